From an optimization exercise on the open Yosys and OpenROAD flow, aimed at small area; shortcuts taken in it are not production practice.
At most, simulation tests tie the RTL to the original design; equivalence was not proved.
Order is by start time. A run may have started before the one above it ended, and the first run may already hold edits.
Not every run is shown, and edits may drop behaviour that the tests do not exercise.
Only the layout flow was run in runs 2 to 6; the RTL was not checked for function there.
Power is estimated from default activity; no workload was simulated.

File: config.mk
export PLATFORM = sky130hd
export DESIGN_NAME = mesh_xy_hop_and_die_crossing_counter
export DESIGN_NICKNAME = mesh_xy_hop_and_die_crossing_counter
export VERILOG_FILES = /design/flow/design.v
export SDC_FILE = /design/flow/constraint.sdc
export NUM_CORES = 4
export LEC_CHECK = 0
export ABC_AREA = 1
export CAP_MARGIN = 20
export CORE_MARGIN = 2
export CORE_UTILIZATION = 40
export SLEW_MARGIN = 20
File: constraint.sdc
create_clock -name core_clock -period 8.0 [get_ports {clk}]
set_input_delay 1.6000 -clock core_clock [delete_from_list [all_inputs] [get_ports {clk}]]
set_output_delay 1.6000 -clock core_clock [all_outputs]
set_load 0.01 [all_outputs]
File: run.sh
#!/bin/bash
# synth_recipe.tcl (not shown) runs the flow's synth.tcl, then flattens the netlist and writes it again
# the make line also repeats each setting of config.mk as NAME=value (left out here)
make -C /OpenROAD-flow-scripts/flow DESIGN_CONFIG=/design/flow/config.mk WORK_HOME=/design/flow/orfs CLKGATE_MAP_FILE= SYNTH_SCRIPT=/design/flow/synth_recipe.tcl finish
File: design.v
package mxhd_pkg;
  localparam int COORD_BITS_DEF = 6;
  localparam int TOTAL_BITS_DEF = 48;
  localparam int STEP_BITS      = 6;
  localparam int TREE_BITS      = 14;
  localparam int VOL_BITS       = 32;
  localparam int CFG_IDX_BITS   = 2;
  localparam int UPC_BITS       = 6;
  localparam logic [STEP_BITS-1:0] STEP_X_RST = STEP_BITS'(4);
  localparam logic [STEP_BITS-1:0] STEP_Y_RST = STEP_BITS'(4);
  typedef enum logic [CFG_IDX_BITS-1:0] {
    CFG_STEP_X     = 2'd0,
    CFG_STEP_Y     = 2'd1,
    CFG_SINGLE_DIE = 2'd2
  } cfg_idx_t;
  typedef struct packed {
    logic [STEP_BITS-1:0] step_x;
    logic [STEP_BITS-1:0] step_y;
    logic                 single_die;
  } cfg_t;
  typedef enum logic [3:0] {
    COND_NEXT        = 4'd0,
    COND_ALWAYS      = 4'd1,
    COND_WAIT_IN     = 4'd2,
    COND_MCAST       = 4'd3,
    COND_DIV_BUSY    = 4'd4,
    COND_NO_RUN      = 4'd5,
    COND_SAME_COL    = 4'd6,
    COND_NOT_LAST    = 4'd7,
    COND_OUT_BLOCKED = 4'd8
  } cond_t;
  typedef enum logic [3:0] {
    ACT_NONE     = 4'd0,
    ACT_LATCH    = 4'd1,
    ACT_CLR_UNI  = 4'd2,
    ACT_LOAD     = 4'd3,
    ACT_DIV_HI   = 4'd4,
    ACT_DIV_LO   = 4'd5,
    ACT_ACC      = 4'd6,
    ACT_MUL      = 4'd7,
    ACT_ADD      = 4'd8,
    ACT_NEWCOL   = 4'd9,
    ACT_INIT     = 4'd10,
    ACT_SET_PREV = 4'd11,
    ACT_EMIT     = 4'd12
  } act_t;
  localparam logic [1:0] SPAN_UNI_X    = 2'd0;
  localparam logic [1:0] SPAN_UNI_Y    = 2'd1;
  localparam logic [1:0] SPAN_COL_Y    = 2'd2;
  localparam logic [1:0] SPAN_RUN_X    = 2'd3;
  localparam logic [1:0] ACC_UNI       = 2'd0;
  localparam logic [1:0] ACC_TREE      = 2'd1;
  localparam logic [1:0] MUL_UNI_HOP   = 2'd0;
  localparam logic [1:0] MUL_UNI_CR    = 2'd1;
  localparam logic [1:0] MUL_TREE_HOP  = 2'd2;
  localparam logic [1:0] MUL_TREE_CR   = 2'd3;
  localparam logic [1:0] ADD_ONCHIP    = 2'd0;
  localparam logic [1:0] ADD_CROSS     = 2'd1;
  localparam logic [1:0] ADD_CROSS_END = 2'd2;
  localparam logic [1:0] SEL_NONE      = 2'd0;
  localparam logic [UPC_BITS-1:0] A_IDLE    = UPC_BITS'(0);
  localparam logic [UPC_BITS-1:0] A_MCAST   = UPC_BITS'(18);
  localparam logic [UPC_BITS-1:0] A_INIT    = UPC_BITS'(27);
  localparam logic [UPC_BITS-1:0] A_PREV    = UPC_BITS'(28);
  localparam logic [UPC_BITS-1:0] A_LASTCHK = UPC_BITS'(29);
  localparam logic [UPC_BITS-1:0] A_FINISH  = UPC_BITS'(46);
  typedef struct packed {
    cond_t               cond;
    logic [UPC_BITS-1:0] jmp;
    act_t                act;
    logic [1:0]          sel;
  } uword_t;
  typedef struct packed {
    act_t       act;
    logic [1:0] sel;
    logic       idle;
  } ctrl_t;
  typedef struct packed {
    logic div_busy;
    logic mcast;
    logic in_run;
    logic same_col;
    logic last;
    logic out_blocked;
  } stat_t;
endpackage
module mesh_xy_hop_and_die_crossing_counter #(
  parameter int COORD_BITS = mxhd_pkg::COORD_BITS_DEF,
  parameter int TOTAL_BITS = mxhd_pkg::TOTAL_BITS_DEF
) (
  input  logic                              clk,
  input  logic                              rst_n,
  input  logic                              in_valid,
  output logic                              in_stall,
  input  logic                              in_operation,
  input  logic [COORD_BITS-1:0]             in_src_x,
  input  logic [COORD_BITS-1:0]             in_src_y,
  input  logic [COORD_BITS-1:0]             in_dest_x,
  input  logic [COORD_BITS-1:0]             in_dest_y,
  input  logic [mxhd_pkg::VOL_BITS-1:0]     in_volume,
  input  logic                              in_last_dest,
  output logic                              out_valid,
  input  logic                              out_stall,
  output logic [TOTAL_BITS-1:0]             out_onchip_hops_total,
  output logic [TOTAL_BITS-1:0]             out_crossing_hops_total,
  output logic                              out_saturated,
  input  logic                              cfg_valid,
  output logic                              cfg_ready,
  input  logic [mxhd_pkg::CFG_IDX_BITS-1:0] cfg_index,
  input  logic [mxhd_pkg::STEP_BITS-1:0]    cfg_data
);
  localparam int CB = COORD_BITS;
  localparam int TB = mxhd_pkg::TREE_BITS;
  localparam int UB = 7;
  localparam int SB = mxhd_pkg::STEP_BITS;
  typedef enum logic [2:0] {
    S_RST   = 3'd0,   
    S_CLEAN = 3'd1,   
    S_IDLE  = 3'd2,
    S_MC    = 3'd3,   
    S_WALK  = 3'd4,
    S_MULT  = 3'd5,
    S_FINAL = 3'd6,
    S_ACC   = 3'd7    
  } state_t;
  state_t st;
  logic [SB-1:0] step_x, step_y;
  logic          single_die;
  logic          in_run;
  logic [CB-1:0] first_x, col_x, col_min_y, prev_y;
  logic [TB-1:0] th, tc;           
  logic [UB-1:0] uh, uc;           
  logic          wk_y, wk_run, col1;
  logic [CB-1:0] p, r;
  logic [TOTAL_BITS-1:0] tot_o, tot_c;
  logic                  c_o, c_c, ovf_o, ovf_c, sat, ov;
  assign cfg_ready = 1'b1;
  always_ff @(posedge clk) begin
    if (!rst_n) begin
      step_x     <= SB'(4);
      step_y     <= SB'(4);
      single_die <= 1'b0;
    end else if (cfg_valid) begin
      case (cfg_index)
        2'd0: step_x <= cfg_data;
        2'd1: step_y <= cfg_data;
        2'd2: single_die <= cfg_data[0];
        default: begin
        end
      endcase
    end
  end
  wire op   = in_operation;
  wire walk = (st == S_WALK);
  wire mult = (st == S_MULT);
  wire rot  = (st == S_CLEAN) || mult || (st == S_FINAL);
  logic [CB-1:0] ca, cs, cb;
  logic [SB-1:0] s;
  always_comb begin
    cs = wk_y ? in_src_y : in_src_x;
    cb = wk_y ? (wk_run ? prev_y : in_dest_y) : in_dest_x;
    ca = wk_run ? (wk_y ? col_min_y : first_x) : (wk_y ? in_dest_y : in_dest_x);
    s  = wk_y ? step_y : step_x;
  end
  wire ga     = (p > ca);
  wire gs     = (p > cs);
  wire gb     = (p > cb);
  wire inspan = (ga && !gs) || (gs && !gb);
  wire cr_en  = (s != '0) && !(op && single_die);
  wire iscr   = inspan && (r == '0) && cr_en;
  wire ishop  = inspan && !iscr;
  wire p_end  = (p == CB'(63));
  wire [CB-1:0] r_inc = r + CB'(1);
  wire k_end  = (r == CB'(47));
  wire j_end  = (p == CB'(48));
  wire th_full = &th;
  wire tc_full = &tc;
  wire tree_sat = walk && op && ((ishop && th_full) || (iscr && tc_full));
  wire amt_o = op ? th[0] : uh[0];
  wire amt_c = op ? tc[0] : uc[0];
  wire rest_zero = op ? ((th[TB-1:1] == '0) && (tc[TB-1:1] == '0))
                      : ((uh[UB-1:1] == '0) && (uc[UB-1:1] == '0));
  wire vbit  = in_volume[p[4:0]] && !p[5];
  wire add_o = mult && amt_o && vbit;
  wire add_c = mult && amt_c && vbit;
  wire b_o   = tot_o[0];
  wire b_c   = tot_c[0];
  wire sum_o = b_o ^ add_o ^ c_o;
  wire sum_c = b_c ^ add_c ^ c_c;
  wire co_o  = (b_o & add_o) | (b_o & c_o) | (add_o & c_o);
  wire co_c  = (b_c & add_c) | (b_c & c_c) | (add_c & c_c);
  wire clean = (st == S_CLEAN);
  wire sin_o = !clean && (sum_o || ovf_o);
  wire sin_c = !clean && (sum_c || ovf_c);
  wire shift_all = clean;
  wire shift_sel = mult && j_end;
  always_ff @(posedge clk) begin
    if (rot) begin
      tot_o <= {sin_o, tot_o[TOTAL_BITS-1:1]};
      tot_c <= {sin_c, tot_c[TOTAL_BITS-1:1]};
    end
    c_o   <= mult && !k_end && co_o;
    c_c   <= mult && !k_end && co_c;
    ovf_o <= (mult || (st == S_FINAL)) && (ovf_o || (k_end && co_o));
    ovf_c <= (mult || (st == S_FINAL)) && (ovf_c || (k_end && co_c));
  end
  always_ff @(posedge clk) begin
    if (shift_all || (shift_sel && !op)) begin
      uh <= uh >> 1;
      uc <= uc >> 1;
    end else if (walk && !op) begin
      if (ishop) uh <= uh + UB'(1);
      if (iscr) uc <= uc + UB'(1);
    end
    if (shift_all || (shift_sel && op)) begin
      th <= th >> 1;
      tc <= tc >> 1;
    end else if (walk && op) begin
      if (ishop && !th_full) th <= th + TB'(1);
      if (iscr && !tc_full) tc <= tc + TB'(1);
    end
  end
  always_ff @(posedge clk) begin
    case (st)
      S_WALK: begin
        p <= p + CB'(1);
        r <= (p_end || (r_inc == s)) ? '0 : r_inc;
      end
      S_MULT: begin
        p <= j_end ? '0 : p + CB'(1);
        r <= k_end ? '0 : r_inc;
      end
      S_CLEAN, S_FINAL: begin
        p <= '0;
        r <= k_end ? '0 : r_inc;
      end
      default: begin
        p <= '0;
        r <= '0;
      end
    endcase
  end
  wire new_col = in_run && (in_dest_x != col_x);
  wire last    = in_last_dest;
  always_ff @(posedge clk) begin
    if (!rst_n) begin
      st <= S_RST;
    end else begin
      case (st)
        S_RST:   st <= S_CLEAN;
        S_CLEAN: if (k_end) st <= S_IDLE;
        S_IDLE: begin
          if (in_valid && !out_valid) begin
            st     <= op ? S_MC : S_WALK;
            wk_y   <= 1'b0;
            wk_run <= 1'b0;
          end
        end
        S_MC: begin
          if (new_col) begin
            st     <= S_WALK;
            wk_y   <= 1'b1;
            wk_run <= 1'b1;
            col1   <= 1'b1;
          end else begin
            st     <= last ? S_WALK : S_ACC;
            wk_y   <= 1'b1;
            wk_run <= 1'b1;
            col1   <= 1'b0;
          end
        end
        S_WALK: begin
          if (p_end) begin
            case ({wk_y, wk_run})
              2'b00: wk_y <= 1'b1;
              2'b10: st <= S_MULT;
              2'b11: begin
                if (col1) begin
                  col1 <= 1'b0;
                  if (!last) st <= S_ACC;
                end else begin
                  wk_y <= 1'b0;
                end
              end
              default: st <= S_MULT;
            endcase
          end
        end
        S_MULT:  if (j_end && rest_zero) st <= S_FINAL;
        S_FINAL: if (k_end) st <= S_ACC;
        default: st <= S_IDLE;
      endcase
    end
  end
  wire col1_end = walk && p_end && wk_y && wk_run && col1;
  always_ff @(posedge clk) begin
    if (st == S_MC && !in_run) first_x <= in_dest_x;
    if ((st == S_MC && !in_run) || col1_end) begin
      col_x     <= in_dest_x;
      col_min_y <= in_dest_y;
    end
    if ((st == S_MC && !new_col) || col1_end) prev_y <= in_dest_y;
  end
  always_ff @(posedge clk) begin
    if (!rst_n) begin
      in_run <= 1'b0;
      sat    <= 1'b0;
      ov     <= 1'b0;
    end else begin
      if (st == S_MC && !in_run) in_run <= 1'b1;
      else if (walk && p_end && !wk_y && wk_run) in_run <= 1'b0;
      if (tree_sat || ovf_o || ovf_c) sat <= 1'b1;
      if (st == S_ACC) ov <= 1'b1;
      else if (!out_stall) ov <= 1'b0;
    end
  end
  assign out_valid = ov;
  assign in_stall  = (st != S_ACC);
  assign out_onchip_hops_total   = tot_o;
  assign out_crossing_hops_total = tot_c;
  assign out_saturated           = sat;
endmodule
==> flow_summary.json, run 1 <==
{
  "synth_cell_type_count": 43,
  "wl_per_cell_um": 15.0,
  "io_pins": 171,
  "ys_warn_count": 1,
  "grt_antenna_before_repair": 0,
  "track_usage_pct": 17.8,
  "synth_common_cells": "194 x nand2_1, 161 x edfxtp_1, 109 x nor2_1",
  "critPathKind": "flop to flop",
  "cp.arrival_ps": 4180,
  "cap_violations": 0,
  "ys_seq_elements": 200,
  "hp-start": "tot_c[5]$_DFFE_PN_",
  "place_area_um2": 11500,
  "finalHoldViolCount": 0,
  "numCtsBuffers": 17,
  "setup-violations-final": 0,
  "cp_num_buf_inv": 2,
  "start_kind": "flop",
  "num_vias": 7208,
  "ant_nets": 0,
  "core_um2": 23400,
  "synth_top_area_share_pct": 50.8,
  "worstPathMaxFanout": 20,
  "relSlewSlack_pct": 40.9,
  "htreeDepth": 4,
  "grt_pass1_wl_um": 34900,
  "synth_top_area_cell": "edfxtp_1",
  "critPathCaptureType": "flop",
  "hold_buffers": 0,
  "r2r_slack_ps": 3890,
  "syn_area_per_cell_um2": 9.83,
  "synthToLayoutAreaGrowth_pct": 27.2,
  "drt-pass1-iter-count": 5,
  "final_net_count": 1233,
  "r2r-end": "th[1]$_DFFE_PP_",
  "synth_area_um2": 9510,
  "worst_path_most_repeated_cell": "nand2_1",
  "hold_slack_ps": 443,
  "dieHeight_um": 158,
  "ys.flop_type": "edfxtp_1",
  "cts_resized": 0,
  "place_congestion": 0.805,
  "tns_ps": 0,
  "fin_crit_sh_pct": 51.4,
  "ys_async_sr_fraction_pct": 0,
  "power.leakage_nw": 4.75,
  "clk_latency_ps": 440,
  "dp_hpwl_um": 15900,
  "layout_setup_ws_ps": 3890,
  "cts_tree": "done",
  "wl_um": 22000,
  "timing.final.max_slew_violations": 0,
  "skew_ps": 19.2,
  "path_cells": "inv_1 -> nor2_1 -> inv_1 -> o22ai_1 -> a21oi_1 -> ha_1 -> nand2_1 -> nor2_1 -> nand3_1 -> o21ai_0 -> nand2_1 -> nand2_1 -> nand3_1 -> nand2_1",
  "ctsLongestPathBuffers": 2,
  "die-area_um2": 25000,
  "cp.required_ps": 8070,
  "grt_pass1_vias": 6696,
  "vdd_drop_max_v": 0.000144,
  "portBuffers": 169,
  "cp.depth": 14,
  "synth-edff-count": 161,
  "initial_core_util_pct": 40.6,
  "cts_sinks": 200,
  "total_power_mw": 3.96,
  "critPathSlowestCell": "edfxtp_1",
  "die_w_um": 158,
  "cts_setup_buffers": 0,
  "viasPerCell": 4.92,
  "clock-root-buffer": "clkbuf_16",
  "crit_end": "th[1]$_DFFE_PP_",
  "remaining_drc_errors": 0,
  "rsz0062_at_grt": "no",
  "dp_slack_ps": 3510,
  "ys_top_cells_by_area": "edfxtp_1 51%, dfxtp_1 8.2%, nand2_1 7.7%",
  "drive_above_1_share_pct": 5.32,
  "worst_pin_slew_ps": 886,
  "diodes": 0,
  "critPathLaunch": "wk_y$_DFFE_PP_",
  "worstHoldPathType": "flop to flop",
  "syn_inst": 967,
  "clk_pin_slew_worst_paths_ps": 80,
  "grt_max_degree": 91,
  "status": "timing/DRC/antenna clean",
  "synth_most_common_cell": "nand2_1",
  "overflow": 0,
  "crit_family": "simple AND/OR/NAND/NOR gates",
  "worstRegToRegCells": 14,
  "rows": 56,
  "p_per_area_nw_per_um2": 327,
  "r2r_start": "wk_y$_DFFE_PP_",
  "max_freq_mhz": 243,
  "drtIter0Drc": 447,
  "min_period_ps": 4110,
  "cp_slowest_stage_delay_ps": 930,
  "final_area_um2": 12100,
  "yosysSeqAreaShare_pct": 59.0
}
==> final cells by class <==
type / count / area, µm²
Fill cell: 2235 / 11300
Sequential cell: 200 / 5620
Multi-Input combinational cell: 633 / 3360
Timing Repair Buffer: 170 / 1700
Clock buffer: 17 / 425
Inverter: 112 / 420
Tap cell: 319 / 399
Clock inverter: 14 / 179
==> flip-flops by register name (all words and copies together), names as in the netlist, 3 cells and up <==
name and count:
tot_c 48, tot_o 48, tc 14, th 14, uc 7, uh 7, col_min_y 6, col_x 6
first_x 6, p 6, prev_y 6, r 6, step_x 6, step_y 6, st 3
==> worst min path at each step <==
stage / endpoint / slack (ps) / depth (start not counted)
4_1_cts: tot_c[1]$_DFFE_PN_ / 440 / 0
5_1_grt: tot_c[1]$_DFFE_PN_ / 440 / 0
3_3_place_gp: tot_c[4]$_DFFE_PN_ / 430 / 0
2_1_floorplan: single_die$_SDFFE_PN0P_ / 420 / 2
6_report: tot_c[4]$_DFFE_PN_ / 440 / 0
3_5_place_dp: tot_c[10]$_DFFE_PN_ / 430 / 0
==> power breakdown <==
group          internal, mW  switching, mW
Combinational         0.535          0.741
Sequential             1.59          0.232
Clock                 0.422          0.437
==> routing by layer <==
| metal | wire length (µm) | up-vias | part of all wire [%] | global-route usage (%) |
|---|---|---|---|---|
| li1 | - | 3647 | - | - |
| met1 | 10600 | 3442 | 48 | 25.0 |
| met2 | 10600 | 103 | 48 | 28.9 |
| met3 | 515 | 16 | 2.3 | 3.04 |
| met4 | 209 | 0 | 0.95 | 3.99 |
| met5 | 0 | - | 0 | 0 |
==> placed cells by master, fill, tap and decap left out, types with 5 or more instances in the layout <==
cell               n
ha_1              26
nor2_1           109
a21oi_1           29
xnor2_1            8
a221oi_1           6
nand4_1           19
nor3_1            20
nand2_2            5
xor2_1            28
clkinv_8           7
inv_2              8
nand3_1           59
o21ai_0           61
o211ai_1           6
mux2i_1            5
o22ai_1           12
clkdlybuf4s50_1  169
inv_1            104
o21ai_1           16
dfxtp_1           39
clkbuf_16         17
nand2_1          193
edfxtp_1         161
==> metrics by stage <==
| stage | cells | util [%] |
|---|---|---|
| 2_1_floorplan | 967 | - |
| 3_3_place_gp | 1434 | 49.1 |
| 3_5_place_dp | 1434 | 49.1 |
| 4_1_cts | 1465 | 51.7 |
| 5_1_grt | 1465 | 51.7 |
| 6_report | 1465 | 51.7 |
==> logic make-up (layout without fill, tap and decap cells) <==
kind of cell	after synthesis	after routing	share of synthesized area, %
compound gates	138	138	8.10
other cells	1	1	0.0394
simple gates	425	425	19.4
fa+ha+maj	28	28	3.84
flops	200	200	59.0
mux	5	5	0.526
xor+xnor	36	36	3.32
buf+inv	134	313	5.72
==> run 2: changes to the inputs <==
--- a/design.v
+++ b/design.v
@@ -113,15 +113,16 @@
   localparam int TB = mxhd_pkg::TREE_BITS;
   localparam int UB = 7;
   localparam int SB = mxhd_pkg::STEP_BITS;
-  typedef enum logic [2:0] {
-    S_RST   = 3'd0,   
-    S_CLEAN = 3'd1,   
-    S_IDLE  = 3'd2,
-    S_MC    = 3'd3,   
-    S_WALK  = 3'd4,
-    S_MULT  = 3'd5,
-    S_FINAL = 3'd6,
-    S_ACC   = 3'd7    
+  typedef enum logic [3:0] {
+    S_RST   = 4'd0,   
+    S_CLEAN = 4'd1,   
+    S_IDLE  = 4'd2,
+    S_MC    = 4'd3,   
+    S_WALK  = 4'd4,
+    S_MULT  = 4'd5,
+    S_FINAL = 4'd6,
+    S_ACC   = 4'd7,   
+    S_TADD  = 4'd8    
   } state_t;
   state_t st;
   logic [SB-1:0] step_x, step_y;
@@ -129,6 +130,7 @@
   logic          in_run;
   logic [CB-1:0] first_x, col_x, col_min_y, prev_y;
   logic [TB-1:0] th, tc;           
+  logic          th_ovf, tc_ovf;   
   logic [UB-1:0] uh, uc;           
   logic          wk_y, wk_run, col1;
   logic [CB-1:0] p, r;
@@ -153,6 +155,7 @@
   wire op   = in_operation;
   wire walk = (st == S_WALK);
   wire mult = (st == S_MULT);
+  wire tadd = (st == S_TADD);
   wire rot  = (st == S_CLEAN) || mult || (st == S_FINAL);
   logic [CB-1:0] ca, cs, cb;
   logic [SB-1:0] s;
@@ -173,12 +176,15 @@
   wire [CB-1:0] r_inc = r + CB'(1);
   wire k_end  = (r == CB'(47));
   wire j_end  = (p == CB'(48));
-  wire th_full = &th;
-  wire tc_full = &tc;
-  wire tree_sat = walk && op && ((ishop && th_full) || (iscr && tc_full));
-  wire amt_o = op ? th[0] : uh[0];
-  wire amt_c = op ? tc[0] : uc[0];
-  wire rest_zero = op ? ((th[TB-1:1] == '0) && (tc[TB-1:1] == '0))
+  wire t_end = (p == CB'(13));
+  wire ts_h  = th[0] ^ uh[0] ^ c_o;
+  wire ts_c  = tc[0] ^ uc[0] ^ c_c;
+  wire tco_h = (th[0] & uh[0]) | (th[0] & c_o) | (uh[0] & c_o);
+  wire tco_c = (tc[0] & uc[0]) | (tc[0] & c_c) | (uc[0] & c_c);
+  wire amt_o = op ? (th[0] || th_ovf) : uh[0];
+  wire amt_c = op ? (tc[0] || tc_ovf) : uc[0];
+  wire rest_zero = op ? ((th[TB-1:1] == '0) && (tc[TB-1:1] == '0) && !th_ovf && !tc_ovf)
+                        || (r == CB'(TB-1))
                       : ((uh[UB-1:1] == '0) && (uc[UB-1:1] == '0));
   wire vbit  = in_volume[p[4:0]] && !p[5];
   wire add_o = mult && amt_o && vbit;
@@ -199,25 +205,25 @@
       tot_o <= {sin_o, tot_o[TOTAL_BITS-1:1]};
       tot_c <= {sin_c, tot_c[TOTAL_BITS-1:1]};
     end
-    c_o   <= mult && !k_end && co_o;
-    c_c   <= mult && !k_end && co_c;
+    c_o   <= (mult && !k_end && co_o) || (tadd && !t_end && tco_h);
+    c_c   <= (mult && !k_end && co_c) || (tadd && !t_end && tco_c);
     ovf_o <= (mult || (st == S_FINAL)) && (ovf_o || (k_end && co_o));
     ovf_c <= (mult || (st == S_FINAL)) && (ovf_c || (k_end && co_c));
   end
   always_ff @(posedge clk) begin
-    if (shift_all || (shift_sel && !op)) begin
+    if (shift_all || (shift_sel && !op) || tadd) begin
       uh <= uh >> 1;
       uc <= uc >> 1;
-    end else if (walk && !op) begin
+    end else if (walk) begin
       if (ishop) uh <= uh + UB'(1);
       if (iscr) uc <= uc + UB'(1);
     end
     if (shift_all || (shift_sel && op)) begin
       th <= th >> 1;
       tc <= tc >> 1;
-    end else if (walk && op) begin
-      if (ishop && !th_full) th <= th + TB'(1);
-      if (iscr && !tc_full) tc <= tc + TB'(1);
+    end else if (tadd) begin
+      th <= {ts_h, th[TB-1:1]};
+      tc <= {ts_c, tc[TB-1:1]};
     end
   end
   always_ff @(posedge clk) begin
@@ -235,7 +241,7 @@
         r <= k_end ? '0 : r_inc;
       end
       default: begin
-        p <= '0;
+        p <= (tadd && !t_end) ? p + CB'(1) : '0;
         r <= '0;
       end
     endcase
@@ -271,19 +277,25 @@
         end
         S_WALK: begin
           if (p_end) begin
-            case ({wk_y, wk_run})
-              2'b00: wk_y <= 1'b1;
-              2'b10: st <= S_MULT;
-              2'b11: begin
-                if (col1) begin
-                  col1 <= 1'b0;
-                  if (!last) st <= S_ACC;
-                end else begin
-                  wk_y <= 1'b0;
-                end
-              end
-              default: st <= S_MULT;
-            endcase
+            if (!wk_run) begin
+              if (wk_y) st <= S_MULT;
+              wk_y <= 1'b1;
+            end else begin
+              st <= S_TADD;
+            end
+          end
+        end
+        S_TADD: begin
+          if (t_end) begin
+            if (!wk_y) begin
+              st <= S_MULT;
+            end else if (col1) begin
+              col1 <= 1'b0;
+              st   <= last ? S_WALK : S_ACC;
+            end else begin
+              st   <= S_WALK;
+              wk_y <= 1'b0;
+            end
           end
         end
         S_MULT:  if (j_end && rest_zero) st <= S_FINAL;
@@ -304,12 +316,21 @@
   always_ff @(posedge clk) begin
     if (!rst_n) begin
       in_run <= 1'b0;
+      th_ovf <= 1'b0;
+      tc_ovf <= 1'b0;
       sat    <= 1'b0;
       ov     <= 1'b0;
     end else begin
+      if (st == S_MC && !in_run) begin
+        th_ovf <= 1'b0;
+        tc_ovf <= 1'b0;
+      end else if (tadd && t_end) begin
+        if (tco_h) th_ovf <= 1'b1;
+        if (tco_c) tc_ovf <= 1'b1;
+      end
       if (st == S_MC && !in_run) in_run <= 1'b1;
       else if (walk && p_end && !wk_y && wk_run) in_run <= 1'b0;
-      if (tree_sat || ovf_o || ovf_c) sat <= 1'b1;
+      if (ovf_o || ovf_c || th_ovf || tc_ovf) sat <= 1'b1;
       if (st == S_ACC) ov <= 1'b1;
       else if (!out_stall) ov <= 1'b0;
     end
==> flow/run.sh (new file) <==
#!/bin/bash
# Standard layout, with each port buffered by the smallest buffer cell.
set -euo pipefail
bash standard.sh "BUFFER_PORTS_ARGS=-buffer_cell sky130_fd_sc_hd__buf_1" finish > standard_flow.log 2>&1
==> standard.sh (new file) <==
#!/bin/bash
# synth_recipe.tcl (not shown) runs the flow's synth.tcl, then flattens the netlist and writes it again
# the make line also repeats each setting of config.mk as NAME=value (left out here)
make -C /OpenROAD-flow-scripts/flow DESIGN_CONFIG=/design/flow/config.mk WORK_HOME=/design/flow/orfs CLKGATE_MAP_FILE= SYNTH_SCRIPT=/design/flow/synth_recipe.tcl "${@:-finish}"
--- a/config.mk
+++ b/config.mk
@@ -9,4 +9,6 @@
 export CAP_MARGIN = 20
 export CORE_MARGIN = 2
 export CORE_UTILIZATION = 40
+export CTS_BUF_LIST = sky130_fd_sc_hd__clkbuf_4
+export CTS_CLUSTER_SIZE = 10
 export SLEW_MARGIN = 20
removed: run.sh
==> flow_summary.json, run 2 <==
{
  "synth_comb_area_leader": "simple AND/OR/NAND/NOR gates",
  "grt_antenna_before_repair": 1,
  "reg_top3": "tot_c: 48 flops, tot_o: 48 flops",
  "track_usage_pct": 16.6,
  "numCtsBuffers": 54,
  "worstPathMaxFanout": 27,
  "wl_um": 19800,
  "ys_async_sr_fraction_pct": 0,
  "die_w_um": 154,
  "worst_pin_slew_ps": 983,
  "place_congestion": 0.832,
  "initial_core_util_pct": 41.0,
  "critPathCaptureType": "flop",
  "ys_seq_elements": 203,
  "synth_top_area_share_pct": 53.9,
  "fillers": 2088,
  "relSlewSlack_pct": 34.5,
  "layout_commonest_cell": "buf_1",
  "rsz0062_at_grt": "no",
  "synth_common_cells": "161 x edfxtp_1, 161 x nand2_1, 104 x nor2_1",
  "grt_pass1_vias": 6359,
  "cts_sinks": 203,
  "synth_area_um2": 8970,
  "skew_ps": 45.9,
  "io_pins": 171,
  "vdd_drop_max_v": 0.000152,
  "worstHoldPathType": "flop to flop",
  "ant_nets": 0,
  "min_period_ps": 3340,
  "status": "timing/DRC/antenna clean",
  "htreeDepth": 2,
  "power.leakage_nw": 4.15,
  "cts_tree": "done",
  "total_power_mw": 3.59,
  "drive_above_1_share_pct": 11.6,
  "ys.flop_type": "edfxtp_1",
  "multi_input_area_um2": 2810,
  "clk_latency_ps": 650,
  "synth_cell_type_count": 47,
  "cp.arrival_ps": 3640,
  "tns_ps": 0,
  "dieHeight_um": 154,
  "clk_pin_slew_worst_paths_ps": 70,
  "finalHoldViolCount": 0,
  "fin_crit_sh_pct": 41.8,
  "critPathKind": "flop to flop",
  "viasPerCell": 4.78,
  "core_um2": 21900,
  "synth_compound_area_share_pct": 7.23,
  "p_per_area_nw_per_um2": 339,
  "stdcell_count": 1376,
  "num_vias": 6583,
  "drtIter0Drc": 382,
  "yosysSeqAreaShare_pct": 63.3,
  "ys_warn_count": 1,
  "setup-violations-final": 0,
  "muxShareOfSynthArea_pct": 0.558,
  "wl_per_cell_um": 14.4,
  "hold_buffers": 0,
  "synth_xor_area_share_pct": 1.86,
  "synthToLayoutAreaGrowth_pct": 18.3,
  "cts_resized": 0,
  "remaining_drc_errors": 0,
  "syn_area_per_cell_um2": 10.7,
  "rows": 54,
  "final_net_count": 1150,
  "start_kind": "flop",
  "clock-root-buffer": "clkbuf_4",
  "ys_top_cells_by_area": "edfxtp_1 54%, dfxtp_1 9.4%, nand2_1 6.7%",
  "syn_inst": 840,
  "cts_setup_buffers": 0,
  "final_cell_mix": "169 x buf_1, 161 x edfxtp_1, 160 x nand2_1",
  "cp.required_ps": 8300,
  "grt_max_degree": 82,
  "dp_cells": 1273,
  "max_freq_mhz": 299,
  "ctsLongestPathBuffers": 3,
  "synth-simple-area-share_pct": 17.1,
  "dp_hpwl_um": 14100,
  "synth_fa_ha_area_share_pct": 4.52,
  "die-area_um2": 23600,
  "grt_pass1_wl_um": 31900,
  "synth_top_area_cell": "edfxtp_1",
  "overflow": 0,
  "portBuffers": 169,
  "drt-pass1-iter-count": 5,
  "register_area_um2": 5680,
  "synth-edff-count": 161,
  "cap_violations": 0,
  "timing.final.max_slew_violations": 0
}
[run 2: cell count changes in the layout (fill, tap and decap cells not counted), moves of 7 or more]
cell / before / now
clkbuf_16: 17 / 0
buf_1: 0 / 169
o21ai_0: 61 / 52
nand3_1: 59 / 48
nor3_1: 20 / 7
o21ai_1: 16 / 2
inv_1: 104 / 90
clkinv_8: 7 / 0
clkdlybuf4s50_1: 169 / 0
nand4_1: 19 / 8
clkbuf_4: 0 / 85
nand2_1: 193 / 160
xor2_1: 28 / 15
clkinv_1: 0 / 12
[run 2: kinds of logic after synthesis]
kind of cell | count (synthesis)
AOI/OAI and AO/OA | 114
xor gates and xnor gates | 19
adders and majority gates | 30
buffers and inverters | 116
DFF | 203
muxes | 5
other | 1
and+or+nand+nor | 352
[run 2: worst paths after layout]
| path | startpoint | endpoint | cells past startpoint | slack [ps] |
|---|---|---|---|---|
| worst max-delay path | wk_y$_DFFE_PP_ | uh[0]$_DFFE_PP_ | 15 | 4660 |
| worst min-delay path | tot_c[15]$_DFFE_PN_ | tot_c[14]$_DFFE_PN_ | 0 | 440 |
| worst max register to register | wk_y$_DFFE_PP_ | uh[0]$_DFFE_PP_ | 15 | 4660 |
| worst min register to register | tot_c[15]$_DFFE_PN_ | tot_c[14]$_DFFE_PN_ | 0 | 440 |
[run 2: through the flow]
step	setup slack, ps	utilization (%)	hold slack, ps	area (µm²)
finish	4660	48.4	444	10600
global route	4320	48.4	455	10600
CTS	4650	48.4	432	10600
detailed placement	4210	45.0	429	9860
global placement	4280	45.0	428	9860
floorplan	4560	-	417	8970
[run 2: area by class of cell]
class | count | share of cell area, %
clock buffers | 85 | 6.02
clock inverters | 17 | 0.979
inverters | 97 | 3.49
multi-input cells | 521 | 26.5
repair buffers | 172 | 6.20
diodes | 1 | 0.0236
flip-flops and latches | 203 | 53.5
well taps | 280 | 3.30
[run 2: report_power, final]
group / leakage [nW] / total [mW] / switching (mW) / internal, mW
sequential: 1.82 / 1.75 / 0.176 / 1.58
combinational: 1.89 / 0.889 / 0.624 / 0.265
clock: 0.438 / 0.949 / 0.431 / 0.518
[run 2: worst max-delay path, cell delays in order, from the launching register on]
cell and delay [ps]:
edfxtp_1 320, buf_4 320, inv_2 260, nor2_1 450, nand2_1 80, o21ai_0 130
o21ai_0 130, ha_1 330, nand2_1 60, nor2_1 140, o21ai_0 100, nand3_1 100
nand3_1 70, nand2_1 210, nand2_1 100, nand2_1 210
[run 2: layer usage]
metal	routed length [µm]	part of all wire (%)	track usage, %	vias up
met4	456	2.3	5.99	0
met5	0	0	0	-
li1	-	-	-	3306
met2	8690	44	25.6	212
met3	1380	7.0	3.97	36
met1	9270	47	23.0	3029
==> run 3: changes to the inputs <==
--- a/config.mk
+++ b/config.mk
@@ -9,6 +9,5 @@
 export CAP_MARGIN = 20
 export CORE_MARGIN = 2
 export CORE_UTILIZATION = 40
-export CTS_BUF_LIST = sky130_fd_sc_hd__clkbuf_4
-export CTS_CLUSTER_SIZE = 10
+export CTS_BUF_LIST = sky130_fd_sc_hd__clkbuf_8
 export SLEW_MARGIN = 20
==> flow_summary.json, run 3 <==
{
  "status": "timing/DRC/antenna clean",
  "remaining_drc_errors": 0,
  "die_w_um": 154,
  "path_cells": "buf_4 -> inv_2 -> nor2_1 -> nand2_1 -> o21ai_0 -> o21ai_0 -> ha_1 -> nand2_1 -> nor2_1 -> o21ai_0 -> nand3_1 -> nand3_1 -> nand2_1 -> nand2_1 -> nand2_1",
  "dp_slack_ps": 4210,
  "cts_sinks": 203,
  "syn_inst": 840,
  "diodes": 0,
  "register_area_um2": 5680,
  "clock-root-buffer": "clkbuf_8",
  "rsz0062_at_grt": "no",
  "cts_setup_buffers": 0,
  "vdd_drop_max_v": 0.000137,
  "cp_slowest_stage_delay_ps": 460,
  "grt_antenna_before_repair": 0,
  "hold_buffers": 0,
  "wl_met2_um": 8430,
  "critPathKind": "flop to flop",
  "synth-edff-count": 161,
  "wl_um": 19500,
  "yosysSeqAreaShare_pct": 63.3,
  "synth_area_um2": 8970,
  "relSlewSlack_pct": 35.2,
  "stdcell_count": 1340,
  "min_period_ps": 3320,
  "htreeDepth": 2,
  "numCtsBuffers": 37,
  "die-area_um2": 23600,
  "overflow": 0,
  "synth_top_area_cell": "edfxtp_1",
  "clk_pin_slew_worst_paths_ps": 60,
  "synthToLayoutAreaGrowth_pct": 17.6,
  "final_net_count": 1133,
  "cts_resized": 0,
  "timing.final.max_slew_violations": 0,
  "ys_top_cells_by_area": "edfxtp_1 54%, dfxtp_1 9.4%, nand2_1 6.7%",
  "dieHeight_um": 154,
  "hold_slack_ps": 419,
  "cp.arrival_ps": 3530,
  "worst_path_most_repeated_cell": "nand2_1",
  "portBuffers": 169,
  "final_cell_mix": "169 x buf_1, 161 x edfxtp_1, 160 x nand2_1",
  "ys_seq_elements": 203,
  "fillers": 2082,
  "layout_commonest_cell": "buf_1",
  "finalHoldViolCount": 0,
  "drt-pass1-iter-count": 5,
  "wl_per_cell_um": 14.6,
  "ctsLongestPathBuffers": 3,
  "ant_nets": 0,
  "worstHoldPathType": "flop to flop",
  "start_kind": "flop",
  "multi_input_area_um2": 2810,
  "ys_warn_count": 1,
  "worstPathMaxFanout": 27,
  "dp_hpwl_um": 14100,
  "max_freq_mhz": 301,
  "initial_core_util_pct": 41.0,
  "wl_met1_um": 9310,
  "r2r_slack_ps": 4680,
  "wl_met3_um": 1260,
  "critPathSlowestCell": "nor2_1",
  "num_vias": 6417,
  "cp_num_buf_inv": 2,
  "grt_pass1_vias": 6165,
  "cap_violations": 0,
  "total_power_mw": 3.56,
  "critPathCaptureType": "flop",
  "drive_above_1_share_pct": 7.83,
  "synth_cell_type_count": 47,
  "rows": 54,
  "worst_pin_slew_ps": 972,
  "crit_family": "simple AND/OR/NAND/NOR gates",
  "tns_ps": 0,
  "synth_common_cells": "161 x edfxtp_1, 161 x nand2_1, 104 x nor2_1",
  "dp_cells": 1273,
  "core_um2": 21900,
  "place_area_um2": 9860,
  "place_congestion": 0.832,
  "ys_async_sr_fraction_pct": 0,
  "cts_tree": "done",
  "p_per_area_nw_per_um2": 337,
  "postLayoutCoreUtil_pct": 48.2,
  "grt_pass1_wl_um": 31600,
  "grt_max_degree": 82,
  "skew_ps": 36.3,
  "final_area_um2": 10500,
  "cp.required_ps": 8210,
  "drtIter0Drc": 351,
  "track_usage_pct": 16.5,
  "ys.flop_type": "edfxtp_1",
  "viasPerCell": 4.79,
  "fin_crit_sh_pct": 41.5,
  "setup-violations-final": 0,
  "syn_area_per_cell_um2": 10.7,
  "clk_latency_ps": 530,
  "reg_top3": "tot_c: 48 flops, tot_o: 48 flops",
  "power.leakage_nw": 4.12,
  "dr.max_layer_used": "met4",
  "io_pins": 171,
  "layout_setup_ws_ps": 4680,
  "synth_top_area_share_pct": 53.9
}
## run 3: metal layers
layer,up-vias,GRT usage (%)
li1,3240,-
met1,2939,23.2
met2,193,25.2
met3,45,3.95
met4,0,5.90
met5,-,0
## run 3: worst reg2reg max path: stages, from the launching register on
cell,delay [ps]
edfxtp_1,320
buf_4,310
inv_2,260
nor2_1,460
nand2_1,80
o21ai_0,130
o21ai_0,130
ha_1,320
nand2_1,60
nor2_1,140
o21ai_0,100
nand3_1,100
nand3_1,70
nand2_1,210
nand2_1,100
nand2_1,210
## run 3: kinds of logic (layout without fill, tap and decap cells)
logic type	count (synthesis)	in the layout	synth area share (%)
and+or+nand+nor	352	352	17.1
DFF	203	203	63.3
buffers and inverters	116	336	5.44
AOI/OAI and AO/OA	114	114	7.23
adders and majority gates	30	30	4.52
xor gates and xnor gates	19	19	1.86
muxes	5	5	0.558
other	1	1	0.0418
## run 3: area by class of cell
| class | instances | share of cell area (%) |
|---|---|---|
| Sequential cell | 203 | 53.8 |
| Timing Repair Buffer | 172 | 6.23 |
| Clock buffer | 38 | 4.96 |
| Clock inverter | 29 | 1.57 |
| Tap cell | 280 | 3.32 |
| Multi-Input combinational cell | 521 | 26.6 |
| Inverter | 97 | 3.51 |
## run 3: power breakdown
group	total [mW]	internal, mW	switching, mW
Clock	0.913	0.481	0.432
Combinational	0.888	0.265	0.623
Sequential	1.75	1.58	0.174
Total	3.56	2.33	1.23
## run 3: worst paths after layout
kind,cells after the start,endpoint,from
hold reg to reg,0,tc[11]$_DFFE_PP_,tc[12]$_DFFE_PP_
hold / removal,0,tc[11]$_DFFE_PP_,tc[12]$_DFFE_PP_
setup reg to reg,15,uh[0]$_DFFE_PP_,wk_y$_DFFE_PP_
setup / recovery,15,uh[0]$_DFFE_PP_,wk_y$_DFFE_PP_
==> run 4: changes to the inputs <==
==> flow/run.sh (replaced) <==
#!/bin/bash
# Standard layout, with each port buffered by the smallest buffer cell and a leaner clock tree.
set -euo pipefail
bash standard.sh "BUFFER_PORTS_ARGS=-buffer_cell sky130_fd_sc_hd__buf_1" \
  "CTS_ARGS=-sink_clustering_enable -repair_clock_nets -buf_list sky130_fd_sc_hd__clkbuf_16 -sink_clustering_size 30 -sink_clustering_max_diameter 100 -dont_use_dummy_load" \
  finish > standard_flow.log 2>&1
--- a/config.mk
+++ b/config.mk
@@ -9,5 +9,4 @@
 export CAP_MARGIN = 20
 export CORE_MARGIN = 2
 export CORE_UTILIZATION = 40
-export CTS_BUF_LIST = sky130_fd_sc_hd__clkbuf_8
 export SLEW_MARGIN = 20
==> flow_summary.json, run 4 <==
{
  "ctsLongestPathBuffers": 3,
  "power_frac_seq_pct": 54.8,
  "worstPathMaxFanout": 27,
  "grt_pass1_wl_um": 30600,
  "r2r_slack_ps": 4640,
  "core_um2": 21900,
  "final_cell_mix": "169 x buf_1, 161 x edfxtp_1, 160 x nand2_1",
  "synth_common_cells": "161 x edfxtp_1, 161 x nand2_1, 104 x nor2_1",
  "critPathLaunch": "wk_y$_DFFE_PP_",
  "die-area_um2": 23600,
  "rows": 54,
  "setup-violations-final": 0,
  "clk_pin_slew_worst_paths_ps": 110,
  "max_freq_mhz": 298,
  "tns_ps": 0,
  "overflow": 0,
  "viasPerCell": 4.84,
  "timing.final.max_slew_violations": 0,
  "ant_nets": 0,
  "wl_um": 19000,
  "drt-pass1-iter-count": 7,
  "synth_area_um2": 8970,
  "worst_pin_slew_ps": 964,
  "skew_ps": 46.4,
  "synth_top_area_cell": "edfxtp_1",
  "hold_buffers": 0,
  "cts_sinks": 203,
  "worstRegToRegCells": 15,
  "numCtsBuffers": 11,
  "clk_latency_ps": 470,
  "r2r-end": "uh[1]$_DFFE_PP_",
  "relSlewSlack_pct": 35.7,
  "p_comb_share_pct": 27.8,
  "ys_top_cells_by_area": "edfxtp_1 54%, dfxtp_1 9.4%, nand2_1 6.7%",
  "dieHeight_um": 154,
  "crit_family": "simple AND/OR/NAND/NOR gates",
  "dp_slack_ps": 4210,
  "cp.arrival_ps": 3470,
  "drive_above_1_share_pct": 4.78,
  "worst_path_most_repeated_cell": "nand2_1",
  "cp.required_ps": 8120,
  "fin_crit_sh_pct": 42.0,
  "worstHoldPathType": "flop to flop",
  "syn_inst": 840,
  "place_congestion": 0.832,
  "remaining_drc_errors": 0,
  "r2r_start": "wk_y$_DFFE_PP_",
  "ys.flop_type": "edfxtp_1",
  "switching_share_pct": 34.5,
  "critPathKind": "flop to flop",
  "crit_end": "uh[1]$_DFFE_PP_",
  "grt_max_degree": 82,
  "cp_num_buf_inv": 2,
  "cp.depth": 15,
  "grt_antenna_before_repair": 0,
  "ys_seq_elements": 203,
  "final_net_count": 1107,
  "layout_commonest_cell": "buf_1",
  "critPathSlowestCell": "nor2_1",
  "clkPwrFrac_pct": 17.4,
  "synth-edff-count": 161,
  "finalHoldViolCount": 0,
  "min_period_ps": 3360,
  "synthToLayoutAreaGrowth_pct": 13.0,
  "power.net_switching_mw": 1.10,
  "status": "timing/DRC/antenna clean",
  "clock-root-buffer": "clkbuf_16",
  "io_pins": 171,
  "diodes": 0,
  "drtIter0Drc": 384,
  "htreeDepth": 1,
  "cts_setup_buffers": 0,
  "p_int_mw": 2.09,
  "cts_tree": "done",
  "p_per_area_nw_per_um2": 315,
  "synth_top_area_share_pct": 53.9,
  "reg_top3": "tot_c: 48 flops, tot_o: 48 flops",
  "rsz0062_at_grt": "no",
  "die_w_um": 154,
  "start_kind": "flop",
  "num_vias": 6220,
  "grt_pass1_vias": 5892,
  "ys_async_sr_fraction_pct": 0,
  "initial_core_util_pct": 41.0,
  "critPathCaptureType": "flop",
  "synth_cell_type_count": 47,
  "cap_violations": 0,
  "wl_per_cell_um": 14.8,
  "power.leakage_nw": 3.85,
  "dp_hpwl_um": 14100,
  "syn_area_per_cell_um2": 10.7,
  "cp_slowest_stage_delay_ps": 450,
  "path_cells": "buf_4 -> inv_2 -> nor2_1 -> nand2_1 -> o21ai_0 -> o21ai_0 -> ha_1 -> nand2_1 -> nor2_1 -> o21ai_0 -> nand3_1 -> nand3_1 -> nand2_1 -> nand2_1 -> nand2_1",
  "layout_setup_ws_ps": 4640,
  "portBuffers": 169,
  "ys_warn_count": 1,
  "vdd_drop_max_v": 0.000146,
  "yosysSeqAreaShare_pct": 63.3,
  "cts_resized": 0,
  "track_usage_pct": 15.9
}
## run 4: cell counts after synthesis
No cell type changed its count.
## run 4: layout make-up
class / count / area [µm²]
fillers: 2089 / 11800
flip-flops and latches: 203 / 5680
multi-input cells: 521 / 2810
repair buffers: 172 / 657
inverters: 97 / 370
well taps: 280 / 350
clock buffers: 11 / 275
## run 4: worst min path at each step
| stage | cells after the start | start | to | slack (ps) |
|---|---|---|---|---|
| detailed placement | 0 | tot_o[17]$_DFFE_PN_ | tot_o[16]$_DFFE_PN_ | 430 |
| global route | 0 | tc[12]$_DFFE_PP_ | tc[11]$_DFFE_PP_ | 450 |
| finish | 0 | tc[9]$_DFFE_PP_ | tc[8]$_DFFE_PP_ | 430 |
| global placement | 0 | tot_c[30]$_DFFE_PN_ | tot_c[29]$_DFFE_PN_ | 430 |
| CTS | 0 | tc[9]$_DFFE_PP_ | tc[8]$_DFFE_PP_ | 430 |
| floorplan | 0 | tc[11]$_DFFE_PP_ | tc[10]$_DFFE_PP_ | 420 |
## run 4: per-stage QoR
step	hold WS [ps]	instances	power [mW]	cell area [µm²]	util, %
2_1_floorplan	417	840	2.36	8970	-
3_3_place_gp	428	1273	2.66	9860	45.0
3_5_place_dp	429	1273	2.68	9860	45.0
4_1_cts	431	1284	3.24	10100	46.3
5_1_grt	449	1284	3.41	10100	46.3
6_report	430	1284	3.19	10100	46.3
## run 4: kinds of logic (layout without fill, tap and decap cells)
| family | Yosys count | count (layout) | share of synthesized area [%] |
|---|---|---|---|
| AOI/OAI and AO/OA | 114 | 114 | 7.23 |
| xor gates and xnor gates | 19 | 19 | 1.86 |
| adders and majority gates | 30 | 30 | 4.52 |
| buffers and inverters | 116 | 280 | 5.44 |
| DFF | 203 | 203 | 63.3 |
| muxes | 5 | 5 | 0.558 |
| other | 1 | 1 | 0.0418 |
| and+or+nand+nor | 352 | 352 | 17.1 |
## run 4: power groups by stage
stage	Clock, mW	Sequential, mW	Combinational, mW
2_1_floorplan	0	1.82	0.540
3_3_place_gp	0	1.76	0.892
3_5_place_dp	0	1.78	0.900
4_1_cts	0.581	1.76	0.903
5_1_grt	0.612	1.79	1.01
6_report	0.554	1.75	0.887
## run 4: metal layers
metal / routed length (µm) / track usage (%) / vias to the layer above
li1: - / - / 3159
met1: 9140 / 23.0 / 2885
met2: 8430 / 25.1 / 153
met3: 1050 / 2.62 / 23
met4: 392 / 4.02 / 0
met5: 0 / 0 / -
==> run 5: changes to the inputs <==
--- a/design.v
+++ b/design.v
@@ -115,16 +115,17 @@
   localparam int SB = mxhd_pkg::STEP_BITS;
   typedef enum logic [3:0] {
     S_RST   = 4'd0,   
-    S_CLEAN = 4'd1,   
-    S_IDLE  = 4'd2,
-    S_MC    = 4'd3,   
-    S_WALK  = 4'd4,
-    S_MULT  = 4'd5,
-    S_FINAL = 4'd6,
-    S_ACC   = 4'd7,   
-    S_TADD  = 4'd8    
+    S_IDLE  = 4'd1,
+    S_MC    = 4'd2,   
+    S_WALK  = 4'd3,
+    S_ACC   = 4'd4,   
+    S_TADD  = 4'd5,   
+    S_CLEAN = 4'd8,   
+    S_MULT  = 4'd9,
+    S_FINAL = 4'd10
   } state_t;
-  state_t st;
+  state_t st, st_n;
+  logic   ring_q;     
   logic [SB-1:0] step_x, step_y;
   logic          single_die;
   logic          in_run;
@@ -156,18 +157,18 @@
   wire walk = (st == S_WALK);
   wire mult = (st == S_MULT);
   wire tadd = (st == S_TADD);
-  wire rot  = (st == S_CLEAN) || mult || (st == S_FINAL);
+  wire rot  = st[3];
   logic [CB-1:0] ca, cs, cb;
   logic [SB-1:0] s;
   always_comb begin
     cs = wk_y ? in_src_y : in_src_x;
     cb = wk_y ? (wk_run ? prev_y : in_dest_y) : in_dest_x;
-    ca = wk_run ? (wk_y ? col_min_y : first_x) : (wk_y ? in_dest_y : in_dest_x);
+    ca = wk_y ? col_min_y : first_x;
     s  = wk_y ? step_y : step_x;
   end
-  wire ga     = (p > ca);
   wire gs     = (p > cs);
   wire gb     = (p > cb);
+  wire ga     = wk_run ? (p > ca) : gb;
   wire inspan = (ga && !gs) || (gs && !gb);
   wire cr_en  = (s != '0) && !(op && single_die);
   wire iscr   = inspan && (r == '0) && cr_en;
@@ -183,9 +184,7 @@
   wire tco_c = (tc[0] & uc[0]) | (tc[0] & c_c) | (uc[0] & c_c);
   wire amt_o = op ? (th[0] || th_ovf) : uh[0];
   wire amt_c = op ? (tc[0] || tc_ovf) : uc[0];
-  wire rest_zero = op ? ((th[TB-1:1] == '0) && (tc[TB-1:1] == '0) && !th_ovf && !tc_ovf)
-                        || (r == CB'(TB-1))
-                      : ((uh[UB-1:1] == '0) && (uc[UB-1:1] == '0));
+  wire rest_zero = (r == (op ? CB'(TB-1) : CB'(UB-1)));
   wire vbit  = in_volume[p[4:0]] && !p[5];
   wire add_o = mult && amt_o && vbit;
   wire add_c = mult && amt_c && vbit;
@@ -218,12 +217,9 @@
       if (ishop) uh <= uh + UB'(1);
       if (iscr) uc <= uc + UB'(1);
     end
-    if (shift_all || (shift_sel && op)) begin
-      th <= th >> 1;
-      tc <= tc >> 1;
-    end else if (tadd) begin
-      th <= {ts_h, th[TB-1:1]};
-      tc <= {ts_c, tc[TB-1:1]};
+    if (ring_q) begin
+      th <= {tadd && ts_h, th[TB-1:1]};
+      tc <= {tadd && ts_c, tc[TB-1:1]};
     end
   end
   always_ff @(posedge clk) begin
@@ -248,62 +244,48 @@
   end
   wire new_col = in_run && (in_dest_x != col_x);
   wire last    = in_last_dest;
-  always_ff @(posedge clk) begin
+  always_comb begin
+    st_n = st;
     if (!rst_n) begin
-      st <= S_RST;
+      st_n = S_RST;
     end else begin
       case (st)
-        S_RST:   st <= S_CLEAN;
-        S_CLEAN: if (k_end) st <= S_IDLE;
-        S_IDLE: begin
-          if (in_valid && !out_valid) begin
-            st     <= op ? S_MC : S_WALK;
-            wk_y   <= 1'b0;
-            wk_run <= 1'b0;
-          end
-        end
-        S_MC: begin
-          if (new_col) begin
-            st     <= S_WALK;
-            wk_y   <= 1'b1;
-            wk_run <= 1'b1;
-            col1   <= 1'b1;
-          end else begin
-            st     <= last ? S_WALK : S_ACC;
-            wk_y   <= 1'b1;
-            wk_run <= 1'b1;
-            col1   <= 1'b0;
-          end
-        end
-        S_WALK: begin
-          if (p_end) begin
-            if (!wk_run) begin
-              if (wk_y) st <= S_MULT;
-              wk_y <= 1'b1;
-            end else begin
-              st <= S_TADD;
-            end
-          end
-        end
-        S_TADD: begin
-          if (t_end) begin
-            if (!wk_y) begin
-              st <= S_MULT;
-            end else if (col1) begin
-              col1 <= 1'b0;
-              st   <= last ? S_WALK : S_ACC;
-            end else begin
-              st   <= S_WALK;
-              wk_y <= 1'b0;
-            end
-          end
-        end
-        S_MULT:  if (j_end && rest_zero) st <= S_FINAL;
-        S_FINAL: if (k_end) st <= S_ACC;
-        default: st <= S_IDLE;
+        S_RST:   st_n = S_CLEAN;
+        S_CLEAN: if (k_end) st_n = S_IDLE;
+        S_IDLE:  if (in_valid && !out_valid) st_n = op ? S_MC : S_WALK;
+        S_MC:    st_n = (new_col || last) ? S_WALK : S_ACC;
+        S_WALK:  if (p_end) st_n = !wk_run ? (wk_y ? S_MULT : S_WALK) : S_TADD;
+        S_TADD:  if (t_end) st_n = !wk_y ? S_MULT : ((col1 && !last) ? S_ACC : S_WALK);
+        S_MULT:  if (j_end && rest_zero) st_n = S_FINAL;
+        S_FINAL: if (k_end) st_n = S_ACC;
+        default: st_n = S_IDLE;
       endcase
     end
   end
+  always_ff @(posedge clk) begin
+    st     <= st_n;
+    ring_q <= (st_n == S_TADD) || (st_n == S_CLEAN) || (mult && op && (p == CB'(47)));
+    case (st)
+      S_IDLE: begin
+        wk_y   <= 1'b0;
+        wk_run <= 1'b0;
+      end
+      S_MC: begin
+        wk_y   <= 1'b1;
+        wk_run <= 1'b1;
+        col1   <= new_col;
+      end
+      S_WALK:  if (p_end && !wk_run) wk_y <= 1'b1;
+      S_TADD: begin
+        if (t_end) begin
+          col1 <= 1'b0;
+          if (!col1) wk_y <= 1'b0;
+        end
+      end
+      default: begin
+      end
+    endcase
+  end
   wire col1_end = walk && p_end && wk_y && wk_run && col1;
   always_ff @(posedge clk) begin
     if (st == S_MC && !in_run) first_x <= in_dest_x;
==> flow/run.sh (replaced) <==
#!/bin/bash
# Standard layout, with each port buffered by the smallest buffer cell and a leaner clock tree.
set -euo pipefail
bash standard.sh "BUFFER_PORTS_ARGS=-buffer_cell sky130_fd_sc_hd__buf_1" \
  "CTS_ARGS=-sink_clustering_enable -repair_clock_nets -buf_list sky130_fd_sc_hd__clkbuf_8 -sink_clustering_size 16 -sink_clustering_max_diameter 100 -dont_use_dummy_load" \
  REMOVE_ABC_BUFFERS=1 finish > standard_flow.log 2>&1
==> flow_summary.json, run 5 <==
{
  "layout_commonest_cell": "nand2_1",
  "yosysSeqAreaShare_pct": 63.9,
  "cp.required_ps": 8180,
  "fin_crit_sh_pct": 39.0,
  "ys_warn_count": 1,
  "ctsLongestPathBuffers": 3,
  "numCtsBuffers": 16,
  "drtIter0Drc": 408,
  "cp.arrival_ps": 3300,
  "initial_core_util_pct": 40.9,
  "viasPerCell": 4.94,
  "p_per_area_nw_per_um2": 243,
  "synth_area_um2": 8950,
  "grt_pass1_vias": 6109,
  "dp_hpwl_um": 14500,
  "wl_per_cell_um": 15.4,
  "place_congestion": 0.889,
  "syn_area_per_cell_um2": 10.7,
  "die-area_um2": 23600,
  "cts_resized": 0,
  "cts_sinks": 204,
  "worstHoldPathType": "flop to flop",
  "finalHoldViolCount": 0,
  "synthToLayoutAreaGrowth_pct": 12.2,
  "synth_cell_type_count": 42,
  "clock-root-buffer": "clkbuf_8",
  "core_um2": 21900,
  "diodes": 0,
  "p_comb_share_pct": 17.6,
  "overflow": 0,
  "skew_ps": 20.1,
  "worst_pin_slew_ps": 1020,
  "rsz0062_at_grt": "no",
  "ys_top_cells_by_area": "edfxtp_1 55%, dfxtp_1 9.2%, nand2_1 7.3%",
  "critPathKind": "input pin to flop",
  "power.net_switching_mw": 0.725,
  "clk_pin_slew_worst_paths_ps": 90,
  "max_freq_mhz": 321,
  "grt_antenna_before_repair": 0,
  "critPathCaptureType": "flop",
  "htreeDepth": 1,
  "vdd_drop_max_v": 0.000134,
  "hold_slack_ps": 431,
  "ys_async_sr_fraction_pct": 0,
  "fillers": 2081,
  "min_period_ps": 3120,
  "io_pins": 171,
  "grt_pass1_wl_um": 31800,
  "ant_nets": 0,
  "relSlewSlack_pct": 31.7,
  "timing.final.max_slew_violations": 0,
  "power_frac_seq_pct": 62.4,
  "start_kind": "input pin",
  "final_net_count": 1103,
  "clkPwrFrac_pct": 20.0,
  "worstPathMaxFanout": 6,
  "synth-edff-count": 163,
  "ys.flop_type": "edfxtp_1",
  "cap_violations": 0,
  "synth_top_area_share_pct": 54.7,
  "switching_share_pct": 29.7,
  "cts_setup_buffers": 0,
  "final_cell_mix": "175 x nand2_1, 169 x buf_1, 163 x edfxtp_1",
  "power.leakage_nw": 3.88,
  "hold_buffers": 0,
  "clk_latency_ps": 500,
  "num_vias": 6325,
  "ys_seq_elements": 204,
  "wl_um": 19700,
  "p_int_mw": 1.71,
  "status": "timing/DRC/antenna clean",
  "grt_max_degree": 86,
  "drt-pass1-iter-count": 4,
  "track_usage_pct": 16.5,
  "portBuffers": 169,
  "reg_top3": "tot_c: 48 flops, tot_o: 48 flops",
  "synth_most_common_cell": "nand2_1",
  "cts_tree": "done",
  "drive_above_1_share_pct": 5.09,
  "remaining_drc_errors": 0,
  "setup-violations-final": 0,
  "tns_ps": 0,
  "synth_common_cells": "175 x nand2_1, 163 x edfxtp_1, 101 x nor2_1",
  "rows": 54,
  "syn_inst": 834,
  "die_w_um": 154,
  "synth_top_area_cell": "edfxtp_1",
  "dieHeight_um": 154
}
[run 5: cell count changes in the layout (fill, tap and decap cells not counted), sizes merged, moves of 4 or more]
cell | previous run | this run
mux2i | 5 | 10
a21oi | 36 | 21
nand4 | 9 | 18
xor2 | 15 | 11
inv | 96 | 85
nand2 | 166 | 183
clkbuf | 11 | 16
[run 5: final timing paths]
path / startpoint / endpoint / slack [ps] / depth (start not counted)
worst max register to register: wk_run$_DFFE_PP_ / uh[3]$_DFFE_PP_ / 4940 / 14
worst min-delay path: tc[4]$_DFFE_PP_ / tc[3]$_DFFE_PP_ / 430 / 0
worst max-delay path: in_dest_y[5] / uh[3]$_DFFE_PP_ / 4880 / 13
worst min register to register: tc[4]$_DFFE_PP_ / tc[3]$_DFFE_PP_ / 430 / 0
[run 5: routing by layer]
metal / GRT usage (%) / share of wire, %
met4: 2.75 / 1.4
met1: 23.6 / 48
met2: 26.7 / 44
met3: 3.41 / 6.6
met5: 0 / 0
[run 5: final cells by class]
class	instances	area (µm²)	share of cell area [%]
Clock buffer	16	220	2.19
Multi-Input combinational cell	524	2780	27.7
Tap cell	280	350	3.49
Sequential cell	204	5720	57.0
Timing Repair Buffer	171	649	6.47
Inverter	86	323	3.21
[run 5: power by group through the flow]
stage / clock network [mW] / logic [mW] / registers, mW
2_1_floorplan: 0 / 0.201 / 1.59
3_3_place_gp: 0 / 0.430 / 1.54
3_5_place_dp: 0 / 0.434 / 1.55
4_1_cts: 0.516 / 0.434 / 1.53
5_1_grt: 0.550 / 0.488 / 1.55
6_report: 0.488 / 0.429 / 1.52
[run 5: cells by family after synthesis]
logic type      share of synthesized area (%)
simple gates                             18.3
flops                                    63.9
buf+inv                                  5.06
compound gates                           5.78
fa+ha+maj                                4.39
xor+xnor                                 1.47
mux                                      1.12
other cells                            0.0419
[run 5: worst max-delay path, stage by stage]
cell,delay (ps)
buf_1,120
nand2_1,70
nand3_1,70
o21ai_0,100
ha_1,350
nand2_1,60
nor2_1,130
nand2_1,70
nand3_1,100
nand3_1,90
nand3_1,190
nand3_1,130
nand2_1,230
[run 5: through the flow]
| stage | power (mW) | util, % | std cells | setup slack (ps) | area, µm² |
|---|---|---|---|---|---|
| 4_1_cts | 2.48 | 45.9 | 1281 | 4850 | 10000 |
| 6_report | 2.44 | 45.9 | 1281 | 4880 | 10000 |
| 5_1_grt | 2.59 | 45.9 | 1281 | 4630 | 10000 |
| 2_1_floorplan | 1.79 | - | 814 | 3560 | 8820 |
| 3_5_place_dp | 1.98 | 44.9 | 1265 | 4360 | 9820 |
| 3_3_place_gp | 1.97 | 44.9 | 1265 | 4410 | 9820 |
==> run 6: changes to the inputs <==
==> flow/run.sh (replaced) <==
#!/bin/bash
# Standard layout, with each port buffered by the smallest buffer cell and a leaner clock tree.
set -euo pipefail
bash standard.sh "BUFFER_PORTS_ARGS=-buffer_cell sky130_fd_sc_hd__buf_1" \
  "CTS_ARGS=-sink_clustering_enable -repair_clock_nets -buf_list sky130_fd_sc_hd__clkbuf_8 -sink_clustering_size 16 -sink_clustering_max_diameter 100 -dont_use_dummy_load" \
  finish > standard_flow.log 2>&1
==> flow_summary.json, run 6 <==
{
  "status": "timing/DRC/antenna clean",
  "power.leakage_nw": 3.88,
  "cap_violations": 0,
  "clk_latency_ps": 510,
  "max_freq_mhz": 312,
  "power.net_switching_mw": 0.732,
  "final_cell_mix": "175 x nand2_1, 169 x buf_1, 163 x edfxtp_1",
  "cts_tree": "done",
  "synth-edff-count": 163,
  "critPathSlowestCell": "dfxtp_1",
  "min_period_ps": 3210,
  "wl_um": 20600,
  "switching_share_pct": 29.9,
  "hp-start": "th[9]$_DFFE_PP_",
  "fin_crit_sh_pct": 40.1,
  "start_kind": "flop",
  "cts_resized": 0,
  "p_int_mw": 1.71,
  "synth_common_cells": "175 x nand2_1, 163 x edfxtp_1, 101 x nor2_1",
  "cp_num_buf_inv": 1,
  "clock-root-buffer": "clkbuf_8",
  "setup-violations-final": 0,
  "die-area_um2": 23600,
  "cp.arrival_ps": 3550,
  "dieHeight_um": 154,
  "final_net_count": 1103,
  "skew_ps": 30.8,
  "synth_most_common_cell": "nand2_1",
  "wl_per_cell_um": 16.1,
  "r2r_slack_ps": 4790,
  "track_usage_pct": 17.2,
  "synth_top_area_cell": "edfxtp_1",
  "synth_area_um2": 8950,
  "htreeDepth": 1,
  "grt_antenna_before_repair": 0,
  "rows": 54,
  "viasPerCell": 4.97,
  "critPathCaptureType": "flop",
  "hold_buffers": 0,
  "worst_path_most_repeated_cell": "nand4_1",
  "grt_pass1_vias": 6006,
  "num_vias": 6371,
  "ys.flop_type": "edfxtp_1",
  "p_comb_share_pct": 17.8,
  "whs_endpoint": "th[8]$_DFFE_PP_",
  "clk_pin_slew_worst_paths_ps": 100,
  "place_congestion": 0.833,
  "timing.final.max_slew_violations": 0,
  "die_w_um": 154,
  "synth_cell_type_count": 42,
  "drive_above_1_share_pct": 5.09,
  "io_pins": 171,
  "synthToLayoutAreaGrowth_pct": 12.3,
  "ys_top_cells_by_area": "edfxtp_1 55%, dfxtp_1 9.2%, nand2_1 7.3%",
  "ys_async_sr_fraction_pct": 0,
  "vdd_drop_max_v": 0.0000961,
  "cp.depth": 8,
  "drtIter0Drc": 449,
  "numCtsBuffers": 16,
  "p_per_area_nw_per_um2": 243,
  "critPathKind": "flop to flop",
  "ys_warn_count": 1,
  "ys_seq_elements": 204,
  "cts_setup_buffers": 0,
  "cts_sinks": 204,
  "layout_commonest_cell": "nand2_1",
  "tns_ps": 0,
  "ant_nets": 0,
  "overflow": 0,
  "worstRegToRegCells": 8,
  "dp_hpwl_um": 14700,
  "initial_core_util_pct": 40.9,
  "worstHoldPathType": "flop to flop",
  "min_path_cells": 0,
  "worstPathMaxFanout": 21,
  "final_area_um2": 10000,
  "grt_max_degree": 93,
  "syn_area_per_cell_um2": 10.7,
  "core_um2": 21900,
  "remaining_drc_errors": 0,
  "ctsLongestPathBuffers": 3,
  "path_cells": "inv_1 -> o21ai_0 -> o22ai_1 -> nand2_1 -> nand4_1 -> nand4_1 -> fa_1 -> a21oi_1",
  "grt_pass1_wl_um": 32500,
  "cp_slowest_stage_delay_ps": 840,
  "worst_pin_slew_ps": 819,
  "clkPwrFrac_pct": 20.2,
  "power_frac_seq_pct": 62.0,
  "crit_family": "flip-flops",
  "rsz0062_at_grt": "no",
  "portBuffers": 169,
  "finalHoldViolCount": 0,
  "r2r_start": "p[0]$_DFF_P_",
  "place_area_um2": 9820,
  "yosysSeqAreaShare_pct": 63.9,
  "diodes": 0,
  "synth_top_area_share_pct": 54.7,
  "relSlewSlack_pct": 45.3,
  "reg_top3": "tot_c: 48 flops, tot_o: 48 flops",
  "cp.required_ps": 8340,
  "syn_inst": 834,
  "dp_cells": 1265,
  "stdcell_count": 1281,
  "drt-pass1-iter-count": 5,
  "r2r-end": "tot_o[47]$_DFFE_PP_"
}
-- run 6: changes by cell type in the layout (fill, tap and decap cells not counted) --
cell | before | now
buf_4 | 2 | 1
buf_6 | 0 | 1
-- run 6: stage by stage --
step / utilization, % / total power, mW / setup WS (ps) / hold WS [ps]
5_1_grt: 45.9 / 2.59 / 4550 / 407
4_1_cts: 45.9 / 2.48 / 4710 / 400
6_report: 45.9 / 2.44 / 4790 / 406
2_1_floorplan: - / 1.80 / 3560 / 400
3_3_place_gp: 44.9 / 1.97 / 4470 / 403
3_5_place_dp: 44.9 / 1.98 / 4410 / 405
-- run 6: worst reg2reg max path, cell delays in order, from the launching register on --
cell,delay (ps)
dfxtp_1,840
inv_1,590
o21ai_0,480
o22ai_1,150
nand2_1,80
nand4_1,140
nand4_1,140
fa_1,430
a21oi_1,200
-- run 6: per-layer routing --
| layer | track usage (%) | vias up | share of wire, % |
|---|---|---|---|
| met4 | 3.19 | 0 | 1.5 |
| li1 | - | 3151 | - |
| met5 | 0 | - | 0 |
| met3 | 3.92 | 22 | 8.2 |
| met2 | 26.9 | 240 | 43 |
| met1 | 24.8 | 2958 | 47 |
-- run 6: worst max-delay path by stage --
stage                        from             endpoint  slack, ps
detailed placement   in_dest_y[5]      uh[0]$_DFFE_PP_       4410
global placement     in_dest_y[4]      uh[0]$_DFFE_PP_       4470
floorplan           st[3]$_DFF_P_        ovf_o$_DFF_P_       3560
global route         p[0]$_DFF_P_  tot_o[47]$_DFFE_PP_       4550
finish               p[0]$_DFF_P_  tot_o[47]$_DFFE_PP_       4790
CTS                  p[0]$_DFF_P_  tot_o[47]$_DFFE_PP_       4710
-- run 6: area by class of cell --
class,count,area [µm²]
Sequential cell,204,5720
Tap cell,280,350
Timing Repair Buffer,171,653
Multi-Input combinational cell,524,2780
Inverter,86,323
Clock buffer,16,220
Fill cell,2069,11800
-- run 6: cell families after synthesis --
group           count (synthesis)  synth area share, %
simple gates                  375                 18.3
flops                         204                 63.9
fa+ha+maj                      29                 4.39
buf+inv                       106                 5.06
mux                            10                 1.12
compound gates                 94                 5.78
other cells                     1               0.0419
xor+xnor                       15                 1.47
-- run 6: power groups by stage --
stage	sequential (mW)	combinational, mW	clock [mW]
after floorplan	1.58	0.222	0
after global placement	1.53	0.438	0
after detailed placement	1.54	0.440	0
after CTS	1.52	0.441	0.517
after global routing	1.54	0.493	0.556
final	1.51	0.435	0.494
==> run 7: changes to the inputs <==
--- a/design.v
+++ b/design.v
@@ -115,17 +115,16 @@
   localparam int SB = mxhd_pkg::STEP_BITS;
   typedef enum logic [3:0] {
     S_RST   = 4'd0,   
-    S_IDLE  = 4'd1,
-    S_MC    = 4'd2,   
-    S_WALK  = 4'd3,
-    S_ACC   = 4'd4,   
-    S_TADD  = 4'd5,   
-    S_CLEAN = 4'd8,   
-    S_MULT  = 4'd9,
-    S_FINAL = 4'd10
+    S_CLEAN = 4'd1,   
+    S_IDLE  = 4'd2,
+    S_MC    = 4'd3,   
+    S_WALK  = 4'd4,
+    S_MULT  = 4'd5,
+    S_FINAL = 4'd6,
+    S_ACC   = 4'd7,   
+    S_TADD  = 4'd8    
   } state_t;
-  state_t st, st_n;
-  logic   ring_q;     
+  state_t st;
   logic [SB-1:0] step_x, step_y;
   logic          single_die;
   logic          in_run;
@@ -157,7 +156,7 @@
   wire walk = (st == S_WALK);
   wire mult = (st == S_MULT);
   wire tadd = (st == S_TADD);
-  wire rot  = st[3];
+  wire rot  = (st == S_CLEAN) || mult || (st == S_FINAL);
   logic [CB-1:0] ca, cs, cb;
   logic [SB-1:0] s;
   always_comb begin
@@ -217,9 +216,12 @@
       if (ishop) uh <= uh + UB'(1);
       if (iscr) uc <= uc + UB'(1);
     end
-    if (ring_q) begin
-      th <= {tadd && ts_h, th[TB-1:1]};
-      tc <= {tadd && ts_c, tc[TB-1:1]};
+    if (shift_all || (shift_sel && op)) begin
+      th <= th >> 1;
+      tc <= tc >> 1;
+    end else if (tadd) begin
+      th <= {ts_h, th[TB-1:1]};
+      tc <= {ts_c, tc[TB-1:1]};
     end
   end
   always_ff @(posedge clk) begin
@@ -244,48 +246,62 @@
   end
   wire new_col = in_run && (in_dest_x != col_x);
   wire last    = in_last_dest;
-  always_comb begin
-    st_n = st;
+  always_ff @(posedge clk) begin
     if (!rst_n) begin
-      st_n = S_RST;
+      st <= S_RST;
     end else begin
       case (st)
-        S_RST:   st_n = S_CLEAN;
-        S_CLEAN: if (k_end) st_n = S_IDLE;
-        S_IDLE:  if (in_valid && !out_valid) st_n = op ? S_MC : S_WALK;
-        S_MC:    st_n = (new_col || last) ? S_WALK : S_ACC;
-        S_WALK:  if (p_end) st_n = !wk_run ? (wk_y ? S_MULT : S_WALK) : S_TADD;
-        S_TADD:  if (t_end) st_n = !wk_y ? S_MULT : ((col1 && !last) ? S_ACC : S_WALK);
-        S_MULT:  if (j_end && rest_zero) st_n = S_FINAL;
-        S_FINAL: if (k_end) st_n = S_ACC;
-        default: st_n = S_IDLE;
+        S_RST:   st <= S_CLEAN;
+        S_CLEAN: if (k_end) st <= S_IDLE;
+        S_IDLE: begin
+          if (in_valid && !out_valid) begin
+            st     <= op ? S_MC : S_WALK;
+            wk_y   <= 1'b0;
+            wk_run <= 1'b0;
+          end
+        end
+        S_MC: begin
+          if (new_col) begin
+            st     <= S_WALK;
+            wk_y   <= 1'b1;
+            wk_run <= 1'b1;
+            col1   <= 1'b1;
+          end else begin
+            st     <= last ? S_WALK : S_ACC;
+            wk_y   <= 1'b1;
+            wk_run <= 1'b1;
+            col1   <= 1'b0;
+          end
+        end
+        S_WALK: begin
+          if (p_end) begin
+            if (!wk_run) begin
+              if (wk_y) st <= S_MULT;
+              wk_y <= 1'b1;
+            end else begin
+              st <= S_TADD;
+            end
+          end
+        end
+        S_TADD: begin
+          if (t_end) begin
+            if (!wk_y) begin
+              st <= S_MULT;
+            end else if (col1) begin
+              col1 <= 1'b0;
+              st   <= last ? S_WALK : S_ACC;
+            end else begin
+              st   <= S_WALK;
+              wk_y <= 1'b0;
+            end
+          end
+        end
+        S_MULT:  if (j_end && rest_zero) st <= S_FINAL;
+        S_FINAL: if (k_end) st <= S_ACC;
+        default: st <= S_IDLE;
       endcase
     end
   end
-  always_ff @(posedge clk) begin
-    st     <= st_n;
-    ring_q <= (st_n == S_TADD) || (st_n == S_CLEAN) || (mult && op && (p == CB'(47)));
-    case (st)
-      S_IDLE: begin
-        wk_y   <= 1'b0;
-        wk_run <= 1'b0;
-      end
-      S_MC: begin
-        wk_y   <= 1'b1;
-        wk_run <= 1'b1;
-        col1   <= new_col;
-      end
-      S_WALK:  if (p_end && !wk_run) wk_y <= 1'b1;
-      S_TADD: begin
-        if (t_end) begin
-          col1 <= 1'b0;
-          if (!col1) wk_y <= 1'b0;
-        end
-      end
-      default: begin
-      end
-    endcase
-  end
   wire col1_end = walk && p_end && wk_y && wk_run && col1;
   always_ff @(posedge clk) begin
     if (st == S_MC && !in_run) first_x <= in_dest_x;
==> flow_summary.json, run 7 <==
{
  "max_freq_mhz": 296,
  "cts_tree": "done",
  "rsz0062_at_grt": "no",
  "ys_seq_elements": 203,
  "synth_most_common_cell": "edfxtp_1",
  "wl_met2_um": 8120,
  "timing.final.max_slew_violations": 0,
  "place_congestion": 0.881,
  "ant_nets": 0,
  "start_kind": "flop",
  "relSlewSlack_pct": 45.6,
  "grt_antenna_before_repair": 0,
  "wl_per_cell_um": 15.6,
  "whs_endpoint": "th[11]$_DFFE_PP_",
  "synth_area_um2": 8690,
  "wl_um": 19000,
  "portBuffers": 169,
  "viasPerCell": 4.95,
  "synth_top_area_share_pct": 55.6,
  "r2r_start": "p[0]$_DFF_P_",
  "vdd_drop_max_v": 0.000161,
  "min_period_ps": 3380,
  "cts_sinks": 203,
  "critPathKind": "flop to flop",
  "yosysSeqAreaShare_pct": 65.3,
  "numCtsBuffers": 16,
  "dieHeight_um": 151,
  "core_um2": 21200,
  "path_cells": "inv_1 -> ha_1 -> nand2_1 -> nor3_4 -> nand2_1 -> nand2_1 -> inv_1 -> nand2_1",
  "cp.required_ps": 8230,
  "final_net_count": 1044,
  "hold_buffers": 0,
  "critPathSlowestCell": "dfxtp_1",
  "synth_cell_type_count": 45,
  "die-area_um2": 22900,
  "r2r_slack_ps": 4620,
  "layout_commonest_cell": "buf_1",
  "cts_setup_buffers": 0,
  "wl_met1_um": 8990,
  "ys_warn_count": 1,
  "overflow": 0,
  "cp.arrival_ps": 3610,
  "p_per_area_nw_per_um2": 291,
  "io_pins": 171,
  "skew_ps": 31.9,
  "r2r-end": "uc[1]$_DFFE_PP_",
  "htreeDepth": 1,
  "track_usage_pct": 16.1,
  "worst_pin_slew_ps": 816,
  "initial_core_util_pct": 41.1,
  "num_vias": 6024,
  "synth_common_cells": "161 x edfxtp_1, 137 x nand2_1, 88 x nor2_1",
  "synth_top_area_cell": "edfxtp_1",
  "worstPathMaxFanout": 22,
  "synth-edff-count": 161,
  "drtIter0Drc": 484,
  "worstHoldPathType": "flop to flop",
  "hold_slack_ps": 425,
  "syn_area_per_cell_um2": 11.2,
  "setup-violations-final": 0,
  "tns_ps": 0,
  "grt_pass1_vias": 5535,
  "clock-root-buffer": "clkbuf_8",
  "remaining_drc_errors": 0,
  "min_path_cells": 0,
  "grt_max_degree": 95,
  "status": "timing/DRC/antenna clean",
  "ctsLongestPathBuffers": 3,
  "worst_path_most_repeated_cell": "nand2_1",
  "hp-start": "th[12]$_DFFE_PP_",
  "clk_latency_ps": 510,
  "cap_violations": 0,
  "power.leakage_nw": 3.61,
  "syn_inst": 773,
  "dp_hpwl_um": 13700,
  "grt_pass1_wl_um": 28700,
  "final_cell_mix": "169 x buf_1, 161 x edfxtp_1, 137 x nand2_1",
  "reg_top3": "tot_c: 48 flops, tot_o: 48 flops",
  "critPathCaptureType": "flop",
  "worstRegToRegCells": 8,
  "synthToLayoutAreaGrowth_pct": 13.2,
  "cp_slowest_stage_delay_ps": 850,
  "diodes": 0,
  "wl_met3_um": 1580,
  "dr.max_layer_used": "met4",
  "die_w_um": 151,
  "ys_top_cells_by_area": "edfxtp_1 56%, dfxtp_1 9.7%, nand2_1 5.9%",
  "fin_crit_sh_pct": 42.2,
  "cts_resized": 0,
  "ys.flop_type": "edfxtp_1",
  "ys_async_sr_fraction_pct": 0,
  "drt-pass1-iter-count": 5,
  "finalHoldViolCount": 0,
  "drive_above_1_share_pct": 4.35,
  "rows": 53,
  "clk_pin_slew_worst_paths_ps": 110
}
## run 7: cell types whose count changed after synthesis, moves of 4 or more
cell	change
nor2_4	-5
nor3_1	+4
o21ai_1	-4
nand2_1	-38
xnor2_1	+5
nand2_2	-6
nor2_1	-13
nand4_1	-8
a21oi_1	+6
nand3_1	-6
buf_6	-4
inv_1	-8
## run 7: final cells by class
class	instances	area [µm²]
sequential	203	5680
inverter	77	290
clock buffer	16	220
multi-input combinational	474	2630
tap	275	344
timing repair buffer	172	681
fill	1967	11300
## run 7: cell families (layout without fill, tap and decap cells)
| family | Yosys count | after routing | share of synthesized area (%) |
|---|---|---|---|
| AOI/OAI and AO/OA | 107 | 107 | 6.92 |
| xor gates and xnor gates | 22 | 22 | 2.22 |
| adders and majority gates | 29 | 29 | 4.52 |
| buffers and inverters | 96 | 265 | 4.48 |
| DFF | 203 | 203 | 65.3 |
| muxes | 10 | 10 | 1.15 |
| other | 1 | 1 | 0.0431 |
| and+or+nand+nor | 305 | 305 | 15.4 |
## run 7: worst max-delay path, delay by kind of cell, from the launching register on
| family | cells | cell delay, ps |
|---|---|---|
| DFF | 1 | 850 |
| and+or+nand+nor | 5 | 880 |
| adders and majority gates | 1 | 400 |
| buffers and inverters | 2 | 970 |
## run 7: per-stage QoR
| stage | setup WS (ps) | instance area [µm²] | utilization (%) | cells | total power, mW |
|---|---|---|---|---|---|
| 5_1_grt | 4280 | 9840 | 46.5 | 1217 | 3.04 |
| 2_1_floorplan | 4510 | 8690 | - | 773 | 2.12 |
| 3_5_place_dp | 4360 | 9590 | 45.3 | 1200 | 2.39 |
| 3_3_place_gp | 4430 | 9590 | 45.3 | 1200 | 2.38 |
| 4_1_cts | 4650 | 9810 | 46.4 | 1216 | 2.89 |
| 6_report | 4620 | 9840 | 46.5 | 1217 | 2.86 |
## run 7: metal layers
metal / up-vias / global-route usage, %
li1: 2980 / -
met1: 2797 / 23.4
met2: 223 / 25.2
met3: 24 / 2.98
met4: 0 / 3.22
met5: - / 0
## run 7: power by group
part | switching (mW) | total, mW | internal [mW]
clock | 0.314 | 0.495 | 0.181
combinational | 0.515 | 0.735 | 0.220
sequential | 0.141 | 1.63 | 1.49
total | 0.969 | 2.86 | 1.89
## run 7: worst max-delay path by stage
stage	start	to	slack, ps	cells past startpoint
CTS	p[0]$_DFF_P_	uh[0]$_DFFE_PP_	4650	8
detailed placement	in_dest_y[5]	uh[1]$_DFFE_PP_	4360	15
global placement	in_dest_y[4]	uh[0]$_DFFE_PP_	4430	15
global route	p[0]$_DFF_P_	uh[3]$_DFFE_PP_	4280	8
finish	p[0]$_DFF_P_	uc[1]$_DFFE_PP_	4620	8
floorplan	st[2]$_SDFFE_PN0P_	r[4]$_DFF_P_	4510	8
==> run 8: changes to the inputs <==
==> flow/run.sh (replaced) <==
#!/bin/bash
# Standard layout with three changes: each port is buffered by the smallest buffer cell, the
# clock tree uses clkbuf_8 without dummy loads, and after the standard synthesis the
# combinational logic is mapped again for area (every flip-flop and tie cell is kept as is).
set -euo pipefail
KNOBS=("BUFFER_PORTS_ARGS=-buffer_cell sky130_fd_sc_hd__buf_1"
  "CTS_ARGS=-sink_clustering_enable -repair_clock_nets -buf_list sky130_fd_sc_hd__clkbuf_8 -sink_clustering_size 16 -sink_clustering_max_diameter 100 -dont_use_dummy_load")
R=orfs/results/${FLOW_PLATFORM:-sky130hd}/mesh_xy_hop_and_die_crossing_counter/base
YOSYS=${FLOW_HOME}/../tools/install/yosys/bin/yosys
LIB=${FLOW_HOME}/platforms/sky130hd/lib/sky130_fd_sc_hd__tt_025C_1v80.lib

bash standard.sh "${KNOBS[@]}" synth > standard_synth.log 2>&1

cp $R/1_2_yosys.v $R/1_2_yosys_standard.v
KEEP=$(grep -o "sky130_fd_sc_hd__[a-z0-9_]*" $R/1_2_yosys_standard.v | sort -u | grep -E "__(df|edf|sdf|sedf|dl|conb)" | tr '\n' ' ')
cat > remap.ys <<EOT
read_liberty -ignore_miss_func $LIB
read_verilog $R/1_2_yosys_standard.v
hierarchy -top $FLOW_TOP
blackbox $KEEP
flatten
techmap
opt -purge
abc -script flow/remap.abc -liberty $LIB -dont_use *lpflow* -dont_use *probe* -dont_use *clkbuf* -dont_use *clkinv* -dont_use *dlygate* -dont_use *dlymetal* -dont_use *clkdly*
rename -hide w:*.*
opt_clean -purge
splitnets
opt_clean -purge
hilomap -singleton -hicell sky130_fd_sc_hd__conb_1 HI -locell sky130_fd_sc_hd__conb_1 LO
insbuf -buf sky130_fd_sc_hd__buf_4 A X
opt_clean -purge
stat -liberty $LIB
write_verilog -noattr -noexpr -nohex -nodec $R/1_2_yosys.v
EOT
$YOSYS -l remap.log -s remap.ys > /dev/null 2>&1
rm -f $R/1_synth.odb $R/1_synth.sdc
touch $R/1_2_yosys.v

bash standard.sh "${KNOBS[@]}" finish > standard_finish.log 2>&1
==> flow/remap.abc (new file) <==
strash
 ifraig
 dc2
 strash
 &get -n
 &dch -f
 &nf -R 1000
 &put
 topo
==> flow_summary.json, run 8 <==
{
  "syn_area_per_cell_um2": 13.6,
  "skew_ps": 28.5,
  "crit_end": "uc[2]$_DFFE_PP_",
  "ant_nets": 0,
  "r2r_slack_ps": 4880,
  "grt_antenna_before_repair": 0,
  "globalRouteMet3Util_pct": 2.58,
  "status": "timing/DRC/antenna clean",
  "setup-violations-final": 0,
  "layout_commonest_cell": "buf_1",
  "critPathLaunch": "in_dest_y[1]",
  "cts_tree": "done",
  "remaining_drc_errors": 0,
  "grt_pass1_wl_um": 26900,
  "cts_setup_buffers": 0,
  "dp_hpwl_um": 11600,
  "drtIter0Drc": 325,
  "gr-usage-met1_pct": 20.7,
  "numCtsBuffers": 16,
  "synth_area_um2": 7990,
  "gr-max-usage-layer": "met2",
  "timing.final.max_slew_violations": 0,
  "overflow": 0,
  "ys_warn_count": 1,
  "ctsLongestPathBuffers": 3,
  "fin_crit_sh_pct": 43.7,
  "dieHeight_um": 145,
  "cap_violations": 0,
  "cp.arrival_ps": 3680,
  "reg_top3": "tot_c: 48 flops, tot_o: 48 flops",
  "relSlewSlack_pct": 36.1,
  "drive_above_1_share_pct": 3.62,
  "num_vias": 5246,
  "drt-pass1-iter-count": 4,
  "p_per_area_nw_per_um2": 283,
  "power.leakage_nw": 3.02,
  "worstRegToRegCells": 13,
  "min_path_cells": 0,
  "start_kind": "input pin",
  "initial_core_util_pct": 40.9,
  "clk_pin_slew_worst_paths_ps": 100,
  "vdd_drop_max_v": 0.000136,
  "tns_ps": 0,
  "die_w_um": 145,
  "wl_um": 16300,
  "final_cell_mix": "169 x buf_1, 161 x edfxtp_1, 77 x nor2_1",
  "max_freq_mhz": 286,
  "grt_max_degree": 79,
  "min_period_ps": 3490,
  "dp_cells": 1023,
  "syn_inst": 586,
  "r2r_start": "wk_run$_DFFE_PP_",
  "rsz0062_at_grt": "no",
  "htreeDepth": 1,
  "rows": 51,
  "place_congestion": 0.835,
  "final_net_count": 847,
  "grt_pass1_vias": 5235,
  "cp.required_ps": 8190,
  "core_um2": 19500,
  "finalHoldViolCount": 0,
  "cts_sinks": 203,
  "cts_resized": 0,
  "track_usage_pct": 15.4,
  "worstHoldPathType": "flop to flop",
  "critPathKind": "input pin to flop",
  "hold_buffers": 0,
  "portBuffers": 169,
  "grt_use_met2_pct": 26.0,
  "critPathCaptureType": "flop",
  "clock-root-buffer": "clkbuf_8",
  "worst_pin_slew_ps": 958,
  "io_pins": 171,
  "worstPathMaxFanout": 6,
  "postLayoutCoreUtil_pct": 47.2,
  "wl_per_cell_um": 15.7,
  "synthToLayoutAreaGrowth_pct": 15.4,
  "r2r-end": "uc[2]$_DFFE_PP_",
  "stdcell_count": 1039,
  "viasPerCell": 5.05,
  "clk_latency_ps": 510,
  "diodes": 0,
  "die-area_um2": 21100,
  "hold_slack_ps": 425
}
run 8: worst min-delay path by stage:
| stage | end | from |
|---|---|---|
| after floorplan | tc[0]$_DFFE_PP_ | tc[1]$_DFFE_PP_ |
| final | th[12]$_DFFE_PP_ | th[13]$_SDFFE_PP0P_ |
| after global routing | th[11]$_DFFE_PP_ | th[12]$_DFFE_PP_ |
| after detailed placement | th[1]$_DFFE_PP_ | th[2]$_DFFE_PP_ |
| after CTS | tc[7]$_DFFE_PP_ | tc[8]$_DFFE_PP_ |
| after global placement | th[11]$_DFFE_PP_ | th[12]$_DFFE_PP_ |
run 8: routing by layer:
metal  routed length (µm)  vias up
li1                     -     2577
met1                 7320     2527
met5                    0        -
met4                  336        0
met2                 8050      116
met3                  616       26
run 8: metrics by stage:
stage / worst slack (ps) / power (mW) / cell area, µm²
after detailed placement: 3990 / 2.15 / 8990
final: 4510 / 2.60 / 9220
after global routing: 4230 / 2.77 / 9220
after global placement: 4040 / 2.13 / 8990
after floorplan: 1580 / 1.95 / 7990
after CTS: 4520 / 2.64 / 9220
run 8: critical path: stages:
cell,delay [ps]
buf_1,110
mux2i_1,80
nand2_1,80
o21ai_0,120
a22oi_1,200
o21ai_0,130
maj3_1,360
o21ai_0,80
a21oi_1,110
a21oi_1,120
o21ai_0,120
or3_1,350
nand2_1,230
run 8: cell type report:
type	instances	area (µm²)
Tap cell	265	332
Inverter	17	63.8
Timing Repair Buffer	172	657
Sequential cell	203	5680
Clock buffer	16	220
Multi-Input combinational cell	366	2270
Fill cell	1825	10300
run 8: report_power, final:
| group | switching (mW) | internal (mW) |
|---|---|---|
| sequential | 0.129 | 1.43 |
| clock | 0.304 | 0.181 |
| combinational | 0.367 | 0.192 |
==> run 9: changes to the inputs <==
--- a/design.v
+++ b/design.v
@@ -111,7 +111,7 @@
 );
   localparam int CB = COORD_BITS;
   localparam int TB = mxhd_pkg::TREE_BITS;
-  localparam int UB = 7;
+  localparam int UB = 6;
   localparam int SB = mxhd_pkg::STEP_BITS;
   typedef enum logic [3:0] {
     S_RST   = 4'd0,   
@@ -276,8 +276,7 @@
         S_WALK: begin
           if (p_end) begin
             if (!wk_run) begin
-              if (wk_y) st <= S_MULT;
-              wk_y <= 1'b1;
+              st <= S_MULT;
             end else begin
               st <= S_TADD;
             end
@@ -297,7 +296,16 @@
           end
         end
         S_MULT:  if (j_end && rest_zero) st <= S_FINAL;
-        S_FINAL: if (k_end) st <= S_ACC;
+        S_FINAL: begin
+          if (k_end) begin
+            if (!op && !wk_y) begin
+              st   <= S_WALK;
+              wk_y <= 1'b1;
+            end else begin
+              st <= S_ACC;
+            end
+          end
+        end
         default: st <= S_IDLE;
       endcase
     end
--- a/flow/run.sh
+++ b/flow/run.sh
@@ -20,15 +20,15 @@
 blackbox $KEEP
 flatten
 techmap
-opt -purge
+opt
 abc -script flow/remap.abc -liberty $LIB -dont_use *lpflow* -dont_use *probe* -dont_use *clkbuf* -dont_use *clkinv* -dont_use *dlygate* -dont_use *dlymetal* -dont_use *clkdly*
 rename -hide w:*.*
-opt_clean -purge
+opt_clean
 splitnets
-opt_clean -purge
+opt_clean
 hilomap -singleton -hicell sky130_fd_sc_hd__conb_1 HI -locell sky130_fd_sc_hd__conb_1 LO
 insbuf -buf sky130_fd_sc_hd__buf_4 A X
-opt_clean -purge
+opt_clean
 stat -liberty $LIB
 write_verilog -noattr -noexpr -nohex -nodec $R/1_2_yosys.v
 EOT
==> flow_summary.json, run 9 <==
{
  "status": "timing/DRC/antenna clean",
  "die-area_um2": 20700,
  "grt_max_degree": 99,
  "clkPwrFrac_pct": 17.2,
  "num_vias": 5354,
  "syn_area_per_cell_um2": 13.2,
  "multi_input_area_um2": 2150,
  "register_area_um2": 5620,
  "cap_violations": 0,
  "synthToLayoutAreaGrowth_pct": 15.5,
  "cp_slowest_stage_delay_ps": 350,
  "grt_pass1_wl_um": 25100,
  "synth_area_um2": 7830,
  "min_period_ps": 3720,
  "clk_pin_slew_worst_paths_ps": 100,
  "remaining_drc_errors": 0,
  "p_per_area_nw_per_um2": 310,
  "dp_cells": 1026,
  "drtIter0Drc": 421,
  "switching_share_pct": 32.2,
  "start_kind": "input pin",
  "p_comb_share_pct": 23.3,
  "dp_hpwl_um": 11400,
  "drive_above_1_share_pct": 2.83,
  "dieHeight_um": 144,
  "io_pins": 171,
  "p_int_mw": 1.90,
  "syn_inst": 591,
  "grt_pass1_vias": 5030,
  "ctsLongestPathBuffers": 3,
  "relSlewSlack_pct": 38.6,
  "final_area_um2": 9040,
  "fin_crit_sh_pct": 46.5,
  "power.net_switching_mw": 0.903,
  "clk_latency_ps": 490,
  "dp_slack_ps": 3790,
  "critPathKind": "input pin to flop",
  "die_w_um": 144,
  "grt_antenna_before_repair": 0,
  "place_congestion": 0.895,
  "skew_ps": 35.7,
  "cp.required_ps": 8190,
  "worst_pin_slew_ps": 920,
  "track_usage_pct": 15.0,
  "overflow": 0,
  "viasPerCell": 5.14,
  "stdcell_count": 1042,
  "power_frac_seq_pct": 59.5,
  "vdd_drop_max_v": 0.000142,
  "layout_commonest_cell": "buf_1",
  "final_net_count": 850,
  "rsz0062_at_grt": "no",
  "layout_setup_ws_ps": 4280,
  "clock-root-buffer": "clkbuf_8",
  "power.leakage_nw": 2.97,
  "wl_per_cell_um": 15.6,
  "tns_ps": 0,
  "r2r_slack_ps": 4740,
  "cts_resized": 0,
  "cp.arrival_ps": 3910,
  "hold_slack_ps": 429,
  "core_um2": 19300,
  "setup-violations-final": 0,
  "ys_warn_count": 1,
  "cts_setup_buffers": 0,
  "rows": 51,
  "cts_sinks": 201,
  "critPathCaptureType": "flop",
  "fillers": 1790,
  "htreeDepth": 1,
  "cts_tree": "done",
  "final_cell_mix": "169 x buf_1, 159 x edfxtp_1, 83 x nor2_1",
  "initial_core_util_pct": 40.5,
  "path_cells": "buf_1 -> mux2i_1 -> nand2_1 -> o21ai_0 -> o221ai_1 -> nand2_1 -> maj3_1 -> maj3_1 -> o21ai_0 -> a21oi_1 -> inv_1 -> o21ai_0 -> a31oi_1 -> nand2_1 -> nand2_1",
  "total_power_mw": 2.80,
  "portBuffers": 169,
  "hold_buffers": 0,
  "wl_um": 16300,
  "place_area_um2": 8820,
  "reg_top3": "tot_c: 48 flops, tot_o: 48 flops",
  "max_freq_mhz": 269,
  "numCtsBuffers": 16,
  "worstPathMaxFanout": 5,
  "critPathSlowestCell": "maj3_1",
  "finalHoldViolCount": 0,
  "worst_path_most_repeated_cell": "nand2_1",
  "ant_nets": 0,
  "drt-pass1-iter-count": 7,
  "timing.final.max_slew_violations": 0,
  "worstHoldPathType": "flop to flop",
  "diodes": 0,
  "postLayoutCoreUtil_pct": 46.8
}
-- run 9: power groups by stage --
stage	clock network [mW]	registers (mW)	logic (mW)
CTS	0.505	1.68	0.661
global route	0.540	1.71	0.732
floorplan	0	1.77	0.336
detailed placement	0	1.69	0.661
global placement	0	1.68	0.640
finish	0.482	1.67	0.653
-- run 9: worst paths after layout --
check / from / endpoint / cells after the start
max reg2reg: wk_run$_DFFE_PP_ / uc[0]$_DFFE_PP_ / 14
min reg2reg: tc[10]$_DFFE_PP_ / tc[9]$_DFFE_PP_ / 0
max: in_dest_y[1] / uc[0]$_DFFE_PP_ / 15
min: tc[10]$_DFFE_PP_ / tc[9]$_DFFE_PP_ / 0
-- run 9: worst max-delay path: cells and delay by family --
kind / cells / cell delay, ps
buf+inv: 2 / 180
mux: 1 / 90
compound gates: 6 / 830
simple gates: 4 / 500
fa+ha+maj: 2 / 700
-- run 9: area by class of cell --
cell class	count	share of cell area [%]
Sequential cell	201	62.1
Inverter	17	0.705
Timing Repair Buffer	173	7.39
Clock buffer	16	2.43
Tap cell	265	3.67
Multi-Input combinational cell	370	23.7
-- run 9: metal layers --
| metal | track usage [%] | up-vias | wire, µm |
|---|---|---|---|
| li1 | - | 2587 | - |
| met4 | 4.49 | 0 | 292 |
| met2 | 24.0 | 172 | 7780 |
| met1 | 20.8 | 2564 | 7200 |
| met3 | 2.93 | 31 | 975 |
| met5 | 0 | - | 0 |
==> run 10: changes to the inputs <==
--- a/flow/run.sh
+++ b/flow/run.sh
@@ -4,7 +4,7 @@
 # combinational logic is mapped again for area (every flip-flop and tie cell is kept as is).
 set -euo pipefail
 KNOBS=("BUFFER_PORTS_ARGS=-buffer_cell sky130_fd_sc_hd__buf_1"
-  "CTS_ARGS=-sink_clustering_enable -repair_clock_nets -buf_list sky130_fd_sc_hd__clkbuf_8 -sink_clustering_size 16 -sink_clustering_max_diameter 100 -dont_use_dummy_load")
+  "CTS_ARGS=-sink_clustering_enable -repair_clock_nets -buf_list sky130_fd_sc_hd__clkbuf_16 -sink_clustering_size 32 -sink_clustering_max_diameter 100 -dont_use_dummy_load")
 R=orfs/results/${FLOW_PLATFORM:-sky130hd}/mesh_xy_hop_and_die_crossing_counter/base
 YOSYS=${FLOW_HOME}/../tools/install/yosys/bin/yosys
 LIB=${FLOW_HOME}/platforms/sky130hd/lib/sky130_fd_sc_hd__tt_025C_1v80.lib
==> flow_summary.json, run 10 <==
{
  "max_freq_mhz": 268,
  "synthToLayoutAreaGrowth_pct": 15.9,
  "drive_above_1_share_pct": 2.08,
  "clk_pin_slew_worst_paths_ps": 110,
  "cp.required_ps": 8150,
  "syn_area_per_cell_um2": 13.2,
  "num_vias": 5306,
  "cts_resized": 0,
  "tns_ps": 0,
  "cap_violations": 0,
  "min_period_ps": 3730,
  "synth_area_um2": 7830,
  "cts_sinks": 201,
  "wl_per_cell_um": 15.5,
  "die-area_um2": 20700,
  "ant_nets": 0,
  "rows": 51,
  "final_cell_mix": "169 x buf_1, 159 x edfxtp_1, 83 x nor2_1",
  "relSlewSlack_pct": 38.2,
  "cts_setup_buffers": 0,
  "remaining_drc_errors": 0,
  "vdd_drop_max_v": 0.000144,
  "syn_inst": 591,
  "clk_latency_ps": 470,
  "worstHoldPathType": "flop to flop",
  "status": "timing/DRC/antenna clean",
  "critPathCaptureType": "flop",
  "reg_top3": "tot_c: 48 flops, tot_o: 48 flops",
  "die_w_um": 144,
  "hold_buffers": 0,
  "worst_pin_slew_ps": 926,
  "io_pins": 171,
  "skew_ps": 41.3,
  "dp_cells": 1026,
  "setup-violations-final": 0,
  "layout_setup_ws_ps": 4270,
  "layout_commonest_cell": "buf_1",
  "cts_tree": "done",
  "postLayoutCoreUtil_pct": 46.9,
  "drt-pass1-iter-count": 7,
  "drtIter0Drc": 554,
  "stdcell_count": 1036,
  "final_net_count": 844,
  "rsz0062_at_grt": "no",
  "timing.final.max_slew_violations": 0,
  "start_kind": "input pin",
  "track_usage_pct": 14.9,
  "wl_um": 16100,
  "power.leakage_nw": 2.98,
  "ctsLongestPathBuffers": 3,
  "portBuffers": 169,
  "grt_max_degree": 99,
  "diodes": 0,
  "htreeDepth": 1,
  "grt_pass1_vias": 4969,
  "grt_antenna_before_repair": 0,
  "dieHeight_um": 144,
  "viasPerCell": 5.12,
  "fin_crit_sh_pct": 46.6,
  "overflow": 0,
  "cp.arrival_ps": 3880,
  "critPathKind": "input pin to flop",
  "ys_warn_count": 1,
  "p_per_area_nw_per_um2": 313,
  "place_congestion": 0.895,
  "grt_pass1_wl_um": 24800,
  "dp_hpwl_um": 11400,
  "clock-root-buffer": "clkbuf_16",
  "initial_core_util_pct": 40.5,
  "finalHoldViolCount": 0,
  "numCtsBuffers": 10,
  "worstPathMaxFanout": 5,
  "core_um2": 19300,
  "dp_slack_ps": 3790
}
[run 10: power by group]
| group | leakage (nW) | internal (mW) | switching [mW] |
|---|---|---|---|
| combinational | 1.04 | 0.205 | 0.450 |
| clock | 0.123 | 0.226 | 0.292 |
| sequential | 1.82 | 1.51 | 0.155 |
| total | 2.98 | 1.95 | 0.897 |
[run 10: critical path, cell delays in order]
cell,delay [ps]
buf_1,110
inv_1,50
o21ai_0,170
a21oi_1,80
o221ai_1,200
nand2_1,80
maj3_1,360
maj3_1,350
o21ai_0,80
a21oi_1,100
inv_1,60
o21ai_0,70
a31oi_1,240
nand2_1,120
nand2_1,220
[run 10: final timing paths]
check | start | to | slack [ps] | cells after the start
worst min register to register | th[13]$_SDFFE_PP0P_ | th[12]$_DFFE_PP_ | 430 | 0
worst max register to register | wk_run$_DFFE_PP_ | uc[3]$_DFFE_PP_ | 4730 | 14
worst min-delay path | th[13]$_SDFFE_PP0P_ | th[12]$_DFFE_PP_ | 430 | 0
worst max-delay path | in_dest_y[0] | uc[3]$_DFFE_PP_ | 4270 | 15
[run 10: stage by stage]
step                      total power, mW  hold slack [ps]  instance area [µm²]
after detailed placement             2.36              405                 8820
final                                2.84              429                 9070
after global placement               2.32              408                 8820
after global routing                 3.01              438                 9070
after CTS                            2.88              433                 9070
after floorplan                      2.11              400                 7830
[run 10: area by class of cell]
class,instances,area [µm²]
well taps,265,332
repair buffers,173,668
clock buffers,10,250
fillers,1783,10300
inverters,17,63.8
flip-flops and latches,201,5620
multi-input cells,370,2150
[run 10: per-layer routing]
metal  GRT usage [%]  vias to the layer above  wire, µm
li1                -                     2574         -
met1            20.7                     2544      7310
met2            24.1                      163      7740
met3            2.40                       25       784
met4            4.18                        0       264
met5               0                        -         0
==> run 11: changes to the inputs <==
--- a/flow/run.sh
+++ b/flow/run.sh
@@ -1,10 +1,11 @@
 #!/bin/bash
 # Standard layout with three changes: each port is buffered by the smallest buffer cell, the
 # clock tree uses clkbuf_8 without dummy loads, and after the standard synthesis the
-# combinational logic is mapped again for area (every flip-flop and tie cell is kept as is).
+# combinational logic is mapped again for area with ABC (dch and amap; every flip-flop and tie
+# cell is kept as is).
 set -euo pipefail
 KNOBS=("BUFFER_PORTS_ARGS=-buffer_cell sky130_fd_sc_hd__buf_1"
-  "CTS_ARGS=-sink_clustering_enable -repair_clock_nets -buf_list sky130_fd_sc_hd__clkbuf_16 -sink_clustering_size 32 -sink_clustering_max_diameter 100 -dont_use_dummy_load")
+  "CTS_ARGS=-sink_clustering_enable -repair_clock_nets -buf_list sky130_fd_sc_hd__clkbuf_8 -sink_clustering_size 16 -sink_clustering_max_diameter 100 -dont_use_dummy_load")
 R=orfs/results/${FLOW_PLATFORM:-sky130hd}/mesh_xy_hop_and_die_crossing_counter/base
 YOSYS=${FLOW_HOME}/../tools/install/yosys/bin/yosys
 LIB=${FLOW_HOME}/platforms/sky130hd/lib/sky130_fd_sc_hd__tt_025C_1v80.lib
==> flow/remap.abc (replaced) <==
strash
 ifraig
 dc2
 dch -f
 amap
 strash
 dch -f
 amap
 topo
==> flow_summary.json, run 11 <==
{
  "dieHeight_um": 143,
  "postLayoutCoreUtil_pct": 47.5,
  "num_vias": 5575,
  "dp_slack_ps": 4200,
  "portBuffers": 169,
  "place_area_um2": 8710,
  "grt_antenna_before_repair": 0,
  "p_comb_share_pct": 24.7,
  "io_pins": 171,
  "power.leakage_nw": 2.89,
  "critPathCaptureType": "flop",
  "worstHoldPathType": "flop to flop",
  "ant_nets": 0,
  "switching_share_pct": 33.0,
  "drive_above_1_share_pct": 2.79,
  "initial_core_util_pct": 41.1,
  "timing.final.max_slew_violations": 0,
  "rsz0062_at_grt": "no",
  "final_cell_mix": "169 x buf_1, 159 x edfxtp_1, 90 x nor2_1",
  "fillers": 1688,
  "final_area_um2": 8940,
  "drt-pass1-iter-count": 5,
  "ctsLongestPathBuffers": 3,
  "vdd_drop_max_v": 0.000103,
  "drtIter0Drc": 337,
  "dp_hpwl_um": 12500,
  "htreeDepth": 1,
  "overflow": 0,
  "clk_latency_ps": 500,
  "rows": 50,
  "wl_per_cell_um": 16.6,
  "cp_slowest_stage_delay_ps": 720,
  "dr.max_layer_used": "met4",
  "layout_setup_ws_ps": 4570,
  "grt_max_degree": 95,
  "cp.depth": 9,
  "reg_top3": "tot_c: 48 flops, tot_o: 48 flops",
  "synthToLayoutAreaGrowth_pct": 15.5,
  "viasPerCell": 5.31,
  "synth_area_um2": 7740,
  "final_net_count": 862,
  "worstRegToRegCells": 9,
  "cts_tree": "done",
  "cp_num_buf_inv": 2,
  "track_usage_pct": 16.5,
  "start_kind": "flop",
  "crit_family": "simple AND/OR/NAND/NOR gates",
  "wl_met1_um": 7670,
  "numCtsBuffers": 16,
  "power_frac_seq_pct": 58.8,
  "grt_pass1_wl_um": 26900,
  "p_int_mw": 1.94,
  "die-area_um2": 20500,
  "p_per_area_nw_per_um2": 325,
  "cap_violations": 0,
  "die_w_um": 143,
  "wl_met2_um": 7730,
  "path_cells": "inv_1 -> nor2_1 -> inv_1 -> nor2_1 -> nand2_1 -> nor3_1 -> nand3_1 -> nor3_1 -> or2_0",
  "layout_commonest_cell": "buf_1",
  "tns_ps": 0,
  "r2r_slack_ps": 4570,
  "max_freq_mhz": 292,
  "clk_pin_slew_worst_paths_ps": 90,
  "hold_buffers": 0,
  "critPathKind": "flop to flop",
  "setup-violations-final": 0,
  "min_period_ps": 3430,
  "cp.required_ps": 8110,
  "wl_met3_um": 1410,
  "power.net_switching_mw": 0.957,
  "cts_setup_buffers": 0,
  "status": "timing/DRC/antenna clean",
  "cp.arrival_ps": 3540,
  "worstPathMaxFanout": 12,
  "relSlewSlack_pct": 40.4,
  "remaining_drc_errors": 0,
  "wl_um": 17400,
  "clock-root-buffer": "clkbuf_8",
  "syn_area_per_cell_um2": 12.8,
  "worst_pin_slew_ps": 894,
  "diodes": 0,
  "critPathSlowestCell": "or2_0",
  "cts_sinks": 201,
  "fin_crit_sh_pct": 42.9,
  "finalHoldViolCount": 0,
  "grt_pass1_vias": 5368,
  "ys_warn_count": 1,
  "cts_resized": 0,
  "clkPwrFrac_pct": 16.5,
  "skew_ps": 41.9,
  "core_um2": 18800,
  "place_congestion": 0.895,
  "min_path_cells": 0,
  "syn_inst": 603,
  "total_power_mw": 2.90
}
run 11: final cells by class:
type	count	area, µm²	share of cell area [%]
Inverter	56	210	2.35
Multi-Input combinational cell	343	1900	21.2
Timing Repair Buffer	173	668	7.48
Clock buffer	16	220	2.46
Sequential cell	201	5620	62.8
Tap cell	260	325	3.64
run 11: routing by layer:
| layer | vias to the layer above | GRT usage (%) |
|---|---|---|
| met4 | 0 | 6.36 |
| met1 | 2615 | 21.6 |
| met3 | 45 | 3.59 |
| li1 | 2653 | - |
| met5 | - | 0 |
| met2 | 262 | 26.8 |
run 11: path summary, 6_finish.rpt:
| path | from | endpoint |
|---|---|---|
| worst max-delay path | p[1]$_DFF_P_ | col_x[4]$_DFFE_PP_ |
| worst min-delay path | tc[9]$_DFFE_PP_ | tc[8]$_DFFE_PP_ |
| worst max register to register | p[1]$_DFF_P_ | col_x[4]$_DFFE_PP_ |
| worst min register to register | tc[9]$_DFFE_PP_ | tc[8]$_DFFE_PP_ |
run 11: power by group through the flow:
stage / combinational [mW] / clock (mW) / sequential [mW]
after floorplan: 0.358 / 0 / 1.80
after global placement: 0.708 / 0 / 1.73
after detailed placement: 0.725 / 0 / 1.73
after CTS: 0.722 / 0.502 / 1.71
after global routing: 0.805 / 0.531 / 1.74
final: 0.717 / 0.478 / 1.71
run 11: stage by stage:
stage / hold WS, ps / cells
after floorplan: 400 / 603
after global placement: 402 / 1033
after detailed placement: 405 / 1033
after CTS: 395 / 1049
after global routing: 393 / 1049
final: 398 / 1049
==> run 12: changes to the inputs <==
--- a/flow/run.sh
+++ b/flow/run.sh
@@ -5,7 +5,7 @@
 # cell is kept as is).
 set -euo pipefail
 KNOBS=("BUFFER_PORTS_ARGS=-buffer_cell sky130_fd_sc_hd__buf_1"
-  "CTS_ARGS=-sink_clustering_enable -repair_clock_nets -buf_list sky130_fd_sc_hd__clkbuf_8 -sink_clustering_size 16 -sink_clustering_max_diameter 100 -dont_use_dummy_load")
+  "CTS_ARGS=-sink_clustering_enable -repair_clock_nets -buf_list sky130_fd_sc_hd__clkbuf_4 -sink_clustering_size 10 -sink_clustering_max_diameter 100 -dont_use_dummy_load")
 R=orfs/results/${FLOW_PLATFORM:-sky130hd}/mesh_xy_hop_and_die_crossing_counter/base
 YOSYS=${FLOW_HOME}/../tools/install/yosys/bin/yosys
 LIB=${FLOW_HOME}/platforms/sky130hd/lib/sky130_fd_sc_hd__tt_025C_1v80.lib
==> flow_summary.json, run 12 <==
{
  "status": "timing/DRC/antenna clean",
  "cts_setup_buffers": 0,
  "ant_nets": 0,
  "min_period_ps": 3520,
  "drive_above_1_share_pct": 3.76,
  "critPathLaunch": "p[1]$_DFF_P_",
  "rsz0062_at_grt": "no",
  "cts_sinks": 201,
  "cp.arrival_ps": 3690,
  "grt_pass1_vias": 5431,
  "final_cell_mix": "169 x buf_1, 159 x edfxtp_1, 90 x nor2_1",
  "hold_buffers": 0,
  "p_per_area_nw_per_um2": 322,
  "initial_core_util_pct": 41.1,
  "power.leakage_nw": 2.88,
  "syn_area_per_cell_um2": 12.8,
  "stdcell_count": 1058,
  "clock-root-buffer": "clkbuf_4",
  "critPathKind": "flop to flop",
  "start_kind": "flop",
  "postLayoutCoreUtil_pct": 47.3,
  "num_vias": 5622,
  "critPathCaptureType": "flop",
  "layout_setup_ws_ps": 4480,
  "ys_warn_count": 1,
  "grt_max_degree": 95,
  "drt-pass1-iter-count": 6,
  "cts_tree": "done",
  "fin_crit_sh_pct": 44.0,
  "vdd_drop_max_v": 0.000128,
  "drtIter0Drc": 400,
  "reg_top3": "tot_c: 48 flops, tot_o: 48 flops",
  "cap_violations": 0,
  "setup-violations-final": 0,
  "dp_slack_ps": 4200,
  "layout_commonest_cell": "buf_1",
  "rows": 50,
  "syn_inst": 603,
  "htreeDepth": 1,
  "hp-start": "tc[3]$_DFFE_PP_",
  "timing.final.max_slew_violations": 0,
  "cp.required_ps": 8170,
  "io_pins": 171,
  "fillers": 1701,
  "place_congestion": 0.895,
  "finalHoldViolCount": 0,
  "portBuffers": 169,
  "synth_area_um2": 7740,
  "r2r_start": "p[1]$_DFF_P_",
  "core_um2": 18800,
  "viasPerCell": 5.31,
  "final_area_um2": 8900,
  "ctsLongestPathBuffers": 3,
  "die-area_um2": 20500,
  "total_power_mw": 2.87,
  "skew_ps": 112,
  "wl_um": 17700,
  "wl_per_cell_um": 16.7,
  "worst_pin_slew_ps": 867,
  "die_w_um": 143,
  "grt_pass1_wl_um": 27300,
  "hold_slack_ps": 389,
  "relSlewSlack_pct": 42.0,
  "synthToLayoutAreaGrowth_pct": 15.0,
  "numCtsBuffers": 24,
  "dp_cells": 1033,
  "worstHoldPathType": "flop to flop",
  "place_area_um2": 8710,
  "tns_ps": 0,
  "dieHeight_um": 143,
  "dp_hpwl_um": 12500,
  "max_freq_mhz": 284,
  "clk_pin_slew_worst_paths_ps": 110,
  "worstPathMaxFanout": 12,
  "track_usage_pct": 16.8,
  "overflow": 0,
  "cts_resized": 0,
  "grt_antenna_before_repair": 1,
  "final_net_count": 870,
  "remaining_drc_errors": 0,
  "clk_latency_ps": 660
}
[run 12: power breakdown]
group	total, mW	switching [mW]	internal [mW]
Clock	0.445	0.308	0.138
Combinational	0.717	0.506	0.211
Sequential	1.71	0.156	1.55
Total	2.87	0.970	1.90
[run 12: final cells by class]
type	count	area (µm²)	share of cell area [%]
Sequential cell	201	5620	63.1
Multi-Input combinational cell	343	1900	21.3
Timing Repair Buffer	173	668	7.51
Tap cell	260	325	3.66
Inverter	56	210	2.36
Clock buffer	24	180	2.02
Antenna cell	1	2.50	0.0281
[run 12: per-layer routing]
layer	wire, µm	global-route usage, %	vias to the layer above
met3	1510	4.16	49
met2	7890	27.1	259
met1	7730	21.9	2644
met4	570	6.41	0
met5	0	0	-
li1	-	-	2670
[run 12: path summary, 6_finish.rpt]
| path | to | depth (start not counted) | slack (ps) |
|---|---|---|---|
| hold reg to reg | tc[2]$_DFFE_PP_ | 0 | 390 |
| setup / recovery | col_min_y[2]$_DFFE_PP_ | 9 | 4480 |
| setup reg to reg | col_min_y[2]$_DFFE_PP_ | 9 | 4480 |
| hold / removal | tc[2]$_DFFE_PP_ | 0 | 390 |
[run 12: critical path, cell delays in order (launching register included)]
cell     delay [ps]
dfxtp_1         460
inv_1           140
nor2_1          510
inv_1           130
nor2_1          190
nand2_1         120
nor3_1          380
nand3_1         210
nor3_1          240
or2_0           710
==> run 13: changes to the inputs <==
--- a/design.v
+++ b/design.v
@@ -132,7 +132,7 @@
   logic [TB-1:0] th, tc;           
   logic          th_ovf, tc_ovf;   
   logic [UB-1:0] uh, uc;           
-  logic          wk_y, wk_run, col1;
+  logic          wk_y;
   logic [CB-1:0] p, r;
   logic [TOTAL_BITS-1:0] tot_o, tot_c;
   logic                  c_o, c_c, ovf_o, ovf_c, sat, ov;
@@ -153,6 +153,7 @@
     end
   end
   wire op   = in_operation;
+  wire wk_run = op;   
   wire walk = (st == S_WALK);
   wire mult = (st == S_MULT);
   wire tadd = (st == S_TADD);
@@ -257,21 +258,11 @@
           if (in_valid && !out_valid) begin
             st     <= op ? S_MC : S_WALK;
             wk_y   <= 1'b0;
-            wk_run <= 1'b0;
           end
         end
         S_MC: begin
-          if (new_col) begin
-            st     <= S_WALK;
-            wk_y   <= 1'b1;
-            wk_run <= 1'b1;
-            col1   <= 1'b1;
-          end else begin
-            st     <= last ? S_WALK : S_ACC;
-            wk_y   <= 1'b1;
-            wk_run <= 1'b1;
-            col1   <= 1'b0;
-          end
+          st     <= (new_col || last) ? S_WALK : S_ACC;
+          wk_y   <= 1'b1;
         end
         S_WALK: begin
           if (p_end) begin
@@ -286,8 +277,7 @@
           if (t_end) begin
             if (!wk_y) begin
               st <= S_MULT;
-            end else if (col1) begin
-              col1 <= 1'b0;
+            end else if (new_col) begin
               st   <= last ? S_WALK : S_ACC;
             end else begin
               st   <= S_WALK;
@@ -310,7 +300,7 @@
       endcase
     end
   end
-  wire col1_end = walk && p_end && wk_y && wk_run && col1;
+  wire col1_end = tadd && t_end && wk_y && new_col;
   always_ff @(posedge clk) begin
     if (st == S_MC && !in_run) first_x <= in_dest_x;
     if ((st == S_MC && !in_run) || col1_end) begin
--- a/flow/run.sh
+++ b/flow/run.sh
@@ -5,7 +5,7 @@
 # cell is kept as is).
 set -euo pipefail
 KNOBS=("BUFFER_PORTS_ARGS=-buffer_cell sky130_fd_sc_hd__buf_1"
-  "CTS_ARGS=-sink_clustering_enable -repair_clock_nets -buf_list sky130_fd_sc_hd__clkbuf_4 -sink_clustering_size 10 -sink_clustering_max_diameter 100 -dont_use_dummy_load")
+  "CTS_ARGS=-sink_clustering_enable -repair_clock_nets -buf_list sky130_fd_sc_hd__clkbuf_8 -sink_clustering_size 16 -sink_clustering_max_diameter 100 -dont_use_dummy_load")
 R=orfs/results/${FLOW_PLATFORM:-sky130hd}/mesh_xy_hop_and_die_crossing_counter/base
 YOSYS=${FLOW_HOME}/../tools/install/yosys/bin/yosys
 LIB=${FLOW_HOME}/platforms/sky130hd/lib/sky130_fd_sc_hd__tt_025C_1v80.lib
==> flow_summary.json, run 13 <==
{
  "worst_pin_slew_ps": 961,
  "htreeDepth": 4,
  "io_pins": 171,
  "dieHeight_um": 142,
  "remaining_drc_errors": 0,
  "cp_slowest_stage_delay_ps": 470,
  "dp_cells": 994,
  "cap_violations": 0,
  "power.leakage_nw": 2.86,
  "worstPathMaxFanout": 15,
  "start_kind": "input pin",
  "grt_max_degree": 99,
  "wl_um": 16600,
  "p_per_area_nw_per_um2": 327,
  "cts_setup_buffers": 0,
  "tns_ps": 0,
  "dp_hpwl_um": 11700,
  "diodes": 0,
  "clk_pin_slew_worst_paths_ps": 90,
  "ant_nets": 0,
  "die_w_um": 142,
  "ctsLongestPathBuffers": 2,
  "synth_area_um2": 7630,
  "relSlewSlack_pct": 34.2,
  "cts_sinks": 199,
  "ys_warn_count": 1,
  "rows": 50,
  "track_usage_pct": 16.3,
  "syn_inst": 590,
  "core_um2": 18700,
  "wl_per_cell_um": 16.4,
  "clock-root-buffer": "clkbuf_8",
  "cts_tree": "done",
  "drt-pass1-iter-count": 7,
  "final_net_count": 850,
  "cp.arrival_ps": 4370,
  "layout_commonest_cell": "buf_1",
  "cp.required_ps": 8120,
  "status": "timing/DRC/antenna clean",
  "grt_antenna_before_repair": 0,
  "reg_top3": "tot_c: 48 flops, tot_o: 48 flops",
  "timing.final.max_slew_violations": 0,
  "synthToLayoutAreaGrowth_pct": 15.5,
  "setup-violations-final": 0,
  "overflow": 0,
  "hold_buffers": 0,
  "rsz0062_at_grt": "no",
  "syn_area_per_cell_um2": 12.9,
  "max_freq_mhz": 235,
  "portBuffers": 169,
  "cp_num_buf_inv": 2,
  "cts_resized": 0,
  "critPathCaptureType": "flop",
  "total_power_mw": 2.89,
  "stdcell_count": 1011,
  "skew_ps": 47.2,
  "initial_core_util_pct": 40.8,
  "die-area_um2": 20200,
  "viasPerCell": 5.48,
  "critPathKind": "input pin to flop",
  "min_period_ps": 4250,
  "finalHoldViolCount": 0,
  "crit_family": "compound AO/OA/AOI/OAI gates",
  "place_congestion": 0.888,
  "hold_slack_ps": 389,
  "vdd_drop_max_v": 0.000185,
  "grt_pass1_vias": 5206,
  "drtIter0Drc": 604,
  "path_cells": "buf_1 -> inv_1 -> o22a_1 -> o22ai_1 -> nand2_1 -> o21ai_0 -> a222oi_1 -> o221ai_1 -> o21ai_0 -> nor2_1 -> o221ai_1 -> or2_0 -> nand2_1",
  "final_cell_mix": "169 x buf_1, 157 x edfxtp_1, 86 x nor2_1",
  "num_vias": 5536,
  "numCtsBuffers": 17,
  "clk_latency_ps": 470,
  "fin_crit_sh_pct": 53.1,
  "grt_pass1_wl_um": 26000,
  "worstHoldPathType": "flop to flop",
  "critPathSlowestCell": "buf_1",
  "drive_above_1_share_pct": 3.09
}
[run 13: changes by cell type in the layout (fill, tap and decap cells not counted), sizes merged, moves of 4 or more]
cell	previous run	this run
o21ai	15	25
clkbuf	24	17
nand2	38	32
o22a	4	9
nor2	90	86
o22ai	42	38
[run 13: worst register-to-register path: cells and delay by family, from the launching register on]
kind / cells / cell delay, ps
compound gates: 6 / 970
buf+inv: 1 / 670
flops: 1 / 990
simple gates: 4 / 910
[run 13: layout make-up]
cell class	instances	area [µm²]
inverter	57	214
fill	1679	9890
sequential	199	5560
multi-input combinational	331	1850
clock buffer	17	234
tap	234	293
timing repair buffer	173	668
[run 13: final timing paths]
check | end | depth (start not counted) | startpoint | slack [ps]
worst max register to register | uh[0]$_DFFE_PP_ | 11 | wk_y$_DFFE_PP_ | 4130
worst min-delay path | tc[12]$_DFFE_PP_ | 0 | tc[13]$_SDFFE_PP0P_ | 390
worst min register to register | tc[12]$_DFFE_PP_ | 0 | tc[13]$_SDFFE_PP0P_ | 390
worst max-delay path | uh[0]$_DFFE_PP_ | 13 | in_operation | 3750
[run 13: report_power, final]
group | internal (mW) | total, mW | switching (mW) | leakage, nW
clock network | 0.189 | 0.477 | 0.289 | 0.122
logic | 0.212 | 0.714 | 0.502 | 0.936
registers | 1.54 | 1.69 | 0.153 | 1.80
[run 13: per-layer routing]
layer | up-vias | track usage [%] | share of wire (%) | wire length (µm)
met5 | - | 0 | 0 | 0
met4 | 0 | 4.95 | 1.9 | 319
met3 | 31 | 4.98 | 7.3 | 1220
met2 | 228 | 26.5 | 47 | 7780
met1 | 2650 | 20.9 | 44 | 7290
li1 | 2627 | - | - | -
[run 13: per-stage QoR]
stage	cell area (µm²)	util, %	setup slack, ps
floorplan	7630	-	3800
global placement	8580	45.8	3440
detailed placement	8580	45.8	3350
CTS	8810	47.1	3830
global route	8820	47.1	3520
finish	8820	47.1	3750
==> run 14: changes to the inputs <==
--- a/flow/run.sh
+++ b/flow/run.sh
@@ -5,7 +5,7 @@
 # cell is kept as is).
 set -euo pipefail
 KNOBS=("BUFFER_PORTS_ARGS=-buffer_cell sky130_fd_sc_hd__buf_1"
-  "CTS_ARGS=-sink_clustering_enable -repair_clock_nets -buf_list sky130_fd_sc_hd__clkbuf_8 -sink_clustering_size 16 -sink_clustering_max_diameter 100 -dont_use_dummy_load")
+  "CTS_ARGS=-sink_clustering_enable -repair_clock_nets -buf_list sky130_fd_sc_hd__clkbuf_8 -sink_clustering_size 18 -sink_clustering_max_diameter 100 -dont_use_dummy_load")
 R=orfs/results/${FLOW_PLATFORM:-sky130hd}/mesh_xy_hop_and_die_crossing_counter/base
 YOSYS=${FLOW_HOME}/../tools/install/yosys/bin/yosys
 LIB=${FLOW_HOME}/platforms/sky130hd/lib/sky130_fd_sc_hd__tt_025C_1v80.lib
==> flow_summary.json, run 14 <==
{
  "wl_per_cell_um": 16.4,
  "remaining_drc_errors": 0,
  "timing.final.max_slew_violations": 0,
  "diodes": 0,
  "tns_ps": 0,
  "hold_buffers": 0,
  "num_vias": 5536,
  "reg_top3": "tot_c: 48 flops, tot_o: 48 flops",
  "synthToLayoutAreaGrowth_pct": 15.5,
  "cts_sinks": 199,
  "die-area_um2": 20200,
  "p_per_area_nw_per_um2": 327,
  "ys_warn_count": 1,
  "clk_pin_slew_worst_paths_ps": 90,
  "grt_pass1_wl_um": 26000,
  "dp_hpwl_um": 11700,
  "drtIter0Drc": 604,
  "cp.arrival_ps": 4370,
  "final_cell_mix": "169 x buf_1, 157 x edfxtp_1, 86 x nor2_1",
  "viasPerCell": 5.48,
  "syn_inst": 590,
  "worst_pin_slew_ps": 961,
  "cp.required_ps": 8120,
  "status": "timing/DRC/antenna clean",
  "synth_area_um2": 7630,
  "clk_latency_ps": 470,
  "initial_core_util_pct": 40.8,
  "critPathCaptureType": "flop",
  "dieHeight_um": 142,
  "layout_commonest_cell": "buf_1",
  "ant_nets": 0,
  "rows": 50,
  "clock-root-buffer": "clkbuf_8",
  "power.leakage_nw": 2.86,
  "ctsLongestPathBuffers": 2,
  "io_pins": 171,
  "die_w_um": 142,
  "numCtsBuffers": 17,
  "cts_resized": 0,
  "setup-violations-final": 0,
  "fin_crit_sh_pct": 53.1,
  "drive_above_1_share_pct": 3.09,
  "htreeDepth": 4,
  "max_freq_mhz": 235,
  "drt-pass1-iter-count": 7,
  "cts_setup_buffers": 0,
  "dp_cells": 994,
  "grt_max_degree": 99,
  "cts_tree": "done",
  "place_congestion": 0.888,
  "relSlewSlack_pct": 34.2,
  "portBuffers": 169,
  "grt_antenna_before_repair": 0,
  "rsz0062_at_grt": "no",
  "start_kind": "input pin",
  "final_net_count": 850,
  "wl_um": 16600,
  "total_power_mw": 2.89,
  "track_usage_pct": 16.3,
  "vdd_drop_max_v": 0.000185,
  "skew_ps": 47.2,
  "syn_area_per_cell_um2": 12.9,
  "min_period_ps": 4250,
  "grt_pass1_vias": 5206,
  "fillers": 1679,
  "worstHoldPathType": "flop to flop",
  "worstPathMaxFanout": 15,
  "core_um2": 18700,
  "finalHoldViolCount": 0,
  "stdcell_count": 1011,
  "critPathKind": "input pin to flop",
  "cap_violations": 0,
  "overflow": 0
}
==> run 14: cell counts in the layout (fill, tap and decap cells not counted) <==
Identical to the previous run, type by type.
==> run 14: final cells by class <==
cell class	count	area (µm²)	area share [%]
flip-flops and latches	199	5560	63.0
inverters	57	214	2.43
clock buffers	17	234	2.65
multi-input cells	331	1850	21.0
well taps	234	293	3.32
repair buffers	173	668	7.58
==> run 14: worst paths after layout <==
check / cells after the start / start / slack, ps / end
min: 0 / tc[13]$_SDFFE_PP0P_ / 390 / tc[12]$_DFFE_PP_
min reg2reg: 0 / tc[13]$_SDFFE_PP0P_ / 390 / tc[12]$_DFFE_PP_
max: 13 / in_operation / 3750 / uh[0]$_DFFE_PP_
max reg2reg: 11 / wk_y$_DFFE_PP_ / 4130 / uh[0]$_DFFE_PP_
==> run 14: power breakdown <==
part           total [mW]  internal, mW  switching, mW
Clock               0.477         0.189          0.289
Combinational       0.714         0.212          0.502
Sequential           1.69          1.54          0.153
==> run 14: worst max-delay path, stage by stage <==
cell	delay, ps
buf_1	470
inv_1	410
o22a_1	280
o22ai_1	200
nand2_1	90
o21ai_0	100
a222oi_1	100
o221ai_1	200
o21ai_0	160
nor2_1	110
o221ai_1	160
or2_0	250
nand2_1	220
==> run 14: layer usage <==
| layer | vias up | track usage, % | part of all wire (%) |
|---|---|---|---|
| met1 | 2650 | 20.9 | 44 |
| li1 | 2627 | - | - |
| met3 | 31 | 4.98 | 7.3 |
| met2 | 228 | 26.5 | 47 |
| met4 | 0 | 4.95 | 1.9 |
| met5 | - | 0 | 0 |
==> run 14: through the flow <==
| step | hold slack (ps) | area (µm²) | setup WS (ps) | utilization (%) |
|---|---|---|---|---|
| floorplan | 400 | 7630 | 3800 | - |
| global placement | 404 | 8580 | 3440 | 45.8 |
| detailed placement | 406 | 8580 | 3350 | 45.8 |
| CTS | 393 | 8810 | 3830 | 47.1 |
| global route | 402 | 8820 | 3520 | 47.1 |
| finish | 389 | 8820 | 3750 | 47.1 |

-- re-timing with driven ports --
In the flow no input, the clock included, has a driving cell. The finished layouts below were timed again as built, in two steps.
Step 1, drivers: a clkbuf_16 drives clk and a buf_2 each remaining input, both assumed.
Step 2 moves the port delays by t, midway between the first and last clock arrival at a register: inputs arrive t later, outputs are due t later. That takes back most of the time a late clock gives input paths.
Slacks: ideal ports / drivers / drivers and shift; pairs: ideal ports / drivers.
run | t (ns) | slack for setup (ns) | hold WS [ns] | latest minus earliest clock arrival (ns)
run 1 | 0.477 | 3.888 / 3.888 / 3.505 | 0.443 / 0.443 / 0.443 | 0.019 / 0.020
run 2 | 0.672 | 4.655 / 4.655 / 4.162 | 0.444 / 0.444 / 0.444 | 0.046 / 0.046
run 3 | 0.550 | 4.678 / 4.678 / 4.198 | 0.419 / 0.419 / 0.419 | 0.039 / 0.039
run 4 | 0.495 | 4.643 / 4.643 / 4.163 | 0.430 / 0.430 / 0.430 | 0.047 / 0.047
run 5 | 0.529 | 4.882 / 4.871 / 4.367 | 0.431 / 0.431 / 0.431 | 0.022 / 0.022
run 6 | 0.528 | 4.793 / 4.793 / 4.412 | 0.406 / 0.406 / 0.406 | 0.031 / 0.031
run 7 | 0.532 | 4.620 / 4.620 / 4.388 | 0.425 / 0.425 / 0.425 | 0.032 / 0.032
run 8 | 0.532 | 4.507 / 4.523 / 3.991 | 0.425 / 0.425 / 0.425 | 0.029 / 0.029
run 9 | 0.514 | 4.281 / 4.291 / 3.777 | 0.429 / 0.429 / 0.429 | 0.036 / 0.036
run 10 | 0.495 | 4.274 / 4.294 / 3.799 | 0.429 / 0.429 / 0.429 | 0.042 / 0.042
run 11 | 0.512 | 4.571 / 4.571 / 4.189 | 0.398 / 0.398 / 0.398 | 0.042 / 0.042
run 12 | 0.640 | 4.483 / 4.483 / 4.231 | 0.389 / 0.389 / 0.389 | 0.112 / 0.111
run 13 | 0.478 | 3.749 / 3.747 / 3.269 | 0.389 / 0.389 / 0.389 | 0.052 / 0.052
run 14 | 0.478 | 3.749 / 3.747 / 3.269 | 0.389 / 0.389 / 0.389 | 0.052 / 0.052
After both steps setup and hold are still met in every run listed. For run 8, which loses most, drivers alone change the setup slack by +0.016 ns; drivers and shift together by -0.516 ns.
